Source: an optimization exercise on an open RTL-to-GDS flow (aim: a short achievable clock period and few clock cycles). Production flows keep margins and buffers that such runs may drop. At most, simulation tests tie the RTL to the original design; equivalence was not proved. The runs stand in the order in which they began. Some may have run side by side, so a run need not build on the results above it, and the first need not be the original design. Not every run is shown, and edits may drop behaviour that the tests do not exercise. For run 3, only the layout was checked, not whether the RTL still works. Power is estimated from default activity; no workload was simulated.

--- design.v ---
`timescale 1ns/1ns
module bus_sampler (
  input  logic        pci_ext_clk,
  input  logic        pci_reset_comb,
  input  logic [31:0] ad_in,
  input  logic [3:0]  cbe_l,
  input  logic        frame_l,
  input  logic        irdy_l,
  output logic [31:0] ad_prev,
  output logic [3:0]  cbe_l_prev,
  output logic        frame_prev,
  output logic        irdy_prev,
  output logic [8:0]  par_part
);
  always_ff @(posedge pci_ext_clk or posedge pci_reset_comb)
  begin
    if (pci_reset_comb)
    begin
      frame_prev <= 1'b1;
      irdy_prev  <= 1'b1;
    end
    else
    begin
      frame_prev <= frame_l;
      irdy_prev  <= irdy_l;
    end
  end
  always_ff @(posedge pci_ext_clk)
  begin
    ad_prev    <= ad_in;
    cbe_l_prev <= cbe_l;
    for (int i = 0; i < 8; i++)
      par_part[i] <= ^ad_in[4*i +: 4];
    par_part[8] <= ^cbe_l;
  end
endmodule
`timescale 1ns/1ns
module target_control #(
  parameter logic [31:0] BAR_BASE = 32'h1000_0000,
  parameter int          MEM_AW   = 6
) (
  input  logic              pci_ext_clk,
  input  logic              pci_reset_comb,
  input  logic [31:0]       ad_in,
  input  logic [3:0]        cbe_l,
  input  logic              frame_l,
  input  logic              irdy_l,
  input  logic              par_in,
  input  logic [31:0]       smp_ad_prev,
  input  logic [3:0]        smp_cbe_l_prev,
  input  logic              smp_frame_prev,
  input  logic              smp_irdy_prev,
  input  logic [8:0]        smp_par_part,
  output logic              mem_we,
  output logic [MEM_AW-1:0] mem_adr,
  output logic [3:0]        mem_sel,
  output logic [31:0]       mem_dat_w,
  output logic              rd_load,
  output logic              rd_clear,
  output logic              devsel_l,
  output logic              trdy_l,
  output logic              stop_l,
  output logic              target_oe,
  output logic              perr_l,
  output logic              perr_oe
);
  localparam logic [3:0] MEM_READ  = 4'b0110;
  localparam logic [3:0] MEM_WRITE = 4'b0111;
  logic              wr_q;
  logic              xfer_q;
  logic              tail_q;
  logic              err_q;
  logic [MEM_AW-1:0] idx_q;
  logic              start;
  logic              hit;
  logic              claim;
  logic              rd_first;
  assign start = ~frame_l & smp_frame_prev & smp_irdy_prev & ~target_oe;
  assign hit = (ad_in[31:MEM_AW+2] == BAR_BASE[31:MEM_AW+2]) &&
               (cbe_l[3:1] == MEM_READ[3:1]);
  assign claim = start & hit;
  assign rd_first = ~devsel_l & trdy_l & ~wr_q;
  assign rd_load  = rd_first;
  assign rd_clear = xfer_q;
  always_ff @(posedge pci_ext_clk or posedge pci_reset_comb)
  begin
    if (pci_reset_comb)
    begin
      devsel_l  <= 1'b1;
      trdy_l    <= 1'b1;
      stop_l    <= 1'b1;
      target_oe <= 1'b0;
      wr_q      <= 1'b0;
      xfer_q    <= 1'b0;
      tail_q    <= 1'b0;
    end
    else
    begin
      xfer_q <= ~irdy_l & ~trdy_l & ~xfer_q;
      tail_q <= xfer_q;
      if (claim)
      begin
        devsel_l  <= 1'b0;
        target_oe <= 1'b1;
        wr_q      <= cbe_l[0];
        trdy_l    <= ~cbe_l[0];
        stop_l    <= ~cbe_l[0];
      end
      else if (xfer_q)
      begin
        devsel_l <= 1'b1;
        trdy_l   <= 1'b1;
        stop_l   <= 1'b1;
      end
      else if (rd_first)
      begin
        trdy_l <= 1'b0;
        stop_l <= 1'b0;
      end
      if (tail_q)
        target_oe <= 1'b0;
    end
  end
  always_ff @(posedge pci_ext_clk)
  begin
    if (devsel_l)
      idx_q <= ad_in[MEM_AW+1:2];
  end
  assign mem_we    = xfer_q & wr_q;
  assign mem_adr   = idx_q;
  assign mem_sel   = ~smp_cbe_l_prev;
  assign mem_dat_w = smp_ad_prev;
  always_ff @(posedge pci_ext_clk or posedge pci_reset_comb)
  begin
    if (pci_reset_comb)
    begin
      err_q   <= 1'b0;
      perr_oe <= 1'b0;
      perr_l  <= 1'b1;
    end
    else
    begin
      err_q   <= mem_we & (par_in ^ (^smp_par_part));
      perr_oe <= err_q;
      perr_l  <= ~err_q;
    end
  end
endmodule
`timescale 1ns/1ns
module ad_parity_driver (
  input  logic        pci_ext_clk,
  input  logic        pci_reset_comb,
  input  logic [31:0] rd_data,
  input  logic        rd_load,
  input  logic        rd_clear,
  input  logic [3:0]  cbe_l,
  output logic [31:0] ad_out,
  output logic        ad_oe,
  output logic        par_out,
  output logic        par_oe
);
  always_ff @(posedge pci_ext_clk or posedge pci_reset_comb)
  begin
    if (pci_reset_comb)
    begin
      ad_out <= '0;
      ad_oe  <= 1'b0;
      par_oe <= 1'b0;
    end
    else
    begin
      if (rd_clear)
      begin
        ad_out <= '0;
        ad_oe  <= 1'b0;
      end
      else if (rd_load)
      begin
        ad_out <= rd_data;
        ad_oe  <= 1'b1;
      end
      par_oe <= ad_oe;
    end
  end
  always_ff @(posedge pci_ext_clk)
  begin
    par_out <= (^ad_out) ^ (^cbe_l);
  end
endmodule
`timescale 1ns/1ns
module local_memory #(
  parameter int MEM_AW = 6
) (
  input  logic              pci_ext_clk,
  input  logic              we,
  input  logic [MEM_AW-1:0] wr_adr,
  input  logic [3:0]        wr_sel,
  input  logic [31:0]       wr_dat,
  input  logic [MEM_AW-1:0] rd_adr,
  output logic [31:0]       rd_dat
);
  localparam int DEPTH = 1 << MEM_AW;
  logic [31:0] mem [0:DEPTH-1];
  always_ff @(posedge pci_ext_clk)
  begin
    if (we)
    begin
      for (int b = 0; b < 4; b++)
      begin
        if (wr_sel[b])
          mem[wr_adr][8*b +: 8] <= wr_dat[8*b +: 8];
      end
    end
  end
  assign rd_dat = mem[rd_adr];
endmodule
`timescale 1ns/1ns
module pci_target_top #(
  parameter logic [31:0] BAR_BASE = 32'h1000_0000,
  parameter int          MEM_AW   = 6
) (
  input  logic        pci_ext_clk,
  input  logic        pci_reset_comb,
  input  logic [31:0] ad_in,
  input  logic [3:0]  cbe_l,
  input  logic        frame_l,
  input  logic        irdy_l,
  input  logic        par_in,
  output logic [31:0] ad_out,
  output logic        ad_oe,
  output logic        par_out,
  output logic        par_oe,
  output logic        devsel_l,
  output logic        trdy_l,
  output logic        stop_l,
  output logic        target_oe,
  output logic        perr_l,
  output logic        perr_oe
);
  logic [31:0]       smp_ad_prev;
  logic [3:0]        smp_cbe_l_prev;
  logic              smp_frame_prev;
  logic              smp_irdy_prev;
  logic [8:0]        smp_par_part;
  logic              mem_we;
  logic [MEM_AW-1:0] mem_adr;
  logic [3:0]        mem_sel;
  logic [31:0]       mem_dat_w;
  logic [31:0]       mem_dat_r;
  logic              rd_load;
  logic              rd_clear;
  bus_sampler u_bus_sampler (
    .pci_ext_clk    (pci_ext_clk),
    .pci_reset_comb (pci_reset_comb),
    .ad_in          (ad_in),
    .cbe_l          (cbe_l),
    .frame_l        (frame_l),
    .irdy_l         (irdy_l),
    .ad_prev        (smp_ad_prev),
    .cbe_l_prev     (smp_cbe_l_prev),
    .frame_prev     (smp_frame_prev),
    .irdy_prev      (smp_irdy_prev),
    .par_part       (smp_par_part)
  );
  target_control #(
    .BAR_BASE (BAR_BASE),
    .MEM_AW   (MEM_AW)
  ) u_target_control (
    .pci_ext_clk    (pci_ext_clk),
    .pci_reset_comb (pci_reset_comb),
    .ad_in          (ad_in),
    .cbe_l          (cbe_l),
    .frame_l        (frame_l),
    .irdy_l         (irdy_l),
    .par_in         (par_in),
    .smp_ad_prev    (smp_ad_prev),
    .smp_cbe_l_prev (smp_cbe_l_prev),
    .smp_frame_prev (smp_frame_prev),
    .smp_irdy_prev  (smp_irdy_prev),
    .smp_par_part   (smp_par_part),
    .mem_we         (mem_we),
    .mem_adr        (mem_adr),
    .mem_sel        (mem_sel),
    .mem_dat_w      (mem_dat_w),
    .rd_load        (rd_load),
    .rd_clear       (rd_clear),
    .devsel_l       (devsel_l),
    .trdy_l         (trdy_l),
    .stop_l         (stop_l),
    .target_oe      (target_oe),
    .perr_l         (perr_l),
    .perr_oe        (perr_oe)
  );
  local_memory #(.MEM_AW(MEM_AW)) u_local_memory (
    .pci_ext_clk    (pci_ext_clk),
    .we             (mem_we),
    .wr_adr         (mem_adr),
    .wr_sel         (mem_sel),
    .wr_dat         (mem_dat_w),
    .rd_adr         (mem_adr),
    .rd_dat         (mem_dat_r)
  );
  ad_parity_driver u_ad_parity_driver (
    .pci_ext_clk    (pci_ext_clk),
    .pci_reset_comb (pci_reset_comb),
    .rd_data        (mem_dat_r),
    .rd_load        (rd_load),
    .rd_clear       (rd_clear),
    .cbe_l          (cbe_l),
    .ad_out         (ad_out),
    .ad_oe          (ad_oe),
    .par_out        (par_out),
    .par_oe         (par_oe)
  );
endmodule
--- run.sh ---
#!/bin/bash
# synth_recipe.tcl (not shown) runs the flow's synth.tcl, then flattens the netlist and writes it again
# the make line also repeats each setting of config.mk as NAME=value (left out here)
make -C /OpenROAD-flow-scripts/flow DESIGN_CONFIG=/design/flow/config.mk WORK_HOME=/design/flow/orfs CLKGATE_MAP_FILE= SYNTH_SCRIPT=/design/flow/synth_recipe.tcl finish
--- constraint.sdc ---
create_clock -name core_clock -period 5.5 [get_ports {pci_ext_clk}]
set_input_delay 1.1000 -clock core_clock [delete_from_list [all_inputs] [get_ports {pci_ext_clk}]]
set_output_delay 1.1000 -clock core_clock [all_outputs]
set_load 0.01 [all_outputs]
--- config.mk ---
export PLATFORM = sky130hd
export DESIGN_NAME = pci_target_top
export DESIGN_NICKNAME = pci_target_top
export VERILOG_FILES = /design/flow/design.v
export SDC_FILE = /design/flow/constraint.sdc
export NUM_CORES = 4
export LEC_CHECK = 0
export ABC_CLOCK_PERIOD_IN_PS = 2200
export CAP_MARGIN = 20
export CORE_MARGIN = 2
export CORE_UTILIZATION = 45
export SETUP_SLACK_MARGIN = 3.3
export SLEW_MARGIN = 20
==> metrics.csv, run 1 <==
stage,metric,value,unit
power_and_ir_drop,p_leak,33.3,nW
critical_path,endpoint_kind,primary output,
final_layout,fillers,13498,
critical_path,startpoint_type,flop,
placement,hpwlAfterDp,140000,um
floorplanning,ios,82,
cts,clock_latency,870,ps
logic_synthesis,synth_edf_count,2054,
final_layout,finalNetCount,4565,
logic_synthesis,synth_common_cells,"edfxtp_1 (2054), mux4_2 (512), nor2_1 (283)",
cts,clock_sinks,2151,
logic_synthesis,yosysWarningCount,4,
power_and_ir_drop,ir_drop,0.381,mV
global_route,grt-ovfl-total,0,
final_layout,layout-drive-gt1-share,40.4,%
cts,clk_pin_slew,60,ps
floorplanning,die_area,0.188,mm2
worst_hold_path,min_from,u_target_control.tail_q,
global_route,use_met2,40.2,%
run_status,outcome,finished clean,
detailed_routing,ant_nets,0,
global_route,use_met3,6.21,%
critical_path,crit_family,flip-flops,
floorplanning,placeableCoreArea,0.183,mm2
power_and_ir_drop,powerDensity,365,mW/mm2
critical_path,cp_num_buf_inv,1,
timing,finalSetupViolCount,0,
logic_synthesis,synthTopCellsByArea,"edfxtp_1 (74%), mux4_2 (14%), mux2i_1 (2.3%), nor2_1 (1.3%), dfxtp_1 (1.3%)",
logic_synthesis,yosys_most_used_dff,edfxtp_1,
floorplanning,start_util,45.4,%
cts,cts-root-buf,clkbuf_16,
final_layout,final_util,56.2,%
logic_synthesis,synth_top_area_share,74.1,%
detailed_routing,dr.first_iter.drc_count,6058,
cts,cts-hold-fix-buffers,0,
critical_path,worst-path-max-fanout,2,
detailed_routing,post_drt_via_cell_ratio,6.13,
global_route,grtUsageTotal,26.4,%
global_route,grt_start_max_net_pins,65,
worst_hold_path,holdPathStages,1,
cts,clockBufferDepth,3,
detailed_routing,drt-pass1-iter-count,6,
logic_synthesis,yosysTopAreaCell,edfxtp_1,
critical_path,max_stage_delay,640,ps
timing,max_freq,370,MHz
placement,port_buffers,81,
cts,h-tree-depth,4,
detailed_routing,drc,0,
timing,slew_headroom,25.7,%
timing,maxSlewViolCount,0,
placement,place.gp.congestion,0.849,
critical_path,crit_chain,buf_6,
critical_path,required,4400,ps
worst_hold_path,whs_endpoint,u_target_control.target_oe,
critical_path,r2r-end,u_ad_parity_driver.ad_out[6],
logic_synthesis,ys_types,51,
global_route,top_usage_layer,met2,
job,maxCapViolCount,0,
timing,fin_crit,2710,ps
timing,post-route-period-util,49.2,%
logic_synthesis,synth_nets,4036,
timing,fin_setup_tns,0,ps
critical_path,arrival,1610,ps
logic_synthesis,yosys_register_bits,2151,
logic_synthesis,async_reset_ff_share,2.09,%
detailed_routing,wl,253000,um
critical_path,reg2reg_depth,9,
logic_synthesis,syn_area,0.0833,mm2
detailed_routing,wire_per_inst,35.4,um
global_route,grt_pass1_wl,341000,um
floorplanning,num_rows,157,
final_layout,register_area,0.0640,mm2
final_layout,multi_input_area,0.0216,mm2
timing,tightest_slew,1110,ps
worst_hold_path,min_path_type,flop to flop,
global_route,grt_use_met1,36.6,%
critical_path,critical-path-slowest-cell,dfstp_4,
logic_synthesis,avgSynthCellArea,20.9,um2
global_route,antenna_found_initial,7,
logic_synthesis,synth_most_common_cell,edfxtp_1,
detailed_routing,vias,43895,
critical_path,r2r_slack,2880,ps
floorplanning,die_w,434,um
global_route,grt_pass1_vias,42285,
logic_synthesis,syn_inst,3983,
timing,finalClockSkew,46.6,ps
cts,cts_tree,built,
timing,rsz0062_at_grt,true,
cts,cts_buffers,217,
timing,hold_viol_final,0,
floorplanning,fp.dieH,434,um
logic_synthesis,synth-seq-area-share,76.7,%
final_layout,syn2layout_area_growth,23.9,%
critical_path,path_class,flop to primary output,
==> final cells by class <==
type,instances,share of cell area (%)
multi-input combinational,1578,20.9
timing repair inverter,1,0.00849
antenna,5,0.0121
clock inverter,109,0.917
tap,2464,2.99
clock buffer,286,5.65
timing repair buffer,536,7.38
sequential,2151,62.0
inverter,27,0.114
==> flip-flops by register name, summed over array words and instances (netlist names), 4 cells and up, named ones only <==
| register | flops |
|---|---|
| u_bus_sampler.par_part | 9 |
| u_bus_sampler.ad_prev | 32 |
| u_bus_sampler.cbe_l_prev | 4 |
| u_target_control.idx_q | 6 |
| u_local_memory.mem | 2048 |
| u_ad_parity_driver.ad_out | 32 |
==> worst max path at each step <==
stage	cells past startpoint	end	from
2_1_floorplan	6	u_target_control.wr_q	ad_in[24]
3_5_place_dp	7	u_target_control.wr_q	ad_in[9]
4_1_cts	1	devsel_l	u_target_control.devsel_l
5_1_grt	1	devsel_l	u_target_control.devsel_l
6_report	1	devsel_l	u_target_control.devsel_l
3_3_place_gp	7	u_target_control.wr_q	ad_in[10]
==> repair_timing <==
item                                    in CTS  in global routing
cloned                                      52                 14
endpoints found under the setup margin    2126               2085
gates resized for setup                    952                332
hold endpoints to repair                     0                  0
setup buffers                              141                162
pin swaps                                   58                162
==> cells in the final DEF, fill, tap and decap left out, types with 47 or more instances in the layout <==
master | synthesis | final
buf_12 | 2 | 118
buf_16 | 0 | 63
buf_4 | 38 | 208
buf_6 | 20 | 71
clkbuf_1 | 90 | 59
clkbuf_16 | 0 | 231
clkinv_1 | 0 | 47
edfxtp_1 | 2054 | 2054
mux2i_1 | 188 | 138
mux4_2 | 512 | 513
nand2_1 | 231 | 145
nor2_4 | 0 | 261
==> metal layers <==
layer	share of wire, %	vias up
li1	-	17414
met1	38	23624
met3	10	448
met5	0.058	-
met4	4.7	2
met2	47	2407
==> per-stage QoR <==
stage	std cells	worst slack, ps	hold slack (ps)	instance area (um2)	total power [W]
2_1_floorplan	3983	3290	352	83300	0.0205
3_3_place_gp	6384	1930	392	86800	0.0222
3_5_place_dp	6384	1910	388	86800	0.0222
4_1_cts	6972	2740	405	99000	0.0373
5_1_grt	7153	2760	420	103000	0.0385
6_report	7157	2790	402	103000	0.0376
==> power breakdown <==
group	internal (W)	switching (W)
clock network	0.00799	0.00627
registers	0.0181	0.000303
logic	0.00222	0.00271
total	0.0283	0.00928
==> cell families (layout without fill, tap and decap cells) <==
| group | count (synthesis) | in the layout | share of synthesized area (%) |
|---|---|---|---|
| fa+ha+maj | 12 | 12 | 0.180 |
| xor+xnor | 56 | 56 | 0.589 |
| flops | 2151 | 2151 | 76.7 |
| other cells | 0 | 5 | 0 |
| compound gates | 159 | 159 | 1.38 |
| mux | 711 | 711 | 16.3 |
| buf+inv | 255 | 959 | 1.67 |
| simple gates | 639 | 640 | 3.20 |
Testbench counts, summed over its fixed seeds: cycles 14,890.
==> inputs of run 2 (changes only) <==
==> design.v (replaced) <==
`timescale 1ns/1ns
module bus_sampler (
  input  logic        pci_ext_clk,
  input  logic        pci_reset_comb,
  input  logic [31:0] ad_in,
  input  logic [3:0]  cbe_l,
  input  logic        frame_l,
  input  logic        irdy_l,
  output logic [31:0] ad_prev,
  output logic        frame_prev,
  output logic        irdy_prev,
  output logic [8:0]  par_part
);
  always_ff @(posedge pci_ext_clk or posedge pci_reset_comb)
  begin
    if (pci_reset_comb)
    begin
      frame_prev <= 1'b1;
      irdy_prev  <= 1'b1;
    end
    else
    begin
      frame_prev <= frame_l;
      irdy_prev  <= irdy_l;
    end
  end
  always_ff @(posedge pci_ext_clk)
  begin
    ad_prev    <= ad_in;
    for (int i = 0; i < 8; i++)
      par_part[i] <= ^ad_in[4*i +: 4];
    par_part[8] <= ^cbe_l;
  end
endmodule
`timescale 1ns/1ns
module target_control #(
  parameter logic [31:0] BAR_BASE = 32'h1000_0000,
  parameter int          MEM_AW   = 6
) (
  input  logic                  pci_ext_clk,
  input  logic                  pci_reset_comb,
  input  logic [31:0]           ad_in,
  input  logic [3:0]            cbe_l,
  input  logic                  frame_l,
  input  logic                  irdy_l,
  input  logic                  par_in,
  input  logic                  smp_frame_prev,
  input  logic                  smp_irdy_prev,
  input  logic [8:0]            smp_par_part,
  output logic [(1<<MEM_AW)-1:0] mem_sel,
  output logic [3:0]            mem_be,
  output logic                  rd_load,
  output logic                  rd_clear,
  output logic                  devsel_l,
  output logic                  trdy_l,
  output logic                  stop_l,
  output logic                  target_oe,
  output logic                  perr_l,
  output logic                  perr_oe
);
  localparam logic [3:0] MEM_READ  = 4'b0110;
  localparam logic [3:0] MEM_WRITE = 4'b0111;
  logic devsel_q;
  logic trdy_q;
  logic stop_q;
  logic perr_q;
  logic wr_q;
  logic xfer_q;
  logic tail_q;
  logic err_q;
  logic start;
  logic hit;
  logic claim;
  logic xfer;
  logic rd_first;
  assign start = ~frame_l & smp_frame_prev & smp_irdy_prev & ~target_oe;
  assign hit = (ad_in[31:MEM_AW+2] == BAR_BASE[31:MEM_AW+2]) &&
               (cbe_l[3:1] == MEM_READ[3:1]);
  assign claim = start & hit;
  assign xfer = ~irdy_l & trdy_q & ~xfer_q;
  assign rd_first = devsel_q & ~trdy_q & ~wr_q;
  assign rd_load  = rd_first;
  assign rd_clear = xfer_q;
  always_ff @(posedge pci_ext_clk or posedge pci_reset_comb)
  begin
    if (pci_reset_comb)
    begin
      devsel_q  <= 1'b0;
      trdy_q    <= 1'b0;
      stop_q    <= 1'b0;
      target_oe <= 1'b0;
      wr_q      <= 1'b0;
      xfer_q    <= 1'b0;
      tail_q    <= 1'b0;
      mem_be    <= '0;
    end
    else
    begin
      xfer_q <= xfer;
      tail_q <= xfer_q;
      mem_be <= {4{xfer & wr_q}} & ~cbe_l;
      if (claim)
      begin
        devsel_q  <= 1'b1;
        target_oe <= 1'b1;
        wr_q      <= cbe_l[0];
        trdy_q    <= cbe_l[0];
        stop_q    <= cbe_l[0];
      end
      else if (xfer_q)
      begin
        devsel_q <= 1'b0;
        trdy_q   <= 1'b0;
        stop_q   <= 1'b0;
      end
      else if (rd_first)
      begin
        trdy_q <= 1'b1;
        stop_q <= 1'b1;
      end
      if (tail_q)
        target_oe <= 1'b0;
    end
  end
  always_ff @(posedge pci_ext_clk)
  begin
    if (~devsel_q)
      for (int i = 0; i < (1 << MEM_AW); i++)
        mem_sel[i] <= ad_in[MEM_AW+1:2] == i;
  end
  assign devsel_l = ~devsel_q;
  assign trdy_l   = ~trdy_q;
  assign stop_l   = ~stop_q;
  always_ff @(posedge pci_ext_clk or posedge pci_reset_comb)
  begin
    if (pci_reset_comb)
    begin
      err_q  <= 1'b0;
      perr_q <= 1'b0;
    end
    else
    begin
      err_q  <= xfer_q & wr_q & (par_in ^ (^smp_par_part));
      perr_q <= err_q;
    end
  end
  assign perr_oe = perr_q;
  assign perr_l  = ~perr_q;
endmodule
`timescale 1ns/1ns
module ad_parity_driver (
  input  logic        pci_ext_clk,
  input  logic        pci_reset_comb,
  input  logic [31:0] rd_data,
  input  logic        rd_load,
  input  logic        rd_clear,
  input  logic [3:0]  cbe_l,
  output logic [31:0] ad_out,
  output logic        ad_oe,
  output logic        par_out,
  output logic        par_oe
);
  always_ff @(posedge pci_ext_clk or posedge pci_reset_comb)
  begin
    if (pci_reset_comb)
    begin
      ad_out <= '0;
      ad_oe  <= 1'b0;
      par_oe <= 1'b0;
    end
    else
    begin
      if (rd_clear)
      begin
        ad_out <= '0;
        ad_oe  <= 1'b0;
      end
      else if (rd_load)
      begin
        ad_out <= rd_data;
        ad_oe  <= 1'b1;
      end
      par_oe <= ad_oe;
    end
  end
  always_ff @(posedge pci_ext_clk)
  begin
    par_out <= (^ad_out) ^ (^cbe_l);
  end
endmodule
`timescale 1ns/1ns
module local_memory #(
  parameter int DEPTH = 64
) (
  input  logic             pci_ext_clk,
  input  logic [DEPTH-1:0] sel,
  input  logic [3:0]       wr_be,
  input  logic [31:0]      wr_dat,
  output logic [31:0]      rd_dat
);
  logic [31:0] words [0:DEPTH-1];
  for (genvar i = 0; i < DEPTH; i++)
  begin : g_word
    logic [31:0] word;
    for (genvar b = 0; b < 4; b++)
    begin : g_byte
      always_ff @(posedge pci_ext_clk)
      begin
        if (sel[i] & wr_be[b])
          word[8*b +: 8] <= wr_dat[8*b +: 8];
      end
    end
    assign words[i] = sel[i] ? word : '0;
  end
  always_comb
  begin
    rd_dat = '0;
    for (int i = 0; i < DEPTH; i++)
      rd_dat = rd_dat | words[i];
  end
endmodule
`timescale 1ns/1ns
module pci_target_top #(
  parameter logic [31:0] BAR_BASE = 32'h1000_0000,
  parameter int          MEM_AW   = 6
) (
  input  logic        pci_ext_clk,
  input  logic        pci_reset_comb,
  input  logic [31:0] ad_in,
  input  logic [3:0]  cbe_l,
  input  logic        frame_l,
  input  logic        irdy_l,
  input  logic        par_in,
  output logic [31:0] ad_out,
  output logic        ad_oe,
  output logic        par_out,
  output logic        par_oe,
  output logic        devsel_l,
  output logic        trdy_l,
  output logic        stop_l,
  output logic        target_oe,
  output logic        perr_l,
  output logic        perr_oe
);
  logic [31:0]       smp_ad_prev;
  logic              smp_frame_prev;
  logic              smp_irdy_prev;
  logic [8:0]        smp_par_part;
  logic [(1<<MEM_AW)-1:0] mem_sel;
  logic [3:0]        mem_be;
  logic [31:0]       mem_dat_r;
  logic              rd_load;
  logic              rd_clear;
  bus_sampler u_bus_sampler (
    .pci_ext_clk    (pci_ext_clk),
    .pci_reset_comb (pci_reset_comb),
    .ad_in          (ad_in),
    .cbe_l          (cbe_l),
    .frame_l        (frame_l),
    .irdy_l         (irdy_l),
    .ad_prev        (smp_ad_prev),
    .frame_prev     (smp_frame_prev),
    .irdy_prev      (smp_irdy_prev),
    .par_part       (smp_par_part)
  );
  target_control #(
    .BAR_BASE (BAR_BASE),
    .MEM_AW   (MEM_AW)
  ) u_target_control (
    .pci_ext_clk    (pci_ext_clk),
    .pci_reset_comb (pci_reset_comb),
    .ad_in          (ad_in),
    .cbe_l          (cbe_l),
    .frame_l        (frame_l),
    .irdy_l         (irdy_l),
    .par_in         (par_in),
    .smp_frame_prev (smp_frame_prev),
    .smp_irdy_prev  (smp_irdy_prev),
    .smp_par_part   (smp_par_part),
    .mem_sel        (mem_sel),
    .mem_be         (mem_be),
    .rd_load        (rd_load),
    .rd_clear       (rd_clear),
    .devsel_l       (devsel_l),
    .trdy_l         (trdy_l),
    .stop_l         (stop_l),
    .target_oe      (target_oe),
    .perr_l         (perr_l),
    .perr_oe        (perr_oe)
  );
  local_memory #(.DEPTH(1 << MEM_AW)) u_local_memory (
    .pci_ext_clk    (pci_ext_clk),
    .sel            (mem_sel),
    .wr_be          (mem_be),
    .wr_dat         (smp_ad_prev),
    .rd_dat         (mem_dat_r)
  );
  ad_parity_driver u_ad_parity_driver (
    .pci_ext_clk    (pci_ext_clk),
    .pci_reset_comb (pci_reset_comb),
    .rd_data        (mem_dat_r),
    .rd_load        (rd_load),
    .rd_clear       (rd_clear),
    .cbe_l          (cbe_l),
    .ad_out         (ad_out),
    .ad_oe          (ad_oe),
    .par_out        (par_out),
    .par_oe         (par_oe)
  );
endmodule
==> metrics.csv, run 2 <==
stage,metric,value,unit,change
detailed_routing,drc,0,,unchanged
critical_path,path_depth,1,,unchanged
timing,maxSlewViolCount,0,,unchanged
timing,fin_crit,2740,ps,+38.0 ps
detailed_routing,wire_per_inst,46.1,um,+30%
floorplanning,fp.dieH,428,um,-1.5%
floorplanning,placeableCoreArea,0.178,mm2,-2.8%
worst_hold_path,holdPathStages,0,,-1
final_layout,register_area,0.0656,mm2,+2.5%
worst_hold_path,min_path_type,flop to flop,,
job,maxCapViolCount,0,,unchanged
timing,hold_slack,380,ps,-22.3 ps
floorplanning,num_rows,155,,-1.3%
final_layout,fillers,13431,,-0.50%
final_layout,syn2layout_area_growth,22.1,%,
logic_synthesis,yosys_register_bits,2202,,+2.4%
final_layout,regMostFlops,u_local_memory.g_word.word,,
logic_synthesis,avgSynthCellArea,19.3,um2,-7.5%
placement,dp_cells,6480,,+1.5%
detailed_routing,post_drt_via_cell_ratio,7.10,,+16%
floorplanning,ios,82,,unchanged
global_route,grt_start_max_net_pins,65,,unchanged
final_layout,reg_top3,"u_local_memory.g_word.word: 2048 flops, u_target_control.mem_sel: 64 flops",,
logic_synthesis,ys_types,29,,-43%
logic_synthesis,syn_inst,4176,,+4.8%
logic_synthesis,synth-seq-area-share,81.1,%,+4.4 points
cts,cts_buffers,209,,-3.7%
critical_path,critical-path-slowest-cell,dfrtp_4,,
timing,finalClockSkew,39.5,ps,-7.08 ps
critical_path,arrival,1640,ps,+30 ps
detailed_routing,wl,332000,um,+31%
cts,h-tree-depth,4,,unchanged
logic_synthesis,syn_area,0.0807,mm2,-3.0%
floorplanning,start_util,45.3,%,-0.13 points
final_layout,finalNetCount,4731,,+3.6%
timing,finalSetupViolCount,0,,unchanged
global_route,grt_pass1_wl,433000,um,+27%
global_route,grt-ovfl-total,0,,unchanged
critical_path,path_class,flop to primary output,,
power_and_ir_drop,ir_drop,0.286,mV,-25%
cts,clockBufferDepth,3,,unchanged
cts,cts-hold-fix-buffers,0,,unchanged
final_layout,fin_cells,7212,,+0.77%
timing,rsz0062_at_grt,true,,
final_layout,largest_reg_flops,2048,,unchanged
power_and_ir_drop,powerDensity,381,mW/mm2,+4.4%
critical_path,cp_num_buf_inv,1,,unchanged
detailed_routing,ant_nets,0,,unchanged
cts,cts-root-buf,clkbuf_16,,
timing,fin_setup_tns,0,ps,unchanged
cts,clock_latency,880,ps,about the same
logic_synthesis,synth_most_common_cell,edfxtp_1,,
critical_path,reg2reg_depth,6,,-3
timing,tightest_slew,1080,ps,-35.2 ps
detailed_routing,vias,51201,,+17%
placement,hpwlAfterDp,184000,um,+31%
timing,slew_headroom,28.2,%,+2.5 points
critical_path,crit_family,flip-flops,,
logic_synthesis,async_reset_ff_share,2.18,%,+0.088 points
critical_path,worst-path-max-fanout,2,,unchanged
floorplanning,die_w,428,um,-1.5%
logic_synthesis,yosys_most_used_dff,edfxtp_1,,
logic_synthesis,yosysWarningCount,5,,+1
final_layout,final_area,0.0986,mm2,-4.4%
final_layout,layout-drive-gt1-share,27.8,%,-13 points
power_and_ir_drop,p_leak,32.9,nW,-1.0%
final_layout,final_common_cell,edfxtp_1,,
final_layout,multi_input_area,0.0164,mm2,-24%
timing,max_freq,365,MHz,-1.4%
cts,clock_sinks,2202,,+2.4%
logic_synthesis,synthTopCellsByArea,"edfxtp_1 (79%), a22o_1 (5.9%), a221oi_1 (5.5%), and2_1 (2.0%), dfrtp_1 (1.4%)",,
placement,port_buffers,81,,unchanged
critical_path,max_stage_delay,580,ps,-60 ps
critical_path,required,4400,ps,about the same
placement,place.gp.congestion,0.933,,+9.9%
cts,cts_tree,built,,
logic_synthesis,synth_top_area_share,78.5,%,+4.5 points
logic_synthesis,synth_edf_count,2112,,+2.8%
placement,dpl-instance-area,0.0842,mm2,-3.0%
timing,hold_viol_final,0,,unchanged
detailed_routing,drt-pass1-iter-count,8,,+2
global_route,grt_pass1_vias,47180,,+12%
global_route,antenna_found_initial,22,,+15
global_route,grtUsageTotal,35.9,%,+9.5 points
critical_path,crit_chain,buf_6,,
logic_synthesis,synth_common_cells,"edfxtp_1 (2112), a22o_1 (544), a221oi_1 (507)",,
timing,post-route-period-util,49.9,%,+0.69 points
logic_synthesis,synth_nets,4241,,+5.1%
logic_synthesis,yosysTopAreaCell,edfxtp_1,,
floorplanning,die_area,0.183,mm2,-3.0%
critical_path,endpoint_kind,primary output,,
critical_path,startpoint_type,flop,,
detailed_routing,dr.first_iter.drc_count,10516,,+74%
run_status,outcome,finished clean,,
final_layout,final_cell_mix,"edfxtp_1 (2112), a22o_1 (519), buf_4 (275)",,
cts,clk_pin_slew,60,ps,about the same
==> run 2: path summary, 6_finish.rpt <==
kind                                                 endpoint  slack [ps]                     startpoint
worst min-delay path                  u_target_control.perr_q         380         u_target_control.err_q
worst min register to register        u_target_control.perr_q         380         u_target_control.err_q
min in group asynchronous             u_target_control.perr_q         460                 pci_reset_comb
worst max register to register  u_ad_parity_driver.ad_out[20]        2840    u_target_control.mem_sel[0]
max in group asynchronous        u_ad_parity_driver.ad_out[4]        3650                 pci_reset_comb
worst max-delay path                               ad_out[15]        2760  u_ad_parity_driver.ad_out[15]
==> run 2: layout make-up <==
| type | count | share of cell area [%] |
|---|---|---|
| antenna | 7 | 0.0178 |
| inverter | 35 | 0.143 |
| clock buffer | 302 | 5.92 |
| clock inverter | 93 | 0.774 |
| timing repair buffer | 582 | 7.09 |
| multi-input combinational | 1636 | 16.6 |
| tap | 2355 | 2.99 |
| sequential | 2202 | 66.5 |
==> run 2: layer usage <==
metal | GRT usage [%] | wire, um | part of all wire, %
met1 | 47.2 | 113000 | 34
met2 | 50.9 | 142000 | 43
met3 | 12.8 | 54000 | 16
met4 | 22.1 | 23600 | 7.1
met5 | 0 | 51 | 0.015
==> run 2: power breakdown <==
| group | leakage, nW | internal [W] | switching (W) | total, W |
|---|---|---|---|---|
| sequential | 20.1 | 0.0185 | 0.000272 | 0.0188 |
| clock | 3.22 | 0.00779 | 0.00639 | 0.0142 |
| combinational | 9.57 | 0.00179 | 0.00274 | 0.00454 |
==> run 2: what timing repair did <==
| action | 4_1_cts | 5_1_grt |
|---|---|---|
| pin swaps | 136 | 93 |
| resized for setup | 889 | 158 |
| endpoints found under the hold margin | 0 | 0 |
| setup buffers | 243 | 57 |
| setup endpoints to repair | 981 | 259 |
| gates cloned | 26 | 4 |
==> run 2: logic make-up after synthesis <==
kind of cell | after synthesis | synth area share, %
muxes | 2 | 0.0279
buffers and inverters | 338 | 2.54
AOI/OAI and AO/OA | 1061 | 11.5
DFF | 2202 | 81.1
adders and majority gates | 24 | 0.372
xor gates and xnor gates | 52 | 0.581
and+or+nand+nor | 497 | 3.88
==> run 2: per-stage QoR <==
step                      worst slack, ps  util, %  power [W]
after global placement               2240     47.2     0.0224
after CTS                            2740     54.4     0.0371
after detailed placement             2250     47.2     0.0224
after floorplan                      3210        -     0.0209
after global routing                 2740     55.3     0.0380
final                                2760     55.3     0.0375
Testbench counts for the RTL of run 2, summed over its fixed seeds: cycles 14,890.
==> inputs of run 3 (changes only) <==
--- a/design.v
+++ b/design.v
@@ -160,6 +160,12 @@
   output logic        par_out,
   output logic        par_oe
 );
+  logic        ad_par;
+  always_ff @(posedge pci_ext_clk)
+  begin
+    if (rd_load)
+      ad_par <= ^rd_data;
+  end
   always_ff @(posedge pci_ext_clk or posedge pci_reset_comb)
   begin
     if (pci_reset_comb)
@@ -185,7 +191,7 @@
   end
   always_ff @(posedge pci_ext_clk)
   begin
-    par_out <= (^ad_out) ^ (^cbe_l);
+    par_out <= ad_par ^ (^cbe_l);
   end
 endmodule
 `timescale 1ns/1ns
@@ -193,12 +199,17 @@
   parameter int DEPTH = 64
 ) (
   input  logic             pci_ext_clk,
-  input  logic [DEPTH-1:0] sel,
+  input  logic [DEPTH-1:0] wr_sel,
   input  logic [3:0]       wr_be,
   input  logic [31:0]      wr_dat,
+  input  logic [5:0]       rd_adr,
   output logic [31:0]      rd_dat
 );
   logic [31:0] words [0:DEPTH-1];
+  logic [15:0] hi_sel;
+  logic [31:0] cand   [0:3];
+  logic [31:0] cand_q [0:3];
+  logic [1:0]  lo_q;
   for (genvar i = 0; i < DEPTH; i++)
   begin : g_word
     logic [31:0] word;
@@ -206,18 +217,30 @@
     begin : g_byte
       always_ff @(posedge pci_ext_clk)
       begin
-        if (sel[i] & wr_be[b])
+        if (wr_sel[i] & wr_be[b])
           word[8*b +: 8] <= wr_dat[8*b +: 8];
       end
     end
-    assign words[i] = sel[i] ? word : '0;
+    assign words[i] = word;
   end
   always_comb
   begin
-    rd_dat = '0;
-    for (int i = 0; i < DEPTH; i++)
-      rd_dat = rd_dat | words[i];
+    for (int h = 0; h < 16; h++)
+      hi_sel[h] = rd_adr[5:2] == h;
+    for (int k = 0; k < 4; k++)
+    begin
+      cand[k] = '0;
+      for (int h = 0; h < 16; h++)
+        cand[k] = cand[k] | (hi_sel[h] ? words[4*h + k] : '0);
+    end
+  end
+  always_ff @(posedge pci_ext_clk)
+  begin
+    for (int k = 0; k < 4; k++)
+      cand_q[k] <= cand[k];
+    lo_q <= rd_adr[1:0];
   end
+  assign rd_dat = cand_q[lo_q];
 endmodule
 `timescale 1ns/1ns
 module pci_target_top #(
@@ -290,9 +313,10 @@
   );
   local_memory #(.DEPTH(1 << MEM_AW)) u_local_memory (
     .pci_ext_clk    (pci_ext_clk),
-    .sel            (mem_sel),
+    .wr_sel         (mem_sel),
     .wr_be          (mem_be),
     .wr_dat         (smp_ad_prev),
+    .rd_adr         (ad_in[MEM_AW+1:2]),
     .rd_dat         (mem_dat_r)
   );
   ad_parity_driver u_ad_parity_driver (
--- a/config.mk
+++ b/config.mk
@@ -5,9 +5,11 @@
 export SDC_FILE = /design/flow/constraint.sdc
 export NUM_CORES = 4
 export LEC_CHECK = 0
-export ABC_CLOCK_PERIOD_IN_PS = 2200
+export ABC_CLOCK_PERIOD_IN_PS = 1500
 export CAP_MARGIN = 20
 export CORE_MARGIN = 2
-export CORE_UTILIZATION = 45
+export CORE_UTILIZATION = 50
+export CTS_CLUSTER_DIAMETER = 60
+export CTS_CLUSTER_SIZE = 25
 export SETUP_SLACK_MARGIN = 3.3
 export SLEW_MARGIN = 20
==> metrics.csv, run 3 <==
stage,metric,value,unit,change
detailed_routing,drt-pass1-iter-count,8,,unchanged
timing,finalClockSkew,36.7,ps,-2.77 ps
global_route,grt-ovfl-total,0,,unchanged
power_and_ir_drop,powerDensity,356,mW/mm2,-6.4%
timing,fin_setup_tns,0,ps,unchanged
floorplanning,die_area,0.171,mm2,-6.7%
final_layout,regMostFlops,u_local_memory.g_word.word,,
critical_path,r2r-end,u_ad_parity_driver.ad_par,,
placement,hpwlAfterDp,154000,um,-17%
logic_synthesis,async_reset_ff_share,2.06,%,-0.12 points
cts,h-tree-depth,4,,unchanged
detailed_routing,post_drt_via_cell_ratio,6.85,,-3.5%
timing,hold_slack,356,ps,-23.7 ps
logic_synthesis,syn_inst,4625,,+11%
final_layout,final_common_cell,edfxtp_1,,
cts,cts-hold-fix-buffers,0,,unchanged
timing,fin_crit,2610,ps,-131 ps
global_route,grt_pass1_wl,383000,um,-12%
critical_path,endpoint_kind,flop,,
final_layout,reg_top3,"u_local_memory.g_word.word: 2048 flops, u_local_memory.cand_q: 128 flops, u_target_control.mem_sel: 64 flops",,
final_layout,layout-drive-gt1-share,18.5,%,-9.3 points
floorplanning,start_util,50.2,%,+4.9 points
logic_synthesis,yosysTopAreaCell,edfxtp_1,,
cts,cts-root-buf,clkbuf_16,,
cts,cts_buffers,140,,-33%
worst_hold_path,holdPathStages,0,,unchanged
floorplanning,num_rows,150,,-3.2%
final_layout,largest_reg_flops,2048,,unchanged
detailed_routing,wire_per_inst,39.7,um,-14%
logic_synthesis,yosysWarningCount,7,,+2
cts,clock_sinks,2331,,+5.9%
job,maxCapViolCount,0,,unchanged
logic_synthesis,synth_most_common_cell,edfxtp_1,,
final_layout,fillers,12433,,-7.4%
placement,place.gp.congestion,0.840,,-10%
detailed_routing,vias,49946,,-2.5%
global_route,grtUsageTotal,32.9,%,-2.9 points
critical_path,arrival,3190,ps,+1550 ps
floorplanning,fp.dieH,413,um,-3.4%
global_route,grt_start_max_net_pins,79,,+22%
timing,slew_headroom,29.9,%,+1.7 points
logic_synthesis,syn_area,0.0836,mm2,+3.6%
final_layout,finalNetCount,4989,,+5.5%
logic_synthesis,avgSynthCellArea,18.1,um2,-6.5%
logic_synthesis,synth_common_cells,"edfxtp_1 (2113), a22oi_1 (417), and2_1 (272)",,
critical_path,path_class,flop to flop,,
timing,max_freq,383,MHz,+5.0%
power_and_ir_drop,ir_drop,0.288,mV,+0.57%
detailed_routing,wl,289000,um,-13%
logic_synthesis,yosys_register_bits,2331,,+5.9%
cts,clock_latency,840,ps,-40 ps
worst_hold_path,min_path_type,flop to flop,,
critical_path,startpoint_type,flop,,
detailed_routing,ant_nets,0,,unchanged
logic_synthesis,synthTopCellsByArea,"edfxtp_1 (76%), dfxtp_1 (4.1%), a22oi_1 (3.7%), a222oi_1 (2.6%), and2_1 (2.0%)",,
floorplanning,placeableCoreArea,0.167,mm2,-6.6%
logic_synthesis,yosys_most_used_dff,edfxtp_1,,
logic_synthesis,synth_edf_count,2113,,+0.047%
cts,cts_tree,built,,
run_status,outcome,finished clean,,
logic_synthesis,synth_top_area_share,75.9,%,-2.7 points
timing,tightest_slew,1050,ps,-25.7 ps
detailed_routing,drc,0,,unchanged
timing,finalSetupViolCount,0,,unchanged
detailed_routing,dr.first_iter.drc_count,10416,,-0.95%
floorplanning,ios,82,,unchanged
logic_synthesis,synth_nets,4690,,+11%
final_layout,final_cell_mix,"edfxtp_1 (2113), a22oi_1 (411), and2_1 (256)",,
critical_path,reg2reg_depth,7,,+1
critical_path,required,6080,ps,+1680 ps
timing,hold_viol_final,0,,unchanged
timing,rsz0062_at_grt,true,,
critical_path,worst-path-max-fanout,6,,+4
timing,post-route-period-util,47.5,%,-2.4 points
worst_hold_path,whs_endpoint,u_target_control.perr_q,,
power_and_ir_drop,p_leak,32.2,nW,-2.2%
cts,clockBufferDepth,3,,unchanged
critical_path,r2r_slack,2890,ps,+50 ps
worst_hold_path,min_from,u_target_control.err_q,,
critical_path,r2r_start,u_bus_sampler.ad_prev[3],,
global_route,grt_pass1_vias,45638,,-3.3%
global_route,antenna_found_initial,28,,+27%
cts,clk_pin_slew,90,ps,+30 ps
final_layout,syn2layout_area_growth,15.3,%,
placement,port_buffers,81,,unchanged
logic_synthesis,synth-seq-area-share,81.4,%,+0.30 points
timing,maxSlewViolCount,0,,unchanged
logic_synthesis,ys_types,34,,+17%
floorplanning,die_w,413,um,-3.4%
-- run 3: cell types whose count changed after synthesis, moves of 105 or more --
cell,change
a22oi_1,+417
a221oi_1,-378
a22o_1,-376
a222oi_1,+215
nand3_1,+171
clkbuf_1,+151
a21oi_1,+137
dfxtp_1,+128
inv_1,+105
-- run 3: metal layers --
| layer | part of all wire (%) | track usage, % |
|---|---|---|
| met3 | 14 | 9.71 |
| met5 | 0.14 | 0.509 |
| met1 | 37 | 45.5 |
| met2 | 45 | 49.4 |
| met4 | 4.2 | 13.1 |
-- run 3: worst max-delay path by stage --
stage,startpoint,endpoint,slack (ps),cells after the start
6_report,u_bus_sampler.ad_prev[3],u_ad_parity_driver.ad_par,2890,7
5_1_grt,u_bus_sampler.ad_prev[3],u_ad_parity_driver.ad_par,2850,8
4_1_cts,u_bus_sampler.ad_prev[3],u_ad_parity_driver.ad_par,2900,7
3_5_place_dp,ad_in[6],u_local_memory.cand_q[3][12],1070,8
3_3_place_gp,ad_in[6],u_local_memory.cand_q[3][12],1100,8
2_1_floorplan,ad_in[6],u_local_memory.cand_q[0][12],2980,10
-- run 3: what timing repair did --
item,CTS,global route
setup buffers,142,70
endpoints found under the setup margin,254,137
cloned,24,15
pin swaps,57,108
gates resized for setup,295,132
-- run 3: power by group --
group | switching, W | internal [W] | leakage (nW)
Combinational | 0.00148 | 0.00101 | 8.55
Clock | 0.00628 | 0.00565 | 2.37
Sequential | 0.000398 | 0.0196 | 21.3
Total | 0.00815 | 0.0262 | 32.2
-- run 3: through the flow --
| stage | instance area, um2 | instances | util, % | setup slack, ps | power [W] |
|---|---|---|---|---|---|
| after floorplan | 84800 | 4625 | - | 2980 | 0.0212 |
| after global placement | 88000 | 6734 | 52.8 | 1100 | 0.0224 |
| after detailed placement | 88100 | 6735 | 52.8 | 1070 | 0.0224 |
| after CTS | 94800 | 7162 | 56.9 | 2900 | 0.0341 |
| after global routing | 96400 | 7256 | 57.8 | 2850 | 0.0351 |
| final | 96500 | 7288 | 57.9 | 2890 | 0.0344 |
-- run 3: area by class of cell --
cell class / instances / area, um2 / area share (%)
Antenna cell: 41 / 103 / 0.106
Clock buffer: 165 / 3850 / 3.99
Clock inverter: 96 / 1060 / 1.10
Inverter: 142 / 624 / 0.647
Multi-Input combinational cell: 1863 / 15000 / 15.5
Sequential cell: 2331 / 68100 / 70.6
Tap cell: 2204 / 2760 / 2.86
Timing Repair Buffer: 446 / 4970 / 5.16
-- run 3: cell families (layout without fill, tap and decap cells) --
family,after synthesis,count (layout),synth area share (%)
AO/OA/AOI/OAI,1077,1077,10.3
XOR/XNOR,53,53,0.564
adder cells (fa/ha/maj),24,24,0.359
buffers and inverters,452,849,2.09
flip-flops,2331,2331,81.4
multiplexers,34,34,0.889
other,0,41,0
AND/OR/NAND/NOR,654,675,4.42
-- run 3: worst max-delay path: stages (launching register included) --
cell and delay (ps):
dfxtp_4 510, buf_12 180, mux4_2 700, xnor2_4 320, xnor2_2 110, xnor2_2 270
xnor2_1 180, xnor2_1 80
==> inputs of run 4 (changes only) <==
--- a/design.v
+++ b/design.v
@@ -160,12 +160,6 @@
   output logic        par_out,
   output logic        par_oe
 );
-  logic        ad_par;
-  always_ff @(posedge pci_ext_clk)
-  begin
-    if (rd_load)
-      ad_par <= ^rd_data;
-  end
   always_ff @(posedge pci_ext_clk or posedge pci_reset_comb)
   begin
     if (pci_reset_comb)
@@ -191,7 +185,7 @@
   end
   always_ff @(posedge pci_ext_clk)
   begin
-    par_out <= ad_par ^ (^cbe_l);
+    par_out <= (^ad_out) ^ (^cbe_l);
   end
 endmodule
 `timescale 1ns/1ns
--- a/config.mk
+++ b/config.mk
@@ -8,8 +8,8 @@
 export ABC_CLOCK_PERIOD_IN_PS = 1500
 export CAP_MARGIN = 20
 export CORE_MARGIN = 2
-export CORE_UTILIZATION = 50
-export CTS_CLUSTER_DIAMETER = 60
-export CTS_CLUSTER_SIZE = 25
+export CORE_UTILIZATION = 45
+export CTS_CLUSTER_DIAMETER = 100
+export CTS_CLUSTER_SIZE = 30
 export SETUP_SLACK_MARGIN = 3.3
 export SLEW_MARGIN = 20
==> metrics.csv, run 4 <==
stage,metric,value,unit,change
run_status,outcome,finished clean,,
logic_synthesis,yosysWarningCount,7,,unchanged
critical_path,max_stage_delay,470,ps,-230 ps
power_and_ir_drop,switching_share,24.2,%,+0.48 points
power_and_ir_drop,p_seq_share,63.0,%,+4.9 points
detailed_routing,drt-pass1-iter-count,9,,+1
timing,fin_crit,2490,ps,-117 ps
final_layout,syn2layout_area_growth,13.7,%,
logic_synthesis,yosys_most_used_dff,edfxtp_1,,
detailed_routing,wire_per_inst,41.2,um,+3.8%
cts,h-tree-depth,3,,-1
logic_synthesis,syn_area,0.0846,mm2,+1.2%
floorplanning,placeableCoreArea,0.187,mm2,+12%
critical_path,crit_family,flip-flops,,
timing,hold_viol_final,0,,unchanged
floorplanning,die_area,0.192,mm2,+12%
detailed_routing,drc,0,,unchanged
critical_path,worstSetupEndpoint,ad_out[23],,
timing,max_freq,401,MHz,+4.7%
floorplanning,die_w,438,um,+6.0%
power_and_ir_drop,comb_power_share,10.4,%,+3.2 points
logic_synthesis,syn_inst,4751,,+2.7%
floorplanning,num_rows,159,,+6.0%
final_layout,final_cell_mix,"edfxtp_1 (2112), a22oi_1 (341), a222oi_1 (280)",,
logic_synthesis,yosys_register_bits,2330,,-0.043%
logic_synthesis,synth_top_area_share,74.9,%,-0.92 points
placement,place.gp.congestion,0.842,,+0.25%
final_layout,reg_top3,"u_local_memory.g_word.word: 2048 flops, u_local_memory.cand_q: 128 flops, u_target_control.mem_sel: 64 flops",,
cts,cts_tree,built,,
detailed_routing,wl,312000,um,+7.8%
detailed_routing,ant_nets,0,,unchanged
power_and_ir_drop,p_clk_share,26.6,%,-8.1 points
global_route,grtUsageTotal,31.1,%,-1.8 points
global_route,grt_pass1_wl,407000,um,+6.4%
logic_synthesis,avgSynthCellArea,17.8,um2,-1.5%
timing,maxSlewViolCount,0,,unchanged
critical_path,cp_num_buf_inv,1,,unchanged
job,maxCapViolCount,0,,unchanged
critical_path,arrival,1390,ps,-1800 ps
timing,post-route-period-util,45.4,%,-2.1 points
power_and_ir_drop,finalPower,0.0317,W,-7.6%
timing,rsz0062_at_grt,true,,
placement,port_buffers,81,,unchanged
critical_path,critical-path-slowest-cell,dfrtp_2,,
critical_path,path_depth,1,,-6
cts,clk_pin_slew,110,ps,+20 ps
critical_path,r2r_slack,3270,ps,+380 ps
cts,clock_sinks,2330,,-0.043%
global_route,antenna_found_initial,33,,+18%
cts,clockBufferDepth,3,,unchanged
detailed_routing,dr.first_iter.drc_count,11370,,+9.2%
timing,slew_headroom,35.5,%,+5.6 points
final_layout,fillers,15049,,+21%
cts,cts-root-buf,clkbuf_16,,
floorplanning,ios,82,,unchanged
power_and_ir_drop,p_sw,0.00768,W,-5.8%
logic_synthesis,ys_types,51,,+50%
global_route,grt_start_max_net_pins,78,,-1.3%
logic_synthesis,yosysTopAreaCell,edfxtp_1,,
logic_synthesis,synth_edf_count,2112,,-0.047%
final_layout,largest_reg_flops,2048,,unchanged
cts,cts-hold-fix-buffers,0,,unchanged
cts,cts_buffers,87,,-38%
logic_synthesis,synth_nets,4816,,+2.7%
final_layout,layout-drive-gt1-share,14.6,%,-3.9 points
critical_path,path_class,flop to primary output,,
timing,finalSetupViolCount,0,,unchanged
detailed_routing,post_drt_via_cell_ratio,6.88,,+0.43%
final_layout,regMostFlops,u_local_memory.g_word.word,,
logic_synthesis,async_reset_ff_share,2.06,%,about the same
critical_path,required,4400,ps,-1680 ps
critical_path,worst-path-max-fanout,2,,-4
floorplanning,start_util,45.2,%,-5.0 points
floorplanning,fp.dieH,438,um,+6.0%
power_and_ir_drop,internal-power,0.0241,W,-8.2%
worst_hold_path,min_path_type,flop to flop,,
final_layout,register_area,0.0681,mm2,about the same
critical_path,r2r_start,u_target_control.devsel_q,,
detailed_routing,vias,52117,,+4.3%
final_layout,final_common_cell,edfxtp_1,,
logic_synthesis,synthTopCellsByArea,"edfxtp_1 (75%), dfxtp_1 (4.0%), a222oi_1 (3.3%), a22oi_1 (3.2%), a22o_1 (2.0%)",,
power_and_ir_drop,ir_drop,0.246,mV,-15%
logic_synthesis,synth-seq-area-share,80.4,%,-0.98 points
final_layout,multi_input_area,0.0157,mm2,+4.8%
critical_path,startpoint_type,flop,,
cts,clock_latency,790,ps,-50 ps
critical_path,r2r-end,u_target_control.trdy_q,,
placement,hpwlAfterDp,153000,um,-0.57%
logic_synthesis,synth_most_common_cell,edfxtp_1,,
critical_path,reg2reg_depth,5,,-2
critical_path,endpoint_kind,primary output,,
critical_path,startpoint,u_ad_parity_driver.ad_out[23],,
power_and_ir_drop,powerDensity,330,mW/mm2,-7.4%
final_layout,finalNetCount,5028,,+0.78%
timing,tightest_slew,968,ps,-83.7 ps
global_route,grt_pass1_vias,46943,,+2.9%
logic_synthesis,synth_common_cells,"edfxtp_1 (2112), a22oi_1 (360), a222oi_1 (280)",,
global_route,grt-ovfl-total,0,,unchanged
timing,finalClockSkew,47.6,ps,+10.9 ps
critical_path,crit_chain,buf_6,,
timing,fin_setup_tns,0,ps,unchanged
power_and_ir_drop,p_leak,30.9,nW,-3.9%
==> run 4: metrics by stage <==
| stage | setup slack (ps) | area (um2) | hold slack, ps | cells | utilization, % |
|---|---|---|---|---|---|
| 4_1_cts | 2970 | 94700 | 370 | 7441 | 50.5 |
| 6_report | 3010 | 96200 | 366 | 7572 | 51.3 |
| 2_1_floorplan | 2830 | 86100 | 331 | 4751 | - |
| 3_3_place_gp | 1250 | 88800 | 341 | 7075 | 47.4 |
| 3_5_place_dp | 1210 | 88800 | 344 | 7076 | 47.4 |
| 5_1_grt | 2950 | 96100 | 374 | 7535 | 51.3 |
==> run 4: metal layers <==
layer / wire length [um] / GRT usage, % / vias up
met3: 41800 / 8.06 / 781
met2: 139000 / 46.0 / 4381
met1: 111000 / 42.2 / 26946
met5: 122 / 0 / -
met4: 20200 / 16.9 / 20
li1: - / - / 19989
==> run 4: repair_timing <==
item / 4_1_cts / 5_1_grt
hold endpoints to repair: 0 / 0
gates cloned: 48 / 15
pin swaps: 73 / 93
resized for setup: 374 / 90
setup endpoints to repair: 267 / 149
setup buffers: 158 / 71
==> run 4: area by class of cell <==
cell class | instances | area share (%)
multi-input cells | 2040 | 16.3
flip-flops and latches | 2330 | 70.8
repair inverters | 2 | 0.0208
inverters | 45 | 0.408
diodes | 44 | 0.114
well taps | 2495 | 3.25
repair buffers | 457 | 6.49
clock inverters | 6 | 0.0507
clock buffers | 153 | 2.57
==> run 4: power groups by stage <==
stage / logic [W] / registers (W) / clock network [W]
floorplan: 0.00143 / 0.0202 / 0
global placement: 0.00252 / 0.0204 / 0
detailed placement: 0.00255 / 0.0204 / 0
CTS: 0.00309 / 0.0200 / 0.00839
global route: 0.00343 / 0.0200 / 0.00895
finish: 0.00330 / 0.0200 / 0.00845
==> run 4: kinds of logic after synthesis <==
family,Yosys count,share of synthesized area (%)
flops,2330,80.4
buf+inv,394,1.91
xor+xnor,52,0.554
compound gates,1241,11.6
fa+ha+maj,24,0.355
mux,34,0.878
simple gates,676,4.33
==> run 4: worst min path at each step <==
stage	startpoint	end	slack (ps)	cells after the start
floorplan	u_target_control.err_q	u_target_control.perr_q	330	0
global placement	u_target_control.err_q	u_target_control.perr_q	340	0
detailed placement	u_target_control.err_q	u_target_control.perr_q	340	0
CTS	u_target_control.err_q	u_target_control.perr_q	370	0
global route	u_target_control.err_q	u_target_control.perr_q	370	0
finish	u_target_control.err_q	u_target_control.perr_q	370	0
Testbench counts for the RTL of run 4, summed over its fixed seeds: cycles 14,890.
==> inputs of run 5 (changes only) <==
--- a/design.v
+++ b/design.v
@@ -128,9 +128,35 @@
       for (int i = 0; i < (1 << MEM_AW); i++)
         mem_sel[i] <= ad_in[MEM_AW+1:2] == i;
   end
-  assign devsel_l = ~devsel_q;
-  assign trdy_l   = ~trdy_q;
-  assign stop_l   = ~stop_q;
+  always_ff @(posedge pci_ext_clk or posedge pci_reset_comb)
+  begin
+    if (pci_reset_comb)
+    begin
+      devsel_l <= 1'b1;
+      trdy_l   <= 1'b1;
+      stop_l   <= 1'b1;
+    end
+    else
+    begin
+      if (claim)
+      begin
+        devsel_l <= 1'b0;
+        trdy_l   <= ~cbe_l[0];
+        stop_l   <= ~cbe_l[0];
+      end
+      else if (xfer_q)
+      begin
+        devsel_l <= 1'b1;
+        trdy_l   <= 1'b1;
+        stop_l   <= 1'b1;
+      end
+      else if (rd_first)
+      begin
+        trdy_l <= 1'b0;
+        stop_l <= 1'b0;
+      end
+    end
+  end
   always_ff @(posedge pci_ext_clk or posedge pci_reset_comb)
   begin
     if (pci_reset_comb)
==> metrics.csv, run 5 <==
stage,metric,value,unit,change
worst_hold_path,holdPathStages,0,,unchanged
floorplanning,ios,82,,unchanged
floorplanning,die_area,0.192,mm2,+0.12%
timing,finalClockSkew,38.3,ps,-9.31 ps
final_layout,layout-drive-gt1-share,16.7,%,+2.1 points
final_layout,final_common_cell,edfxtp_1,,
global_route,grt-ovfl-total,0,,unchanged
timing,fin_setup_tns,0,ps,unchanged
floorplanning,num_rows,159,,unchanged
critical_path,r2r_slack,3320,ps,+50 ps
timing,worst_slack,2960,ps,-46.7 ps
critical_path,arrival,1440,ps,+50 ps
logic_synthesis,synth_most_common_cell,edfxtp_1,,
critical_path,critical-path-slowest-cell,dfstp_2,,
power_and_ir_drop,p_leak,31.0,nW,+0.26%
logic_synthesis,synth_nets,4694,,-2.5%
logic_synthesis,synth_edf_count,2112,,unchanged
global_route,grt_pass1_vias,45996,,-2.0%
logic_synthesis,syn_area,0.0847,mm2,+0.12%
final_layout,largest_reg_flops,2048,,unchanged
floorplanning,start_util,45.2,%,+0.054 points
timing,finalSetupViolCount,0,,unchanged
global_route,antenna_found_initial,51,,+55%
logic_synthesis,ys_types,56,,+9.8%
logic_synthesis,synth_comb_area_leader,compound AO/OA/AOI/OAI gates,,
global_route,grt_start_max_net_pins,97,,+24%
timing,tightest_slew,1050,ps,+82.2 ps
critical_path,endpoint_kind,primary output,,
worst_hold_path,whs_endpoint,u_target_control.perr_q,,
timing,maxSlewViolCount,0,,unchanged
logic_synthesis,yosys_most_used_dff,edfxtp_1,,
cts,clk_pin_slew,110,ps,about the same
critical_path,r2r-end,u_ad_parity_driver.ad_out[5],,
global_route,grtUsageTotal,29.6,%,-1.6 points
cts,cts_tree,built,,
critical_path,reg2reg_depth,3,,-2
timing,rsz0062_at_grt,true,,
floorplanning,placeableCoreArea,0.187,mm2,unchanged
timing,slew_headroom,30.0,%,-5.5 points
critical_path,cp_num_buf_inv,1,,unchanged
timing,hold_viol_final,0,,unchanged
critical_path,max_stage_delay,570,ps,+100 ps
detailed_routing,post_drt_via_cell_ratio,6.80,,-1.2%
logic_synthesis,synth_common_cells,"edfxtp_1 (2112), a22oi_1 (351), a22o_1 (309)",,
worst_hold_path,min_path_type,flop to flop,,
run_status,outcome,finished clean,,
floorplanning,die_w,438,um,about the same
final_layout,regMostFlops,u_local_memory.g_word.word,,
final_layout,final_area,0.0965,mm2,+0.35%
logic_synthesis,async_reset_ff_share,2.14,%,+0.084 points
detailed_routing,ant_nets,0,,unchanged
logic_synthesis,synthTopCellsByArea,"edfxtp_1 (75%), dfxtp_1 (4.0%), a22o_1 (3.2%), a22oi_1 (3.1%), a222oi_1 (2.8%)",,
detailed_routing,vias,50931,,-2.3%
logic_synthesis,yosysWarningCount,7,,unchanged
detailed_routing,drc,0,,unchanged
final_layout,finalNetCount,4917,,-2.2%
detailed_routing,wl,301000,um,-3.6%
logic_synthesis,synth-simple-area-share,3.69,%,-0.63 points
power_and_ir_drop,powerDensity,316,mW/mm2,-4.3%
floorplanning,fp.dieH,438,um,about the same
logic_synthesis,synth_top_area_share,74.9,%,-0.090 points
final_layout,fillers,14944,,-0.70%
global_route,grt_pass1_wl,390000,um,-4.1%
critical_path,worst-path-max-fanout,3,,+1
placement,place.gp.congestion,0.852,,+1.2%
logic_synthesis,yosys_register_bits,2332,,+0.086%
logic_synthesis,avgSynthCellArea,18.3,um2,+2.8%
placement,hpwlAfterDp,156000,um,+1.9%
critical_path,crit_chain,buf_6,,
job,maxCapViolCount,0,,unchanged
cts,clockBufferDepth,3,,unchanged
logic_synthesis,yosysTopAreaCell,edfxtp_1,,
logic_synthesis,synth-seq-area-share,80.4,%,about the same
logic_synthesis,synth-compound-area-share,12.3,%,+0.67 points
final_layout,syn2layout_area_growth,13.9,%,
logic_synthesis,post_synth_fa_ha_maj_area_fraction,0.354,%,-0.00042 points
critical_path,path_class,flop to primary output,,
power_and_ir_drop,ir_drop,0.224,mV,-8.9%
cts,h-tree-depth,3,,unchanged
critical_path,crit_family,flip-flops,,
worst_hold_path,min_from,u_target_control.err_q,,
final_layout,final_cell_mix,"edfxtp_1 (2112), a22o_1 (309), a22oi_1 (295)",,
timing,post-route-period-util,46.2,%,+0.85 points
detailed_routing,wire_per_inst,40.2,um,-2.5%
critical_path,required,4400,ps,about the same
placement,dp_slack,1100,ps,-111 ps
logic_synthesis,yosys.area_share.xor_xnor,0.554,%,-0.00066 points
placement,port_buffers,81,,unchanged
placement,dpl-instance-area,0.0894,mm2,+0.65%
cts,clock_latency,780,ps,about the same
cts,cts-root-buf,clkbuf_16,,
final_layout,reg_top3,"u_local_memory.g_word.word: 2048 flops, u_local_memory.cand_q: 128 flops, u_target_control.mem_sel: 64 flops",,
critical_path,startpoint_type,flop,,
logic_synthesis,synthMuxAreaShare,0.851,%,-0.028 points
critical_path,r2r_start,u_bus_sampler.ad_prev[3],,
cts,clock_sinks,2332,,+0.086%
detailed_routing,dr.first_iter.drc_count,9392,,-17%
detailed_routing,drt-pass1-iter-count,9,,unchanged
logic_synthesis,syn_inst,4629,,-2.6%
cts,cts_buffers,87,,unchanged
timing,max_freq,393,MHz,-1.8%
timing,fin_crit,2540,ps,+46.7 ps
run 5: cell types whose count changed in the layout (fill, tap and decap cells not counted), moves of 37 or more:
| cell | delta |
|---|---|
| a222oi_1 | -47 |
| a21oi_1 | -57 |
| a221oi_2 | +56 |
| nor2_1 | -46 |
| a22oi_1 | -46 |
| nand2_1 | -85 |
| a22oi_2 | +37 |
| a22o_1 | +113 |
run 5: how the worst max path moves through the flow:
stage                                              end  depth (start not counted)                     from
after floorplan           u_local_memory.cand_q[3][31]                          8                 ad_in[4]
after global placement    u_local_memory.cand_q[0][27]                          9                 ad_in[7]
after detailed placement  u_local_memory.cand_q[0][27]                          9                 ad_in[7]
after CTS                                       trdy_l                          1  u_target_control.trdy_l
after global routing                            stop_l                          1  u_target_control.trdy_l
final                                           trdy_l                          1  u_target_control.trdy_l
run 5: kinds of logic after synthesis:
logic type,after synthesis
AND/OR/NAND/NOR,541
multiplexers,32
flip-flops,2332
XOR/XNOR,52
AO/OA/AOI/OAI,1259
buffers and inverters,389
adder cells (fa/ha/maj),24
run 5: routing by layer:
| metal | global-route usage (%) | vias up | routed length, um | part of all wire, % |
|---|---|---|---|---|
| met4 | 13.0 | 38 | 14700 | 4.9 |
| met5 | 0 | - | 299 | 0.099 |
| met1 | 39.9 | 26605 | 109000 | 36 |
| met2 | 45.8 | 3873 | 138000 | 46 |
| met3 | 6.99 | 651 | 38400 | 13 |
| li1 | - | 19764 | - | - |
run 5: what timing repair did:
item	in CTS	in global routing
pin swaps	52	135
endpoints found under the setup margin	257	154
gates resized for setup	309	173
hold buffers	0	0
cloned	33	22
setup buffers	140	77
hold endpoints to repair	0	0
run 5: final cells by class:
type	instances	area, um2	share of cell area [%]
clock inverters	1	8.76	0.00907
diodes	70	175	0.181
multi-input cells	1919	16300	16.9
repair buffers	464	6000	6.21
well taps	2495	3120	3.23
repair inverters	1	8.76	0.00907
inverters	47	284	0.294
clock buffers	157	2480	2.57
flip-flops and latches	2332	68200	70.6
run 5: where the power goes:
group	switching [W]	internal (W)
sequential	0.000336	0.0195
combinational	0.00147	0.000828
clock	0.00523	0.00312
run 5: worst reg2reg max path, cell delays in order (launching register included):
cell     delay [ps]
dfxtp_4         750
buf_4           540
mux4_2          530
a22o_1          260
run 5: through the flow:
stage | std cells | hold WS, ps | power (W) | utilization, %
6_report | 7486 | 361 | 0.0305 | 51.5
5_1_grt | 7433 | 369 | 0.0310 | 51.4
4_1_cts | 7316 | 361 | 0.0302 | 50.4
3_5_place_dp | 6985 | 335 | 0.0220 | 47.7
3_3_place_gp | 6984 | 339 | 0.0220 | 47.7
2_1_floorplan | 4629 | 331 | 0.0211 | -
Testbench counts for the RTL of run 5, summed over its fixed seeds: cycles 14,890.
==> inputs of run 6 (changes only) <==
--- a/design.v
+++ b/design.v
@@ -128,35 +128,9 @@
       for (int i = 0; i < (1 << MEM_AW); i++)
         mem_sel[i] <= ad_in[MEM_AW+1:2] == i;
   end
-  always_ff @(posedge pci_ext_clk or posedge pci_reset_comb)
-  begin
-    if (pci_reset_comb)
-    begin
-      devsel_l <= 1'b1;
-      trdy_l   <= 1'b1;
-      stop_l   <= 1'b1;
-    end
-    else
-    begin
-      if (claim)
-      begin
-        devsel_l <= 1'b0;
-        trdy_l   <= ~cbe_l[0];
-        stop_l   <= ~cbe_l[0];
-      end
-      else if (xfer_q)
-      begin
-        devsel_l <= 1'b1;
-        trdy_l   <= 1'b1;
-        stop_l   <= 1'b1;
-      end
-      else if (rd_first)
-      begin
-        trdy_l <= 1'b0;
-        stop_l <= 1'b0;
-      end
-    end
-  end
+  assign devsel_l = ~devsel_q;
+  assign trdy_l   = ~trdy_q;
+  assign stop_l   = ~stop_q;
   always_ff @(posedge pci_ext_clk or posedge pci_reset_comb)
   begin
     if (pci_reset_comb)
--- a/config.mk
+++ b/config.mk
@@ -10,6 +10,6 @@
 export CORE_MARGIN = 2
 export CORE_UTILIZATION = 45
 export CTS_CLUSTER_DIAMETER = 100
-export CTS_CLUSTER_SIZE = 30
+export CTS_CLUSTER_SIZE = 20
 export SETUP_SLACK_MARGIN = 3.3
 export SLEW_MARGIN = 20
==> metrics.csv, run 6 <==
stage,metric,value,unit,change
critical_path,startpoint_type,flop,,
global_route,grt_pass1_wl,408000,um,+4.5%
critical_path,reg2reg_depth,5,,+2
global_route,grtUsageTotal,31.2,%,+1.6 points
timing,rsz0062_at_grt,true,,
floorplanning,start_util,45.2,%,-0.054 points
cts,cts_tree,built,,
placement,port_buffers,81,,unchanged
worst_hold_path,min_path_type,flop to flop,,
power_and_ir_drop,powerDensity,347,mW/mm2,+10%
power_and_ir_drop,p_leak,31.6,nW,+1.7%
logic_synthesis,async_reset_ff_share,2.06,%,-0.084 points
detailed_routing,drt-pass1-iter-count,7,,-2
timing,max_freq,397,MHz,+1.0%
timing,post-route-period-util,45.8,%,-0.46 points
global_route,grt_start_max_net_pins,71,,-27%
cts,clock_latency,830,ps,+50 ps
power_and_ir_drop,finalPower,0.0338,W,+11%
critical_path,path_class,flop to primary output,,
logic_synthesis,ys_types,51,,-8.9%
worst_hold_path,holdPathStages,0,,unchanged
detailed_routing,drc,0,,unchanged
final_layout,finalNetCount,5068,,+3.1%
run_status,outcome,finished clean,,
final_layout,reg_top3,"u_local_memory.g_word.word: 2048 flops, u_local_memory.cand_q: 128 flops, u_target_control.mem_sel: 64 flops",,
cts,clockBufferDepth,3,,unchanged
timing,finalClockSkew,37.8,ps,-0.441 ps
logic_synthesis,syn_inst,4751,,+2.6%
cts,h-tree-depth,4,,+1
final_layout,syn2layout_area_growth,15.1,%,
final_layout,final_common_cell,edfxtp_1,,
final_layout,fillers,14959,,+0.10%
floorplanning,num_rows,159,,unchanged
timing,finalSetupViolCount,0,,unchanged
placement,place.gp.congestion,0.842,,-1.2%
logic_synthesis,synth_top_area_share,74.9,%,+0.090 points
cts,cts-root-buf,clkbuf_16,,
detailed_routing,vias,52254,,+2.6%
floorplanning,placeableCoreArea,0.187,mm2,unchanged
job,maxCapViolCount,0,,unchanged
global_route,grt_pass1_vias,47258,,+2.7%
timing,hold_viol_final,0,,unchanged
timing,slew_headroom,35.8,%,+5.8 points
global_route,antenna_found_initial,34,,-33%
final_layout,layout-drive-gt1-share,15.0,%,-1.7 points
logic_synthesis,yosys_most_used_dff,edfxtp_1,,
power_and_ir_drop,p_seq_share,59.1,%,-6.0 points
placement,hpwlAfterDp,153000,um,-1.9%
cts,clock_sinks,2330,,-0.086%
floorplanning,ios,82,,unchanged
timing,tightest_slew,963,ps,-86.7 ps
critical_path,arrival,1420,ps,-20 ps
global_route,grt-ovfl-total,0,,unchanged
power_and_ir_drop,ir_drop,0.402,mV,+79%
final_layout,regMostFlops,u_local_memory.g_word.word,,
floorplanning,die_area,0.192,mm2,-0.12%
detailed_routing,ant_nets,0,,unchanged
critical_path,crit_chain,inv_2 > buf_6,,
detailed_routing,post_drt_via_cell_ratio,6.85,,+0.71%
cts,clk_pin_slew,80,ps,-30 ps
critical_path,worst-path-max-fanout,3,,unchanged
floorplanning,fp.dieH,438,um,about the same
final_layout,largest_reg_flops,2048,,unchanged
detailed_routing,wl,313000,um,+4.1%
critical_path,crit_family,flip-flops,,
logic_synthesis,synth_nets,4816,,+2.6%
cts,cts-hold-fix-buffers,0,,unchanged
logic_synthesis,synth_most_common_cell,edfxtp_1,,
logic_synthesis,syn_area,0.0846,mm2,-0.12%
timing,fin_crit,2520,ps,-25.2 ps
timing,maxSlewViolCount,0,,unchanged
logic_synthesis,yosysWarningCount,7,,unchanged
critical_path,endpoint_kind,primary output,,
logic_synthesis,yosysTopAreaCell,edfxtp_1,,
detailed_routing,wire_per_inst,41.1,um,+2.2%
cts,cts_buffers,134,,+54%
detailed_routing,dr.first_iter.drc_count,11435,,+22%
final_layout,final_util,52.0,%,+0.45 points
logic_synthesis,synth_edf_count,2112,,unchanged
power_and_ir_drop,internal-power,0.0258,W,+9.9%
final_layout,final_cell_mix,"edfxtp_1 (2112), a22oi_1 (349), a222oi_1 (280)",,
critical_path,cp_num_buf_inv,2,,+1
logic_synthesis,synth_common_cells,"edfxtp_1 (2112), a22oi_1 (360), a222oi_1 (280)",,
power_and_ir_drop,p_clk_share,31.1,%,+3.7 points
timing,fin_setup_tns,0,ps,unchanged
critical_path,path_depth,2,,+1
power_and_ir_drop,switching_share,23.8,%,+0.77 points
critical_path,max_stage_delay,400,ps,-170 ps
critical_path,critical-path-slowest-cell,dfrtp_1,,
floorplanning,die_w,438,um,about the same
power_and_ir_drop,comb_power_share,9.7,%,+2.2 points
critical_path,required,4400,ps,about the same
logic_synthesis,synth-seq-area-share,80.4,%,about the same
power_and_ir_drop,p_sw,0.00807,W,+15%
logic_synthesis,synthTopCellsByArea,"edfxtp_1 (75%), dfxtp_1 (4.0%), a222oi_1 (3.3%), a22oi_1 (3.2%), a22o_1 (2.0%)",,
logic_synthesis,yosys_register_bits,2330,,-0.086%
logic_synthesis,avgSynthCellArea,17.8,um2,-2.7%
run 6: cell types whose count changed in the layout (fill, tap and decap cells not counted), sizes merged, moves of 25 or more:
cell,delta
nand2,+85
o21ai,+41
buf,-25
a22o,-113
o22ai,+31
clkbuf,+78
a221oi,-70
a21oi,+52
nor2,+45
diode,-44
a222oi,+47
run 6: cells by family after synthesis:
group	share of synthesized area [%]
compound gates	11.6
simple gates	4.33
buf+inv	1.91
mux	0.878
flops	80.4
fa+ha+maj	0.355
xor+xnor	0.554
run 6: power groups by stage:
stage,Sequential (W),Combinational (W),Clock (W)
2_1_floorplan,0.0202,0.00143,0
3_3_place_gp,0.0204,0.00252,0
3_5_place_dp,0.0204,0.00255,0
4_1_cts,0.0200,0.00306,0.0105
5_1_grt,0.0200,0.00340,0.0111
6_report,0.0200,0.00330,0.0105
run 6: layout make-up:
class	instances	area, um2	share of cell area, %
clock buffer	235	3880	3.99
inverter	45	353	0.362
timing repair buffer	450	6150	6.32
tap	2495	3120	3.21
multi-input combinational	2041	15700	16.1
antenna	26	65.1	0.0668
clock inverter	3	28.8	0.0296
sequential	2330	68100	70.0
timing repair inverter	1	8.76	0.00899
run 6: worst paths after layout:
kind                                           start                            to  slack, ps
setup / recovery             u_target_control.trdy_q                        trdy_l       2980
hold / removal                u_target_control.err_q       u_target_control.perr_q        360
setup reg to reg           u_target_control.devsel_q       u_target_control.trdy_q       3280
hold reg to reg               u_target_control.err_q       u_target_control.perr_q        360
max in group asynchronous             pci_reset_comb      u_bus_sampler.frame_prev       4300
min in group asynchronous             pci_reset_comb  u_ad_parity_driver.ad_out[6]        630
run 6: per-layer routing:
layer / GRT usage, % / routed length, um / up-vias
met3: 8.73 / 42700 / 721
met2: 46.4 / 140000 / 4377
met1: 42.1 / 111000 / 27025
li1: - / - / 20099
met5: 0 / 216 / -
met4: 15.9 / 19200 / 32
run 6: stage by stage:
stage / hold WS [ps] / std cells / area (um2) / setup WS, ps
after floorplan: 331 / 4751 / 86100 / 2830
after global placement: 341 / 7075 / 88800 / 1250
after detailed placement: 344 / 7076 / 88800 / 1210
after CTS: 362 / 7507 / 95700 / 2960
after global routing: 368 / 7607 / 97300 / 2940
final: 360 / 7626 / 97400 / 2980
run 6: what timing repair did:
item / 4_1_cts / 5_1_grt
cloned: 44 / 20
pin swaps: 74 / 112
setup endpoints to repair: 261 / 225
gates resized for setup: 343 / 114
setup buffers: 149 / 72
Testbench counts for the RTL of run 6, summed over its fixed seeds: cycles 14,890.

static timing again, ports no longer ideal:
How much do the figures lean on ideal ports? The routed layouts below were timed once more, with nothing changed but the port constraints. Step 1 (the two cells are an assumption about what drives the block):
set clk [get_ports {pci_ext_clk}]
set_driving_cell -lib_cell sky130_fd_sc_hd__clkbuf_16 $clk
set_driving_cell -lib_cell sky130_fd_sc_hd__buf_2 [delete_from_list [all_inputs] $clk]
Step 2 also shifts input and output timing later by t, the mid clock arrival at the registers, as if the neighbouring blocks saw the same clock. Three values: no drivers, after step 1, after step 2; two values: the first two.
run | t, ns | setup WS [ns] | latest minus earliest clock arrival (ns) | slew at the worst register clock pin (ns) | worst slew at a driven data input, ns
run 1 | 0.931 | 2.795 / 2.712 / 2.050 | 0.051 / 0.051 | 0.07 / 0.07 | 0.04
run 2 | 0.945 | 2.757 / 2.677 / 2.463 | 0.042 / 0.042 | 0.07 / 0.07 | 0.07
run 3 | 0.907 | 2.888 / 2.888 / 2.288 | 0.041 / 0.041 | 0.10 / 0.10 | 0.08
run 4 | 0.853 | 3.005 / 2.923 / 2.278 | 0.048 / 0.049 | 0.12 / 0.12 | 0.12
run 5 | 0.857 | 2.958 / 2.868 / 2.331 | 0.042 / 0.042 | 0.12 / 0.12 | 0.07
run 6 | 0.891 | 2.984 / 2.899 / 2.198 | 0.041 / 0.040 | 0.09 / 0.09 | 0.10
After both steps every run listed still meets setup and hold. The setup slack of run 6, which loses most, moves by -0.085 ns with the drivers and by -0.786 ns with both steps.
